Background: an optimization exercise with open tools, aiming at a short achievable clock period and few clock cycles. Do not read the settings as production practice.
Function was checked by simulation only, so behaviour that the tests miss may differ from the original.
The runs stand in the order in which they began. Some may have run side by side, so a run need not build on the results above it, and the first need not be the original design.
The series may have gaps, and a smaller design here may also do less where the tests do not look.
Power is estimated from default activity; no workload was simulated.

===== design/flow/flow/run.sh =====
#!/bin/bash
# The standard layout (standard.sh, unchanged synthesis), with the
# timing repair steps aiming for extra setup slack so that the achieved
# period is pushed below the design's period. The SDC is not changed.
set -o pipefail
export SETUP_SLACK_MARGIN=$(cat flow/setup_margin.txt)
cp standard.sh standard.sh.log
bash standard.sh > standard_run.log 2>&1

===== design/flow/flow/setup_margin.txt =====
7.6

===== design/flow/standard.sh =====
#!/bin/bash
# synth_recipe.tcl (not shown) runs the flow's synth.tcl, then flattens the netlist and writes it again
# the make line also repeats each setting of config.mk as NAME=value (left out here)
make -C /OpenROAD-flow-scripts/flow DESIGN_CONFIG=/design/flow/config.mk WORK_HOME=/design/flow/orfs CLKGATE_MAP_FILE= SYNTH_SCRIPT=/design/flow/synth_recipe.tcl "${@:-finish}"

===== design/flow/config.mk =====
export PLATFORM = sky130hd
export DESIGN_NAME = mipsCore
export DESIGN_NICKNAME = mipsCore
export VERILOG_FILES = /design/flow/design.v
export SDC_FILE = /design/flow/constraint.sdc
export NUM_CORES = 4
export LEC_CHECK = 0
export CAP_MARGIN = 20
export CORE_MARGIN = 2
export CORE_UTILIZATION = 50
export PLACE_DENSITY = 0.65
export SLEW_MARGIN = 20

===== design/flow/constraint.sdc =====
create_clock -name core_clock -period 11.0 [get_ports {clk}]
set_input_delay 2.2000 -clock core_clock [delete_from_list [all_inputs] [get_ports {clk}]]
set_output_delay 2.2000 -clock core_clock [all_outputs]
set_load 0.01 [all_outputs]

===== design/flow/design.v =====
package mipsIsaPkg;
	typedef enum logic [5:0] {
		opSpecial = 6'h00,  
		opJ = 6'h02,
		opJal = 6'h03,
		opBeq = 6'h04,
		opBne = 6'h05,
		opAddiu = 6'h09,
		opOri = 6'h0d,
		opLui = 6'h0f,
		opLw = 6'h23,
		opSw = 6'h2b
	} opcode_t;
	typedef enum logic [5:0] {
		functSll = 6'h00,  
		functJr = 6'h08,
		functAddu = 6'h21,
		functSubu = 6'h23,
		functAnd = 6'h24,
		functOr = 6'h25,
		functSlt = 6'h2a
	} funct_t;
	typedef enum logic [2:0] {
		aluAdd = 3'd0,
		aluSub = 3'd1,
		aluAnd = 3'd2,
		aluOr = 3'd3,
		aluSlt = 3'd4,  
		aluSll = 3'd5,  
		aluLui = 3'd6   
	} aluOp_t;
endpackage
package mipsCorePkg;
	typedef logic [31:0] word_t;
	typedef logic [4:0] regAddr_t;
	localparam regAddr_t linkReg = 5'd31;
	typedef enum logic [1:0] {
		fwdReg = 2'b00,      
		fwdResultW = 2'b01,  
		fwdAluOutM = 2'b10   
	} fwdSel_t;
endpackage
`timescale 1ns/1ps
module alu (
	input mipsCorePkg::word_t a,
	input mipsCorePkg::word_t b,
	input mipsCorePkg::word_t bx,
	input logic cin,
	input mipsCorePkg::regAddr_t shamt,
	input logic opAdd,
	input logic opSub,
	input logic opAnd,
	input logic opOr,
	input logic opSlt,
	input logic opSll,
	output mipsCorePkg::word_t y,
	output logic eq
);
	mipsCorePkg::word_t sum;
	logic lt;
	logic [5:0][31:0] g;
	logic [5:0][31:0] p;
	assign g[0] = (a & bx) | {31'b0, cin & (a[0] | bx[0])};
	assign p[0] = a ^ bx;
	for (genvar l = 0; l < 5; l++) begin : gPrefix
		for (genvar i = 0; i < 32; i++) begin : gBit
			if (i >= (1 << l)) begin : gComb
				assign g[l + 1][i] = g[l][i] | (p[l][i] & g[l][i - (1 << l)]);
				assign p[l + 1][i] = p[l][i] & p[l][i - (1 << l)];
			end else begin : gPass
				assign g[l + 1][i] = g[l][i];
				assign p[l + 1][i] = p[l][i];
			end
		end
	end
	assign sum = (a ^ bx) ^ {g[5][30:0], cin};
	assign lt = (a[31] != b[31]) ? a[31] : sum[31];
	assign eq = (a == b);
	mipsCorePkg::word_t rest;
	assign rest = ({32{opAnd}} & (a & b))
		| ({32{opOr}} & (a | b))
		| ({32{opSll}} & (b << shamt));
	assign y = ({32{opAdd || opSub}} & sum) | {rest[31:1], rest[0] | (opSlt & lt)};
endmodule
`timescale 1ns/1ps
module regFile (
	input logic clk,
	input logic rstN,
	input mipsCorePkg::regAddr_t rdAddrA,
	input mipsCorePkg::regAddr_t rdAddrB,
	output mipsCorePkg::word_t rdDataA,
	output mipsCorePkg::word_t rdDataB,
	input mipsCorePkg::regAddr_t wrAddr,
	input mipsCorePkg::word_t wrData
);
	mipsCorePkg::word_t regs [32];
	logic [31:0] written;
	always_ff @(posedge clk or negedge rstN) begin
		if (!rstN)
			written <= '0;
		else if (wrAddr != '0)
			written[wrAddr] <= 1'b1;
	end
	always_ff @(posedge clk) begin
		if (wrAddr != '0)
			regs[wrAddr] <= wrData;
	end
	assign rdDataA = written[rdAddrA] ? regs[rdAddrA] : '0;
	assign rdDataB = written[rdAddrB] ? regs[rdAddrB] : '0;
endmodule
`timescale 1ns/1ps
module mipsCore #(
	parameter mipsCorePkg::word_t resetPc = '0
) (
	input logic clk,
	input logic rstN,
	output mipsCorePkg::word_t instrAddr,
	input mipsCorePkg::word_t instr,
	output mipsCorePkg::word_t dataAddr,
	output mipsCorePkg::word_t dataWrData,
	output logic dataWrEn,
	input mipsCorePkg::word_t dataRdData
);
	typedef mipsCorePkg::word_t word_t;
	typedef mipsCorePkg::regAddr_t regAddr_t;
	word_t pcF;
	word_t instrD, pcPlus4D;
	word_t linkPred;
	localparam int bhtBits = 5;
	logic [1:0] bht [1 << bhtBits];
	logic [bhtBits - 1:0] bhtIdxD, bhtIdxE;
	logic flipD, backE, bneE, brE;
	word_t srcAE, srcBE, srcBxE, srcCE, altPcE;
	logic cinE;
	regAddr_t shamtE, destE;
	logic opAddE, opSubE, opAndE, opOrE, opSltE, opSllE;
	logic loadE, storeE, ctlE, jrE, xorE;
	word_t aluOutM, storeDataM, memAddrM;
	logic loadFwdCE, loadFwdAE, loadFwdBE;
	regAddr_t destM;
	logic loadM, storeM;
	word_t resultW;
	regAddr_t destW;
	logic [5:0] opD, fnD;
	regAddr_t rsD, rtD, rdD;
	logic isR, isAddu, isSubu, isAnd, isOr, isSlt, isSll, isJr;
	logic isAddiu, isOri, isLui, isLw, isSw, isBeq, isBne, isJ, isJal;
	logic useA, useB, predTakenD, stallD, misE;
	logic zeroE, resolveD, takenD;
	regAddr_t destD;
	word_t immD, brTargetD, jTargetD, linkD, rdDataA, rdDataB, regAD, regBD, resultM;
	logic fwdAD, fwdBD;
	assign opD = instrD[31:26];
	assign fnD = instrD[5:0];
	assign rsD = instrD[25:21];
	assign rtD = instrD[20:16];
	assign rdD = instrD[15:11];
	assign isR = (opD == 6'h00);
	assign isSll = isR && fnD == 6'h00;
	assign isJr = isR && fnD == 6'h08;
	assign isAddu = isR && fnD == 6'h21;
	assign isSubu = isR && fnD == 6'h23;
	assign isAnd = isR && fnD == 6'h24;
	assign isOr = isR && fnD == 6'h25;
	assign isSlt = isR && fnD == 6'h2a;
	assign isJ = (opD == 6'h02);
	assign isJal = (opD == 6'h03);
	assign isBeq = (opD == 6'h04);
	assign isBne = (opD == 6'h05);
	assign isAddiu = (opD == 6'h09);
	assign isOri = (opD == 6'h0d);
	assign isLui = (opD == 6'h0f);
	assign isLw = (opD == 6'h23);
	assign isSw = (opD == 6'h2b);
	assign useA = (isAddu || isSubu || isAnd || isOr || isSlt || isJr ||
		isAddiu || isOri || isLw || isSw || isBeq || isBne) && rsD != '0;
	assign useB = (isAddu || isSubu || isAnd || isOr || isSlt || isSll ||
		isSw || isBeq || isBne) && rtD != '0;
	always_comb begin
		destD = '0;
		if (isAddu || isSubu || isAnd || isOr || isSlt || isSll)
			destD = rdD;
		else if (isAddiu || isOri || isLui || isLw)
			destD = rtD;
		else if (isJal)
			destD = 5'd31;
	end
	assign immD = isOri ? {16'b0, instrD[15:0]} : {{16{instrD[15]}}, instrD[15:0]};
	assign brTargetD = pcPlus4D + {{14{instrD[15]}}, instrD[15:0], 2'b00};
	assign jTargetD = {pcPlus4D[31:28], instrD[25:0], 2'b00};
	assign linkD = pcPlus4D + 32'd4;
	assign predTakenD = (isBeq || isBne) && (instrD[15] ^ flipD);
	regFile i_regFile (
		.clk(clk), .rstN(rstN),
		.rdAddrA(rsD), .rdAddrB(rtD), .rdDataA(rdDataA), .rdDataB(rdDataB),
		.wrAddr(destW), .wrData(resultW)
	);
	assign resultM = loadM ? dataRdData : aluOutM;
	always_comb begin
		if (destM != '0 && destM == rsD)
			regAD = resultM;
		else if (destW != '0 && destW == rsD)
			regAD = resultW;
		else
			regAD = rdDataA;
		if (destM != '0 && destM == rtD)
			regBD = resultM;
		else if (destW != '0 && destW == rtD)
			regBD = resultW;
		else
			regBD = rdDataB;
	end
	assign fwdAD = useA && rsD == destE;
	assign fwdBD = useB && rtD == destE;
	assign resolveD = (isBeq || isBne) && destE != '0 && !loadE &&
		(opAddE || opSubE || opAndE || opOrE) &&
		((rsD == destE && rtD == '0) || (rtD == destE && rsD == '0));
	assign takenD = zeroE ^ isBne;
	assign stallD = loadE && !isBeq && !isBne &&
		((useA && rsD == destE) || (useB && !isSw && rtD == destE));
	word_t pcNextF, pcPlus4F, redirectE, aE, bE, cE, yE;
	assign pcPlus4F = pcF + 32'd4;
	assign redirectE = jrE ? aE : altPcE;
	always_comb begin
		if (misE)
			pcNextF = redirectE;
		else if (stallD)
			pcNextF = pcF;
		else if (isJ || isJal)
			pcNextF = jTargetD;
		else if (isJr)
			pcNextF = linkPred;
		else if (resolveD)
			pcNextF = takenD ? brTargetD : pcPlus4F;
		else if (predTakenD)
			pcNextF = brTargetD;
		else
			pcNextF = pcPlus4F;
	end
	always_ff @(posedge clk or negedge rstN) begin
		if (!rstN) begin
			pcF <= resetPc;
			instrD <= '0;
			flipD <= 1'b0;
			linkPred <= '0;
		end else begin
			pcF <= pcNextF;
			if (!stallD) begin
				instrD <= misE ? '0 : instr;
				flipD <= !misE && bht[pcF[bhtBits + 1:2]][1];
				if (isJal)
					linkPred <= linkD;
			end
		end
	end
	always_ff @(posedge clk) begin
		if (!stallD) begin
			pcPlus4D <= pcPlus4F;
			bhtIdxD <= pcF[bhtBits + 1:2];
		end
	end
	word_t fetchAddr;
	always_ff @(posedge clk) begin
		fetchAddr <= rstN ? pcNextF : resetPc;
	end
	always_ff @(posedge clk or negedge rstN) begin
		if (!rstN) begin
			destE <= '0;
			{loadE, storeE, ctlE, brE, jrE} <= '0;
		end else if (stallD) begin
			destE <= '0;
			{loadE, storeE, ctlE, brE, jrE} <= '0;
		end else begin
			destE <= destD;
			loadE <= isLw;
			storeE <= isSw;
			ctlE <= ((isBeq || isBne) && !resolveD) || isJr;
			brE <= (isBeq || isBne) && !resolveD;
			jrE <= isJr;
		end
	end
	logic immOpD, subD, fwdAE_D, fwdBE_D;
	word_t luiImmD, otherAD, otherBD, otherBxD;
	assign immOpD = isAddiu || isOri || isLw || isSw;
	assign subD = isSubu || isSlt;
	assign luiImmD = {instrD[15:0], 16'b0};
	assign fwdAE_D = fwdAD && !(isJal || isLui);
	assign fwdBE_D = fwdBD && !(immOpD || isLui || isJal || isJr);
	assign otherAD = isJal ? linkD : (isLui ? '0 : regAD);
	assign otherBD = isJr ? linkPred : (isLui ? luiImmD : (immOpD ? immD : (isJal ? '0 : regBD)));
	assign otherBxD = isLui ? luiImmD : (immOpD ? immD : (isJal ? '0 : (regBD ^ {32{subD}})));
	always_ff @(posedge clk) begin
		srcAE <= fwdAE_D ? yE : otherAD;
		srcBE <= fwdBE_D ? yE : otherBD;
		srcBxE <= fwdBE_D ? (yE ^ {32{subD}}) : otherBxD;
		cinE <= subD;
		srcCE <= fwdBD ? yE : regBD;
		loadFwdCE <= loadE && fwdBD;
		loadFwdAE <= loadE && fwdAD;
		loadFwdBE <= loadE && fwdBD;
		shamtE <= instrD[10:6];
		opAddE <= isAddu || isAddiu || isLw || isSw || isJal;
		opSubE <= isSubu;
		opAndE <= isAnd;
		opOrE <= isOr || isOri || isLui;
		opSltE <= isSlt;
		opSllE <= isSll;
		xorE <= isJr ? 1'b1 : (isBne ^ predTakenD);
		altPcE <= predTakenD ? linkD : brTargetD;
		backE <= instrD[15];
		bneE <= isBne;
		bhtIdxE <= bhtIdxD;
	end
	logic eqE;
	assign aE = srcAE;
	assign bE = srcBE;
	assign cE = srcCE;
	alu i_alu (
		.a(aE), .b(bE), .bx(srcBxE), .cin(cinE), .shamt(shamtE),
		.opAdd(opAddE), .opSub(opSubE), .opAnd(opAndE), .opOr(opOrE),
		.opSlt(opSltE), .opSll(opSllE),
		.y(yE), .eq(eqAluE)
	);
	logic eqAluE;
	always_comb begin
		if (loadFwdAE && loadFwdBE)
			eqE = 1'b1;
		else if (loadFwdAE)
			eqE = (dataRdData == bE);
		else if (loadFwdBE)
			eqE = (aE == dataRdData);
		else
			eqE = eqAluE;
	end
	assign misE = ctlE && (eqE ^ xorE);
	always_ff @(posedge clk or negedge rstN) begin
		if (!rstN) begin
			for (int i = 0; i < (1 << bhtBits); i++)
				bht[i] <= 2'd1;
		end else if (brE) begin
			if ((eqE ^ bneE) != backE) begin
				if (bht[bhtIdxE] != 2'd3)
					bht[bhtIdxE] <= bht[bhtIdxE] + 2'd1;
			end else begin
				if (bht[bhtIdxE] != 2'd0)
					bht[bhtIdxE] <= bht[bhtIdxE] - 2'd1;
			end
		end
	end
	word_t zAddX;
	assign zAddX = (aE ^ srcBxE) ^ {aE[30:0] | srcBxE[30:0], 1'b0};
	always_comb begin
		if (opAddE)
			zeroE = (zAddX == '0);
		else if (opSubE)
			zeroE = eqAluE;
		else if (opOrE)
			zeroE = ((aE | bE) == '0);
		else
			zeroE = ((aE & bE) == '0);
	end
	always_ff @(posedge clk or negedge rstN) begin
		if (!rstN) begin
			{destM, loadM, storeM} <= '0;
			destW <= '0;
		end else begin
			{destM, loadM, storeM} <= {destE, loadE, storeE};
			destW <= destM;
		end
	end
	always_ff @(posedge clk) begin
		if (loadE || storeE)
			memAddrM <= yE;
	end
	always_ff @(posedge clk) begin
		aluOutM <= yE;
		storeDataM <= loadFwdCE ? dataRdData : cE;
		resultW <= resultM;
	end
	assign instrAddr = fetchAddr;
	assign dataAddr = memAddrM;
	assign dataWrData = storeDataM;
	assign dataWrEn = storeM;
endmodule

==> flow_summary.ini, run 1 <==
[setup_path]
cp_max_fo = 16
cp-end-kind = flip-flop
reg2reg_depth = 12
crit_path_start_kind = flip-flop
criticalPathCategory = reg -> reg
required_ns = 11.73
arrival_ns = 4.75

[power]
irDropWorstVdd_mv = 0.182
leakage_nw = 35.9
swShare = 0.320
combinationalPowerShare = 0.233
powerDensity_nw_per_um2 = 176
clockPowerShare = 0.332
p_int_mw = 11.9
p_switching_mw = 5.61
seqPwrFrac = 0.435

[placed_design]
place.gp.congestion = 1.05
numPortBuffers = 162
dp.final_hpwl_um = 202000
place_ws_ns = 4.68

[synthesis]
synthFlopType = edfxtp_1
synth_area_sq_um = 82500
synth-edff-count = 1093
seq_area_frac_synth = 0.539
synth_fp_nets = 6211
yosysUniqueCellTypes = 91
synth_area_leaders = edfxtp_1 (40%), mux4_2 (18%), dfxtp_1 (7.5%)
post-synth-top-area-cell = edfxtp_1
ys_ff_latch = 1618
ys.warnings.count = 3
synth_top_area_share = 0.398
syn_avg_cell_area_sq_um = 13.8
syn_inst = 5976
synthArstFlopShare = 0.133

[die]
placement_rows = 149
start_util = 0.502
coreArea_sq_um = 164000
die_area_sq_um = 168000
ios = 163
fp.dieH_um = 410
fp.dieW_um = 410

[clocking]
cts.sinks = 1618
clock_latency_ns = 0.86
ctsRootBufferMaster = clkbuf_16
clock_path_buffers = 3
h-tree-depth = 4
clk_pin_slew_ns = 0.06
cts_inserted_buffers = 173
cts_tree = built
postCtsHoldBufs = 0

[cells_and_area]
nets = 6563
drive_gt1_frac = 0.350
largest_reg_flops = 1024
num-fill-cells = 12448
largestRegisters = i_regFile.regs: 1024 flops, bht: 64 flops
syn2layout_area_growth_pct = 21.0
final_util = 0.607
top_register = i_regFile.regs

[global_routing]
grt_pass1_wl_um = 459000
grt_pass1_vias = 59554
antenna_found_initial = 19
grt_start_max_net_pins = 145
grt_overflow = 0
grt_usage = 0.390

[route]
wl_per_cell_um = 38.6
drtIter0Drc = 9066
drc = 0
num_vias = 60934
first_pass_iters = 8
vias_per_cell = 7.03
postRouteAntennaNets = 0
routed_wl_um = 335000

[min_path]
worstHoldPathCells = 0
hold_class = reg -> reg

[sta]
max_freq_mhz = 249
hold_viol = 0
drv_slew = 0
slew_headroom = 0.0913
fin_crit_ns = 4.02
setup_viol = 0
skew_ns = 0.0493
max_slew.worst_pin.slew_ns = 1.35
post-route-period-util = 0.365
setup_tns_ns = 0
fin_ws_ns = 6.98
rsz0062_at_grt = yes

[outcome]
status = no timing/DRC/antenna violations

[job]
cap_violations = 0
## cell usage after synthesis, types with 12 or more instances
cell          n
a21o_1       76
mux2_2      151
xor2_1      119
a21oi_1     221
and2_1       31
xnor2_1     146
nand2b_1     33
o31ai_1      48
edfxtp_1   1093
and4_1       12
nand2_1     338
buf_1        75
nor2b_1      29
nor2_1      305
a211o_1      16
o21ai_0     252
dfrtp_1     183
clkbuf_1    303
and3_1       35
mux2i_1     166
inv_1       209
o21a_1       15
or3_1        22
a31oi_1      31
ha_1        166
nor3_1      108
a211oi_1     61
nor3b_1      12
o22ai_1      29
a2111oi_0    15
buf_2        48
dfxtp_1     310
mux4_2      654
a22o_1       24
o211ai_1     35
nor4_1       39
nand4_1      69
a22oi_1      37
or2_2        13
a221oi_1     34
dfstp_2      32
o221ai_1     47
nand3_1     179
## logic make-up after synthesis
family                     Yosys count  share of synthesized area
and+or+nand+nor                   1262                     0.0733
AOI/OAI and AO/OA                 1051                     0.0849
xor gates and xnor gates           265                     0.0281
muxes                              971                      0.219
buffers and inverters              640                     0.0300
adders and majority gates          169                     0.0259
DFF                               1618                      0.539
## worst paths after layout
check	startpoint	to	slack [ns]
setup / recovery	srcAE[30]$_DFF_P_	fetchAddr[8]$_SDFF_PN0_	6.98
max in group asynchronous	rstN	instrD[23]$_DFFE_PN0N_	8.15
hold reg to reg	bhtIdxD[2]$_DFFE_PN_	bhtIdxE[2]$_DFF_P_	0.35
hold / removal	bhtIdxD[2]$_DFFE_PN_	bhtIdxE[2]$_DFF_P_	0.35
min in group asynchronous	rstN	bht[9][1]$_DFFE_PN0P_	1.33
setup reg to reg	srcAE[30]$_DFF_P_	fetchAddr[8]$_SDFF_PN0_	6.98
## power by group through the flow
stage	Clock [mW]	Combinational, mW	Sequential (mW)
2_1_floorplan	0	2.23	7.38
5_1_grt	6.09	4.27	7.64
3_5_place_dp	0	3.35	7.69
3_3_place_gp	0	3.34	7.68
4_1_cts	5.85	3.76	7.58
6_report	5.82	4.08	7.63
## critical path, stage by stage (launching register included)
cell	delay, ns
dfxtp_4	0.50
inv_1	0.13
ha_2	0.48
xor2_2	0.27
nand4_1	0.27
nor4_4	0.41
and4_2	0.41
o211ai_1	0.20
buf_4	0.21
nand3_4	0.32
mux2i_1	0.40
a21oi_4	0.11
and2_1	0.16
## cells in the final DEF (no fill, tap or decap), types with 76 or more instances in the layout
master     netlist  final
xnor2_1        146    135
mux2i_1        166    140
a21o_1          76     76
dfxtp_1        310    212
nor3_1         108     86
xor2_1         119    112
buf_4            2    242
ha_1           166    141
buf_6            1    113
inv_1          209    196
o21ai_0        252    169
nand2_1        338    328
clkbuf_16        0    190
mux4_2         654    654
a21oi_1        221    171
nor2_1         305    240
nand3_1        179    172
mux2_2         151    138
edfxtp_1      1093   1093
dfrtp_1        183    162
## metrics by stage
stage	cells	area [sq um]	total power [mW]	hold WS, ns
4_1_cts	8570	97500	17.2	0.344
3_3_place_gp	8067	87200	11.0	0.327
5_1_grt	8663	99800	18.0	0.357
3_5_place_dp	8067	87200	11.0	0.327
2_1_floorplan	5976	82900	9.60	0.323
6_report	8671	99900	17.5	0.345
## cell type report
| type | count | area [sq um] | area share |
|---|---|---|---|
| timing repair inverter | 1 | 5.00 | 0.0000501 |
| clock inverter | 97 | 937 | 0.00938 |
| clock buffer | 223 | 4640 | 0.0464 |
| multi-input combinational | 3721 | 38900 | 0.389 |
| antenna | 9 | 22.5 | 0.000226 |
| timing repair buffer | 602 | 7100 | 0.0711 |
| tap | 2189 | 2740 | 0.0274 |
| sequential | 1618 | 44700 | 0.448 |
| inverter | 211 | 830 | 0.00831 |
## what timing repair did
action / in CTS / in global routing
endpoints found under the setup margin: 732 / 523
resized for setup: 1249 / 283
hold endpoints to repair: 0 / 0
pin swaps: 125 / 101
setup buffers: 138 / 71
cloned: 45 / 18
## metal layers
metal  track usage  share of wire
met2         0.599           0.45
met1         0.498           0.35
met5             0        0.00052
met4         0.249          0.078
met3        0.0972           0.12
Testbench counts, summed over its fixed seeds: cycles 48,846.
==> run 2: changes to the inputs <==
--- a/design/flow/design.v
+++ b/design/flow/design.v
@@ -136,7 +136,7 @@
 	logic opAddE, opSubE, opAndE, opOrE, opSltE, opSllE;
 	logic loadE, storeE, ctlE, jrE, xorE;
 	word_t aluOutM, storeDataM, memAddrM;
-	logic loadFwdCE, loadFwdAE, loadFwdBE;
+	logic loadFwdCE;
 	regAddr_t destM;
 	logic loadM, storeM;
 	word_t resultW;
@@ -216,8 +216,7 @@
 		(opAddE || opSubE || opAndE || opOrE) &&
 		((rsD == destE && rtD == '0) || (rtD == destE && rsD == '0));
 	assign takenD = zeroE ^ isBne;
-	assign stallD = loadE && !isBeq && !isBne &&
-		((useA && rsD == destE) || (useB && !isSw && rtD == destE));
+	assign stallD = loadE && ((useA && rsD == destE) || (useB && !isSw && rtD == destE));
 	word_t pcNextF, pcPlus4F, redirectE, aE, bE, cE, yE;
 	assign pcPlus4F = pcF + 32'd4;
 	assign redirectE = jrE ? aE : altPcE;
@@ -296,8 +295,6 @@
 		cinE <= subD;
 		srcCE <= fwdBD ? yE : regBD;
 		loadFwdCE <= loadE && fwdBD;
-		loadFwdAE <= loadE && fwdAD;
-		loadFwdBE <= loadE && fwdBD;
 		shamtE <= instrD[10:6];
 		opAddE <= isAddu || isAddiu || isLw || isSw || isJal;
 		opSubE <= isSubu;
@@ -319,31 +316,32 @@
 		.a(aE), .b(bE), .bx(srcBxE), .cin(cinE), .shamt(shamtE),
 		.opAdd(opAddE), .opSub(opSubE), .opAnd(opAndE), .opOr(opOrE),
 		.opSlt(opSltE), .opSll(opSllE),
-		.y(yE), .eq(eqAluE)
+		.y(yE), .eq(eqE)
 	);
-	logic eqAluE;
-	always_comb begin
-		if (loadFwdAE && loadFwdBE)
-			eqE = 1'b1;
-		else if (loadFwdAE)
-			eqE = (dataRdData == bE);
-		else if (loadFwdBE)
-			eqE = (aE == dataRdData);
+	assign misE = ctlE && (eqE ^ xorE);
+	logic bhtUpdM, bhtDisagreeM;
+	logic [bhtBits - 1:0] bhtIdxM;
+	always_ff @(posedge clk or negedge rstN) begin
+		if (!rstN)
+			bhtUpdM <= 1'b0;
 		else
-			eqE = eqAluE;
+			bhtUpdM <= brE;
+	end
+	always_ff @(posedge clk) begin
+		bhtDisagreeM <= (eqE ^ bneE) != backE;
+		bhtIdxM <= bhtIdxE;
 	end
-	assign misE = ctlE && (eqE ^ xorE);
 	always_ff @(posedge clk or negedge rstN) begin
 		if (!rstN) begin
 			for (int i = 0; i < (1 << bhtBits); i++)
 				bht[i] <= 2'd1;
-		end else if (brE) begin
-			if ((eqE ^ bneE) != backE) begin
-				if (bht[bhtIdxE] != 2'd3)
-					bht[bhtIdxE] <= bht[bhtIdxE] + 2'd1;
+		end else if (bhtUpdM) begin
+			if (bhtDisagreeM) begin
+				if (bht[bhtIdxM] != 2'd3)
+					bht[bhtIdxM] <= bht[bhtIdxM] + 2'd1;
 			end else begin
-				if (bht[bhtIdxE] != 2'd0)
-					bht[bhtIdxE] <= bht[bhtIdxE] - 2'd1;
+				if (bht[bhtIdxM] != 2'd0)
+					bht[bhtIdxM] <= bht[bhtIdxM] - 2'd1;
 			end
 		end
 	end
@@ -353,7 +351,7 @@
 		if (opAddE)
 			zeroE = (zAddX == '0);
 		else if (opSubE)
-			zeroE = eqAluE;
+			zeroE = eqE;
 		else if (opOrE)
 			zeroE = ((aE | bE) == '0);
 		else
@@ -369,11 +367,15 @@
 		end
 	end
 	always_ff @(posedge clk) begin
-		if (loadE || storeE)
-			memAddrM <= yE;
+		memAddrM <= yE;
+	end
+	always_ff @(posedge clk or negedge rstN) begin
+		if (!rstN)
+			aluOutM <= '0;
+		else
+			aluOutM <= yE;
 	end
 	always_ff @(posedge clk) begin
-		aluOutM <= yE;
 		storeDataM <= loadFwdCE ? dataRdData : cE;
 		resultW <= resultM;
 	end
==> flow_summary.ini, run 2 <==
[cells_and_area]
final_cell_mix = edfxtp_1 (1061), mux4_2 (660), nand2_1 (435), nor2_1 (245), buf_4 (245)
syn2layout_area_growth_pct = 20.2
top_register = i_regFile.regs
largest_reg_flops = 1024
largestRegisters = i_regFile.regs: 1024 flops, bht: 64 flops
nets = 6312
final_common_cell = edfxtp_1
final_area_sq_um = 97300
drive_gt1_frac = 0.350

[synthesis]
synth_mux_area_frac = 0.221
synth_area_sq_um = 80900
ys_ff_latch = 1624
synthFlopType = edfxtp_1
post_synth_fa_ha_maj_area_fraction = 0.0264
synth.most_common_cell = edfxtp_1
yosysUniqueCellTypes = 98
synth_comb_area_leader = multiplexers
post-synth-top-area-cell = edfxtp_1
synth_area_leaders = edfxtp_1 (39%), mux4_2 (18%), dfxtp_1 (7.8%)
synthArstFlopShare = 0.153
yosys-top-cells-count = edfxtp_1 (1061), mux4_2 (660), nand2_1 (451)
synth_simple_gate_area_frac = 0.0706
synth_top_area_share = 0.394
synth_compound_area_frac = 0.0816
syn_inst = 5757
synth_xor_area_frac = 0.0206
synth_fp_nets = 5992
seq_area_frac_synth = 0.549
ys.warnings.count = 3
synth-edff-count = 1061
syn_avg_cell_area_sq_um = 14.1

[power]
p_int_mw = 12.1
clockPowerShare = 0.334
seqPwrFrac = 0.434
swShare = 0.317
irDropWorstVdd_mv = 0.178
leakage_nw = 35.6
power.total_mw = 17.7
p_switching_mw = 5.62
combinationalPowerShare = 0.232
powerDensity_nw_per_um2 = 182

[die]
ios = 163
fp.dieH_um = 406
start_util = 0.504
coreArea_sq_um = 161000
placement_rows = 147
die_area_sq_um = 165000
fp.dieW_um = 406

[setup_path]
required_ns = 11.72
arrival_ns = 4.31
criticalPathCategory = reg -> reg
crit_path_start_kind = flip-flop
cp-end-kind = flip-flop
worst_path_largest_cell_delay_ns = 0.50
crit_top_cell = mux4_2
cp_slowest_cell = mux4_2
critPathBufInv = 3
crit_chain = buf_12 -> buf_6 -> clkbuf_16 -> mux4_2 -> mux4_2 -> and3_1 -> o22ai_4 -> o21ai_1 -> nand2_1 -> o21ai_0 -> nand2_2 -> o21ai_2
path_delay_family = multiplexers
cp_max_fo = 12

[placed_design]
dp.final_hpwl_um = 185000
place.gp.congestion = 1.05
numPortBuffers = 162
dpl-instance-area_sq_um = 85100

[route]
num_vias = 58507
drtIter0Drc = 8431
vias_per_cell = 6.98
first_pass_iters = 7
drc = 0
wl_per_cell_um = 36.6
routed_wl_um = 307000
postRouteAntennaNets = 0

[clocking]
ctsRootBufferMaster = clkbuf_16
cts_tree = built
cts.sinks = 1624
clk_pin_slew_ns = 0.06
cts_inserted_buffers = 172
clock_latency_ns = 0.86
postCtsHoldBufs = 0
h-tree-depth = 4
clock_path_buffers = 3

[sta]
post-route-period-util = 0.327
rsz0062_at_grt = yes
setup_viol = 0
slew_headroom = 0.221
max_slew.worst_pin.slew_ns = 1.17
hold_viol = 0
drv_slew = 0
max_freq_mhz = 278
skew_ns = 0.0520
setup_tns_ns = 0
fin_crit_ns = 3.59

[job]
cap_violations = 0

[global_routing]
grt_start_max_net_pins = 134
grt_usage = 0.361
grt_pass1_wl_um = 418000
grt_pass1_vias = 55892
antenna_found_initial = 11
grt_overflow = 0

[min_path]
hold_class = reg -> reg

[outcome]
status = no timing/DRC/antenna violations
## run 2: changes by cell type after synthesis, moves of 33 or more
cell      previous run  this run
nand2_1            338       451
clkbuf_1           303       216
buf_2               48       116
nor3_1             108        43
mux2_2             151       108
xnor2_1            146       105
xor2_1             119        85
dfrtp_1            183       216
o31ai_1             48        15
## run 2: what timing repair did
action	4_1_cts	5_1_grt
pin swaps	57	108
endpoints found under the setup margin	809	394
cloned	22	27
resized for setup	1007	401
setup buffers	87	103
## run 2: through the flow
step	hold WS [ns]	util	worst slack, ns	std cells
after floorplan	0.310	-	7.45	5757
after global placement	0.313	0.529	5.42	7824
after detailed placement	0.316	0.529	5.42	7824
after CTS	0.327	0.586	7.39	8249
after global routing	0.331	0.605	7.40	8379
final	0.324	0.605	7.41	8384
## run 2: worst paths after layout
| kind | start | end | slack, ns | cells after the start |
|---|---|---|---|---|
| setup / recovery | instrD[21]$_DFFE_PN0N_ | srcAE[18]$_DFF_P_ | 7.41 | 12 |
| hold / removal | bhtIdxE[3]$_DFF_P_ | bhtIdxM[3]$_DFF_P_ | 0.32 | 0 |
| setup reg to reg | instrD[21]$_DFFE_PN0N_ | srcAE[18]$_DFF_P_ | 7.41 | 12 |
| hold reg to reg | bhtIdxE[3]$_DFF_P_ | bhtIdxM[3]$_DFF_P_ | 0.32 | 0 |
| max in group asynchronous | rstN | instrD[18]$_DFFE_PN0N_ | 8.21 | 2 |
| min in group asynchronous | rstN | i_regFile.written[27]$_DFFE_PN0P_ | 1.30 | 1 |
## run 2: cell type report
type / count / area (sq um)
tap: 2160 / 2700
timing repair buffer: 552 / 6360
inverter: 197 / 754
clock inverter: 74 / 946
fill: 12113 / 63400
antenna: 5 / 12.5
sequential: 1624 / 44800
clock buffer: 242 / 4770
multi-input combinational: 3530 / 37000
## run 2: kinds of logic (layout without fill, tap and decap cells)
group | after synthesis | after routing
DFF | 1624 | 1624
and+or+nand+nor | 1231 | 1231
adders and majority gates | 169 | 169
AOI/OAI and AO/OA | 994 | 995
muxes | 945 | 945
xor gates and xnor gates | 190 | 190
buffers and inverters | 604 | 1065
other | 0 | 5
## run 2: layer usage
metal | wire [um] | global-route usage | vias to the layer above
li1 | - | - | 23148
met1 | 108000 | 0.465 | 29977
met2 | 139000 | 0.548 | 4303
met3 | 36300 | 0.0950 | 1065
met4 | 24000 | 0.221 | 14
met5 | 92 | 0 | -
## run 2: power groups by stage
| stage | clock (mW) | sequential (mW) | combinational [mW] |
|---|---|---|---|
| global placement | 0 | 7.75 | 3.26 |
| detailed placement | 0 | 7.75 | 3.27 |
| global route | 6.18 | 7.71 | 4.28 |
| finish | 5.92 | 7.69 | 4.11 |
| floorplan | 0 | 7.40 | 2.19 |
| CTS | 5.94 | 7.64 | 3.64 |
Testbench counts for the RTL of run 2, summed over its fixed seeds: cycles 49,118.
==> run 3: changes to the inputs <==
--- a/design/flow/design.v
+++ b/design/flow/design.v
@@ -146,7 +146,6 @@
 	logic isR, isAddu, isSubu, isAnd, isOr, isSlt, isSll, isJr;
 	logic isAddiu, isOri, isLui, isLw, isSw, isBeq, isBne, isJ, isJal;
 	logic useA, useB, predTakenD, stallD, misE;
-	logic zeroE, resolveD, takenD;
 	regAddr_t destD;
 	word_t immD, brTargetD, jTargetD, linkD, rdDataA, rdDataB, regAD, regBD, resultM;
 	logic fwdAD, fwdBD;
@@ -212,10 +211,6 @@
 	end
 	assign fwdAD = useA && rsD == destE;
 	assign fwdBD = useB && rtD == destE;
-	assign resolveD = (isBeq || isBne) && destE != '0 && !loadE &&
-		(opAddE || opSubE || opAndE || opOrE) &&
-		((rsD == destE && rtD == '0) || (rtD == destE && rsD == '0));
-	assign takenD = zeroE ^ isBne;
 	assign stallD = loadE && ((useA && rsD == destE) || (useB && !isSw && rtD == destE));
 	word_t pcNextF, pcPlus4F, redirectE, aE, bE, cE, yE;
 	assign pcPlus4F = pcF + 32'd4;
@@ -229,8 +224,6 @@
 			pcNextF = jTargetD;
 		else if (isJr)
 			pcNextF = linkPred;
-		else if (resolveD)
-			pcNextF = takenD ? brTargetD : pcPlus4F;
 		else if (predTakenD)
 			pcNextF = brTargetD;
 		else
@@ -273,8 +266,8 @@
 			destE <= destD;
 			loadE <= isLw;
 			storeE <= isSw;
-			ctlE <= ((isBeq || isBne) && !resolveD) || isJr;
-			brE <= (isBeq || isBne) && !resolveD;
+			ctlE <= isBeq || isBne || isJr;
+			brE <= isBeq || isBne;
 			jrE <= isJr;
 		end
 	end
@@ -345,18 +338,6 @@
 			end
 		end
 	end
-	word_t zAddX;
-	assign zAddX = (aE ^ srcBxE) ^ {aE[30:0] | srcBxE[30:0], 1'b0};
-	always_comb begin
-		if (opAddE)
-			zeroE = (zAddX == '0);
-		else if (opSubE)
-			zeroE = eqE;
-		else if (opOrE)
-			zeroE = ((aE | bE) == '0);
-		else
-			zeroE = ((aE & bE) == '0);
-	end
 	always_ff @(posedge clk or negedge rstN) begin
 		if (!rstN) begin
 			{destM, loadM, storeM} <= '0;
==> flow_summary.ini, run 3 <==
[die]
start_util = 0.503
ios = 163
fp.dieH_um = 406
placement_rows = 147
coreArea_sq_um = 161000
die_area_sq_um = 165000
fp.dieW_um = 406

[setup_path]
timing.rr.start = instrD[27]$_DFFE_PN0N_
criticalPathCategory = reg -> reg
crit_chain = nor4_4 -> buf_4 -> nand2_1 -> or2_2 -> buf_4 -> nor2_1 -> a211oi_1 -> o311ai_0 -> o211ai_1 -> o21ai_0 -> and2_1
cp-end-kind = flip-flop
crit_top_cell = buf_4
arrival_ns = 4.42
required_ns = 11.81
worst_path_largest_cell_delay_ns = 0.57
cp_slowest_cell = o311ai_0
crit_path_start_kind = flip-flop
cp_max_fo = 42
path_delay_family = simple AND/OR/NAND/NOR gates
critPathBufInv = 2
cp-startpoint = instrD[27]$_DFFE_PN0N_

[sta]
max_freq_mhz = 277
drv_slew = 0
skew_ns = 0.0437
rsz0062_at_grt = yes
setup_viol = 0
setup_tns_ns = 0
hold_viol = 0
slew_headroom = 0.254
max_slew.worst_pin.slew_ns = 1.12
post-route-period-util = 0.328
fin_ws_ns = 7.39
fin_crit_ns = 3.61

[synthesis]
post-synth-top-area-cell = edfxtp_1
synth_fp_nets = 5895
synth.most_common_cell = edfxtp_1
synth_area_leaders = edfxtp_1 (39%), mux4_2 (17%), dfxtp_1 (7.8%)
synth_top_area_share = 0.394
ys.warnings.count = 3
synthArstFlopShare = 0.153
yosys-top-cells-count = edfxtp_1 (1061), mux4_2 (608), nand2_1 (366)
syn_avg_cell_area_sq_um = 14.2
yosysUniqueCellTypes = 101
seq_area_frac_synth = 0.550
synthFlopType = edfxtp_1
ys_ff_latch = 1624
synth-edff-count = 1061
syn_inst = 5691
synth_area_sq_um = 80800

[power]
swShare = 0.306
p_switching_mw = 5.22
combinationalPowerShare = 0.206
p_int_mw = 11.8
leakage_nw = 34.2
irDropWorstVdd_mv = 0.155
powerDensity_nw_per_um2 = 179
seqPwrFrac = 0.445
clockPowerShare = 0.349

[clocking]
cts_inserted_buffers = 172
clk_pin_slew_ns = 0.06
clock_path_buffers = 3
cts.sinks = 1624
h-tree-depth = 4
cts_tree = built
clock_latency_ns = 0.87
ctsRootBufferMaster = clkbuf_16
postCtsHoldBufs = 0

[route]
num_vias = 57355
drc = 0
first_pass_iters = 8
vias_per_cell = 6.93
wl_per_cell_um = 35.6
routed_wl_um = 294000
drtIter0Drc = 8943
postRouteAntennaNets = 0

[job]
cap_violations = 0

[cells_and_area]
final_common_cell = edfxtp_1
drive_gt1_frac = 0.320
top_register = i_regFile.regs
final_cell_mix = edfxtp_1 (1061), mux4_2 (608), nand2_1 (357), buf_4 (215), nor2_1 (206)
largestRegisters = i_regFile.regs: 1024 flops, bht: 64 flops
largest_reg_flops = 1024
nets = 6162
final_area_sq_um = 94900
syn2layout_area_growth_pct = 17.5
final_util = 0.591

[global_routing]
grt_usage = 0.350
grt_pass1_wl_um = 410000
antenna_found_initial = 10
grt_pass1_vias = 55843
grt_start_max_net_pins = 76
grt_overflow = 0

[placed_design]
place.gp.congestion = 1.02
dpl-instance-area_sq_um = 84500
numPortBuffers = 162
place_ws_ns = 5.24
dp.final_hpwl_um = 178000

[min_path]
holdCritStartpoint = bhtIdxE[4]$_DFF_P_
hold_class = reg -> reg

[outcome]
status = no timing/DRC/antenna violations
-- run 3: cell types whose count changed in the layout (fill, tap and decap cells not counted), sizes merged, moves of 24 or more --
cell | previous run | this run
nor3 | 44 | 104
a221oi | 33 | 73
mux4 | 660 | 614
nand4 | 47 | 23
nand2 | 451 | 372
a21oi | 201 | 228
nor2 | 302 | 256
xnor2 | 105 | 136
ha | 166 | 135
buf | 455 | 409
clkbuf | 266 | 220
-- run 3: final cells by class --
cell class | instances | area (sq um)
tap | 2160 | 2700
inverter | 169 | 677
timing repair buffer | 497 | 5640
antenna | 7 | 17.5
sequential | 1624 | 44700
clock buffer | 206 | 4600
clock inverter | 114 | 1130
timing repair inverter | 3 | 18.8
fill | 12192 | 65700
multi-input combinational | 3491 | 35400
-- run 3: per-layer routing --
metal | vias up | global-route usage | routed length (um)
met3 | 924 | 0.0881 | 35600
met5 | - | 0 | 46
met4 | 8 | 0.192 | 19600
li1 | 22974 | - | -
met2 | 4176 | 0.542 | 135000
met1 | 29273 | 0.455 | 104000
-- run 3: path summary, 6_finish.rpt --
check                                           to  slack [ns]  cells past startpoint
max                        fetchAddr[4]$_SDFF_PN0_        7.39                     11
min                             bhtIdxM[4]$_DFF_P_        0.33                      0
max reg2reg                fetchAddr[4]$_SDFF_PN0_        7.39                     11
min reg2reg                     bhtIdxM[4]$_DFF_P_        0.33                      0
max in group asynchronous    aluOutM[13]$_DFF_PN0_        7.95                      3
min in group asynchronous   instrD[22]$_DFFE_PN0N_        1.26                      1
-- run 3: power by group through the flow --
stage | sequential (mW) | clock [mW] | combinational (mW)
floorplan | 7.37 | 0 | 2.05
detailed placement | 7.67 | 0 | 2.96
global placement | 7.67 | 0 | 2.94
CTS | 7.54 | 5.97 | 3.21
finish | 7.58 | 5.94 | 3.50
global route | 7.60 | 6.22 | 3.70
-- run 3: kinds of logic (layout without fill, tap and decap cells) --
| logic type | count (synthesis) | count (layout) | share of synthesized area |
|---|---|---|---|
| compound gates | 1086 | 1086 | 0.0920 |
| xor+xnor | 199 | 199 | 0.0216 |
| fa+ha+maj | 138 | 138 | 0.0217 |
| buf+inv | 578 | 989 | 0.0348 |
| flops | 1624 | 1624 | 0.550 |
| mux | 928 | 928 | 0.212 |
| other cells | 0 | 7 | 0 |
| simple gates | 1138 | 1140 | 0.0676 |
-- run 3: worst reg2reg max path: cells and delay by family, from the launching register on --
| family | cells | cell delay [ns] |
|---|---|---|
| AOI/OAI and AO/OA | 4 | 1.06 |
| buffers and inverters | 2 | 0.55 |
| and+or+nand+nor | 5 | 1.46 |
| DFF | 1 | 0.49 |
-- run 3: what timing repair did --
action	4_1_cts	5_1_grt
pin swaps	42	47
setup buffers	94	56
cloned	19	15
resized for setup	827	241
endpoints found under the setup margin	1237	446
-- run 3: per-stage QoR --
step                instances  total power, mW  hold slack, ns
detailed placement       7760             10.6           0.312
finish                   8271             17.0           0.327
global placement         7759             10.6           0.312
floorplan                5691             9.42           0.310
global route             8264             17.5           0.330
CTS                      8193             16.7           0.327
Testbench counts for the RTL of run 3, summed over its fixed seeds: cycles 49,692.
==> run 4: changes to the inputs <==
--- a/design/flow/design.v
+++ b/design/flow/design.v
@@ -130,6 +130,7 @@
 	logic [1:0] bht [1 << bhtBits];
 	logic [bhtBits - 1:0] bhtIdxD, bhtIdxE;
 	logic flipD, backE, bneE, brE;
+	mipsCorePkg::regAddr_t rfAddrA, rfAddrB;
 	word_t srcAE, srcBE, srcBxE, srcCE, altPcE;
 	logic cinE;
 	regAddr_t shamtE, destE;
@@ -146,6 +147,7 @@
 	logic isR, isAddu, isSubu, isAnd, isOr, isSlt, isSll, isJr;
 	logic isAddiu, isOri, isLui, isLw, isSw, isBeq, isBne, isJ, isJal;
 	logic useA, useB, predTakenD, stallD, misE;
+	logic zeroE, resolveD, takenD;
 	regAddr_t destD;
 	word_t immD, brTargetD, jTargetD, linkD, rdDataA, rdDataB, regAD, regBD, resultM;
 	logic fwdAD, fwdBD;
@@ -191,7 +193,7 @@
 	assign predTakenD = (isBeq || isBne) && (instrD[15] ^ flipD);
 	regFile i_regFile (
 		.clk(clk), .rstN(rstN),
-		.rdAddrA(rsD), .rdAddrB(rtD), .rdDataA(rdDataA), .rdDataB(rdDataB),
+		.rdAddrA(rfAddrA), .rdAddrB(rfAddrB), .rdDataA(rdDataA), .rdDataB(rdDataB),
 		.wrAddr(destW), .wrData(resultW)
 	);
 	assign resultM = loadM ? dataRdData : aluOutM;
@@ -211,6 +213,10 @@
 	end
 	assign fwdAD = useA && rsD == destE;
 	assign fwdBD = useB && rtD == destE;
+	assign resolveD = (isBeq || isBne) && destE != '0 && !loadE &&
+		(opAddE || opSubE || opAndE || opOrE) &&
+		((rsD == destE && rtD == '0) || (rtD == destE && rsD == '0));
+	assign takenD = zeroE ^ isBne;
 	assign stallD = loadE && ((useA && rsD == destE) || (useB && !isSw && rtD == destE));
 	word_t pcNextF, pcPlus4F, redirectE, aE, bE, cE, yE;
 	assign pcPlus4F = pcF + 32'd4;
@@ -224,6 +230,8 @@
 			pcNextF = jTargetD;
 		else if (isJr)
 			pcNextF = linkPred;
+		else if (resolveD)
+			pcNextF = takenD ? brTargetD : pcPlus4F;
 		else if (predTakenD)
 			pcNextF = brTargetD;
 		else
@@ -249,6 +257,8 @@
 		if (!stallD) begin
 			pcPlus4D <= pcPlus4F;
 			bhtIdxD <= pcF[bhtBits + 1:2];
+			rfAddrA <= instr[25:21];
+			rfAddrB <= instr[20:16];
 		end
 	end
 	word_t fetchAddr;
@@ -266,8 +276,8 @@
 			destE <= destD;
 			loadE <= isLw;
 			storeE <= isSw;
-			ctlE <= isBeq || isBne || isJr;
-			brE <= isBeq || isBne;
+			ctlE <= ((isBeq || isBne) && !resolveD) || isJr;
+			brE <= (isBeq || isBne) && !resolveD;
 			jrE <= isJr;
 		end
 	end
@@ -338,6 +348,18 @@
 			end
 		end
 	end
+	word_t zAddX;
+	assign zAddX = (aE ^ srcBxE) ^ {aE[30:0] | srcBxE[30:0], 1'b0};
+	always_comb begin
+		if (opAddE)
+			zeroE = (zAddX == '0);
+		else if (opSubE)
+			zeroE = eqE;
+		else if (opOrE)
+			zeroE = ((aE | bE) == '0);
+		else
+			zeroE = ((aE & bE) == '0);
+	end
 	always_ff @(posedge clk or negedge rstN) begin
 		if (!rstN) begin
 			{destM, loadM, storeM} <= '0;
--- a/design/flow/config.mk
+++ b/design/flow/config.mk
@@ -8,5 +8,7 @@
 export CAP_MARGIN = 20
 export CORE_MARGIN = 2
 export CORE_UTILIZATION = 50
+export CTS_CLUSTER_DIAMETER = 80
+export CTS_CLUSTER_SIZE = 25
 export PLACE_DENSITY = 0.65
 export SLEW_MARGIN = 20
==> flow_summary.ini, run 4 <==
[setup_path]
worst_path_largest_cell_delay_ns = 0.70
required_ns = 11.63
crit_chain = buf_4 -> buf_4 -> nand2_1 -> nor4_1 -> buf_4 -> nor2b_1 -> nand3_1 -> xnor2_1 -> a21oi_1 -> a22oi_1
arrival_ns = 4.22
cp_slowest_cell = xnor2_1
timing.rr.start = pcPlus4D[2]$_DFFE_PN_
criticalPathCategory = reg -> reg
cp-startpoint = pcPlus4D[2]$_DFFE_PN_
cp_max_fo = 6
r2r-end = srcAE[21]$_DFF_P_
cp-end-kind = flip-flop
reg2reg_slack_ns = 7.41
reg2reg_depth = 10
crit_top_cell = buf_4
crit_path_start_kind = flip-flop

[synthesis]
synth_top_area_share = 0.394
synth.most_common_cell = edfxtp_1
post-synth-top-area-cell = edfxtp_1
syn_inst = 5837
synth_fp_nets = 6072
yosysUniqueCellTypes = 99
yosys-top-cells-count = edfxtp_1 (1071), mux4_2 (634), nand2_1 (469)
synthFlopType = edfxtp_1
synth_area_leaders = edfxtp_1 (39%), mux4_2 (17%), dfxtp_1 (8.0%)
ys.warnings.count = 3
synth_area_sq_um = 81700
ys_ff_latch = 1644
syn_avg_cell_area_sq_um = 14.0
synthArstFlopShare = 0.151
seq_area_frac_synth = 0.550
synth-edff-count = 1071

[min_path]
holdCritStartpoint = bhtIdxE[3]$_DFF_P_
worstHoldPathCells = 0
hold_class = reg -> reg
hold_end = bhtIdxM[3]$_DFF_P_

[placed_design]
numPortBuffers = 162
dpl-instance-area_sq_um = 85900
dp.final_hpwl_um = 192000
place.gp.congestion = 1.03
place_inst = 7893

[sta]
rsz0062_at_grt = yes
hold_viol = 0
drv_slew = 0
fin_crit_ns = 3.59
post-route-period-util = 0.327
setup_viol = 0
skew_ns = 0.0723
setup_tns_ns = 0
slew_headroom = 0.215
worst_hold_slack_ns = 0.325
max_slew.worst_pin.slew_ns = 1.17
max_freq_mhz = 278

[route]
num_vias = 57599
routed_wl_um = 303000
drtIter0Drc = 8509
postRouteAntennaNets = 0
wl_per_cell_um = 36.7
vias_per_cell = 6.99
first_pass_iters = 14
drc = 0

[die]
fp.dieW_um = 408
fp.dieH_um = 408
ios = 163
coreArea_sq_um = 163000
start_util = 0.502
placement_rows = 148
die_area_sq_um = 167000

[clocking]
ctsRootBufferMaster = clkbuf_16
h-tree-depth = 3
clock_path_buffers = 3
cts_inserted_buffers = 96
clk_pin_slew_ns = 0.10
clock_latency_ns = 0.80
cts_tree = built
cts.sinks = 1644

[cells_and_area]
nets = 6229
final_cells = 8244
syn2layout_area_growth_pct = 14.8
drive_gt1_frac = 0.315
final_area_sq_um = 93700
multi_input_area_sq_um = 36700
final_cell_mix = edfxtp_1 (1071), mux4_2 (634), nand2_1 (462), buf_4 (220), o21ai_0 (217)
num-fill-cells = 12864
final_common_cell = edfxtp_1
largestRegisters = i_regFile.regs: 1024 flops, bht: 64 flops
top_register = i_regFile.regs
largest_reg_flops = 1024
regArea_sq_um = 45200

[global_routing]
grt_pass1_vias = 55294
grt_usage = 0.355
antenna_found_initial = 11
grt_overflow = 0
grt_pass1_wl_um = 420000
grt_start_max_net_pins = 99

[outcome]
status = no timing/DRC/antenna violations

[job]
cap_violations = 0

[power]
irDropWorstVdd_mv = 0.151
powerDensity_nw_per_um2 = 164
leakage_nw = 34.1
[run 4: changes by cell type after synthesis, sizes merged, moves of 32 or more]
cell    before  now
buf        196  122
nor3       104   71
nand2      371  469
clkbuf     212  300
o21ai      222  254
[run 4: kinds of logic (layout without fill, tap and decap cells)]
group / Yosys count / count (layout) / synth area share
other cells: 0 / 2 / 0
mux: 973 / 973 / 0.218
flops: 1644 / 1644 / 0.550
compound gates: 1075 / 1075 / 0.0892
buf+inv: 599 / 825 / 0.0288
xor+xnor: 182 / 183 / 0.0195
simple gates: 1195 / 1198 / 0.0681
fa+ha+maj: 169 / 169 / 0.0262
[run 4: power breakdown]
group          total (mW)  leakage [nW]  internal (mW)  switching [mW]
combinational        3.51          16.3           1.45            2.07
sequential           7.70          16.1           7.03           0.672
clock                4.15          1.60           1.81            2.34
total                15.4          34.1           10.3            5.08
[run 4: critical path: cells and delay by family, from the launching register on]
family | cells | cell delay, ns
simple gates | 4 | 0.89
compound gates | 2 | 0.82
flops | 1 | 0.49
buf+inv | 3 | 0.53
xor+xnor | 1 | 0.70
[run 4: timing repair]
| item | in CTS | in global routing |
|---|---|---|
| hold buffers | 0 | 0 |
| setup buffers | 87 | 69 |
| cloned | 10 | 12 |
| pin swaps | 49 | 68 |
| endpoints found under the setup margin | 925 | 362 |
| resized for setup | 893 | 257 |
[run 4: area by class of cell]
| type | instances | area share |
|---|---|---|
| Timing Repair Buffer | 477 | 0.0543 |
| Tap cell | 2175 | 0.0290 |
| Antenna cell | 2 | 0.0000534 |
| Multi-Input combinational cell | 3598 | 0.392 |
| Sequential cell | 1644 | 0.482 |
| Inverter | 177 | 0.00734 |
| Clock buffer | 105 | 0.0267 |
| Clock inverter | 66 | 0.00862 |
[run 4: per-layer routing]
layer / track usage / part of all wire
met1: 0.464 / 0.35
met2: 0.557 / 0.46
met3: 0.0708 / 0.11
met4: 0.205 / 0.074
met5: 0 / 0.000023
[run 4: metrics by stage]
step | power (mW) | util | worst slack, ns
floorplan | 9.37 | - | 7.45
global placement | 10.7 | 0.528 | 5.69
detailed placement | 10.8 | 0.528 | 5.58
CTS | 15.1 | 0.565 | 7.45
global route | 15.8 | 0.577 | 7.44
finish | 15.4 | 0.577 | 7.41
[run 4: how the worst max path moves through the flow]
stage / end / slack (ns) / cells past startpoint
global placement: fetchAddr[20]$_SDFF_PN0_ / 5.69 / 10
floorplan: i_regFile.regs[11][0]$_DFFE_PP_ / 7.45 / 9
CTS: instrAddr[28] / 7.45 / 1
global route: srcBE[21]$_DFF_P_ / 7.44 / 13
finish: srcAE[21]$_DFF_P_ / 7.41 / 10
detailed placement: fetchAddr[21]$_SDFF_PN0_ / 5.58 / 10
Testbench counts for the RTL of run 4, summed over its fixed seeds: cycles 49,118.
==> run 5: changes to the inputs <==
--- a/design/flow/design.v
+++ b/design/flow/design.v
@@ -124,7 +124,7 @@
 	typedef mipsCorePkg::word_t word_t;
 	typedef mipsCorePkg::regAddr_t regAddr_t;
 	word_t pcF;
-	word_t instrD, pcPlus4D;
+	word_t instrD, pcPlus4D, pcPlus8D;
 	word_t linkPred;
 	localparam int bhtBits = 5;
 	logic [1:0] bht [1 << bhtBits];
@@ -189,7 +189,7 @@
 	assign immD = isOri ? {16'b0, instrD[15:0]} : {{16{instrD[15]}}, instrD[15:0]};
 	assign brTargetD = pcPlus4D + {{14{instrD[15]}}, instrD[15:0], 2'b00};
 	assign jTargetD = {pcPlus4D[31:28], instrD[25:0], 2'b00};
-	assign linkD = pcPlus4D + 32'd4;
+	assign linkD = pcPlus8D;
 	assign predTakenD = (isBeq || isBne) && (instrD[15] ^ flipD);
 	regFile i_regFile (
 		.clk(clk), .rstN(rstN),
@@ -256,6 +256,7 @@
 	always_ff @(posedge clk) begin
 		if (!stallD) begin
 			pcPlus4D <= pcPlus4F;
+			pcPlus8D <= pcF + 32'd8;
 			bhtIdxD <= pcF[bhtBits + 1:2];
 			rfAddrA <= instr[25:21];
 			rfAddrB <= instr[20:16];
==> flow_summary.ini, run 5 <==
[outcome]
status = no timing/DRC/antenna violations

[global_routing]
grt_pass1_vias = 54448
antenna_found_initial = 17
grt_overflow = 0
grt_start_max_net_pins = 108
grt_pass1_wl_um = 421000
grt_usage = 0.355

[clocking]
clk_pin_slew_ns = 0.10
h-tree-depth = 3
cts_inserted_buffers = 94
ctsRootBufferMaster = clkbuf_16
cts.sinks = 1673
clock_latency_ns = 0.76
clock_path_buffers = 3
cts_tree = built

[synthesis]
yosys-top-cells-count = edfxtp_1 (1100), mux4_2 (650), nand2_1 (491)
synth_fp_nets = 5982
post-synth-top-area-cell = edfxtp_1
syn_inst = 5747
synth_area_sq_um = 82100
synth_top_area_share = 0.402
seq_area_frac_synth = 0.558
yosysUniqueCellTypes = 94
synthFlopType = edfxtp_1
syn_avg_cell_area_sq_um = 14.3
ys_ff_latch = 1673
synth.most_common_cell = edfxtp_1
synth_area_leaders = edfxtp_1 (40%), mux4_2 (18%), dfxtp_1 (7.9%)
synthArstFlopShare = 0.148
ys.warnings.count = 3
synth-edff-count = 1100

[die]
fp.dieW_um = 409
placement_rows = 148
start_util = 0.504
coreArea_sq_um = 163000
ios = 163
die_area_sq_um = 167000
fp.dieH_um = 409

[job]
cap_violations = 0

[route]
wl_met3_um = 34200
wl_met1_um = 110000
postRouteAntennaNets = 0
top_layer_used = met5
wl_per_cell_um = 37.2
met2_length_um = 139000
num_vias = 57127
routed_wl_um = 305000
drc = 0
first_pass_iters = 9
vias_per_cell = 6.97
drtIter0Drc = 8340

[placed_design]
dp.final_hpwl_um = 186000
place_inst = 7811
dpl-instance-area_sq_um = 86300
place.gp.congestion = 1.04
place_ws_ns = 5.93
numPortBuffers = 162

[sta]
fin_ws_ns = 7.32
worst_hold_slack_ns = 0.330
max_slew.worst_pin.slew_ns = 1.19
slew_headroom = 0.201
max_freq_mhz = 272
drv_slew = 0
post-route-period-util = 0.334
fin_crit_ns = 3.68
setup_viol = 0
rsz0062_at_grt = yes
skew_ns = 0.0446
setup_tns_ns = 0
hold_viol = 0

[setup_path]
reg2reg_slack_ns = 7.32
cp.depth = 10
cp-end-kind = flip-flop
path_delay_family = simple AND/OR/NAND/NOR gates
r2r-end = fetchAddr[28]$_SDFF_PN0_
crit_chain = or2_4 -> nor3_1 -> a2111oi_1 -> o21a_2 -> buf_4 -> o211a_4 -> or4_1 -> a211o_1 -> a31oi_2 -> and2_1
reg2reg_depth = 10
cp_max_fo = 6
cp_slowest_cell = nor3_1
timing.rr.start = opAddE$_DFF_P_
worst_path_largest_cell_delay_ns = 0.74
required_ns = 11.67
criticalPathCategory = reg -> reg
critPathBufInv = 1
crit_path_start_kind = flip-flop
arrival_ns = 4.35

[power]
powerDensity_nw_per_um2 = 163
leakage_nw = 33.9
power.total_mw = 15.5
irDropWorstVdd_mv = 0.169

[cells_and_area]
regArea_sq_um = 46100
final_area_sq_um = 95200
num-fill-cells = 12625
drive_gt1_frac = 0.336
top_register = i_regFile.regs
final_cell_mix = edfxtp_1 (1100), mux4_2 (650), nand2_1 (475), buf_4 (241), nor2_1 (209)
largest_reg_flops = 1024
final_common_cell = edfxtp_1
final_cells = 8199
final_util = 0.584
nets = 6186
largestRegisters = i_regFile.regs: 1024 flops, bht: 64 flops
multi_input_area_sq_um = 36600
syn2layout_area_growth_pct = 16.0

[min_path]
worstHoldPathCells = 0
hold_class = reg -> reg
hold_end = bhtIdxM[3]$_DFF_P_
holdCritStartpoint = bhtIdxE[3]$_DFF_P_
[run 5: how the worst max path moves through the flow]
| stage | start | endpoint | slack, ns |
|---|---|---|---|
| CTS | srcAE[0]$_DFF_P_ | srcBE[28]$_DFF_P_ | 7.42 |
| global route | instrD[27]$_DFFE_PN0N_ | fetchAddr[28]$_SDFF_PN0_ | 7.32 |
| detailed placement | flip-flop | srcAE[15]$_DFF_P_ | 5.93 |
| finish | opAddE$_DFF_P_ | fetchAddr[28]$_SDFF_PN0_ | 7.32 |
| global placement | flip-flop | srcAE[15]$_DFF_P_ | 5.91 |
| floorplan | destW[0]$_DFF_PN0_ | i_regFile.regs[11][0]$_DFFE_PP_ | 7.45 |
[run 5: cells by family (layout without fill, tap and decap cells)]
| family | Yosys count | after routing | synth area share |
|---|---|---|---|
| flops | 1673 | 1673 | 0.558 |
| xor+xnor | 206 | 206 | 0.0220 |
| mux | 991 | 991 | 0.222 |
| other cells | 0 | 5 | 0 |
| compound gates | 930 | 935 | 0.0776 |
| buf+inv | 585 | 852 | 0.0280 |
| fa+ha+maj | 169 | 169 | 0.0260 |
| simple gates | 1193 | 1193 | 0.0664 |
[run 5: area by class of cell]
class / count / area share
sequential: 1673 / 0.485
multi-input combinational: 3494 / 0.385
timing repair buffer: 528 / 0.0613
tap: 2175 / 0.0286
clock buffer: 110 / 0.0257
clock inverter: 54 / 0.00781
inverter: 159 / 0.00687
antenna: 5 / 0.000131
timing repair inverter: 1 / 0.0000920
[run 5: routing by layer]
layer / up-vias / global-route usage
met4: 14 / 0.205
met2: 3932 / 0.548
met5: - / 0
li1: 22879 / -
met1: 29414 / 0.468
met3: 888 / 0.0754
[run 5: report_power, final]
| group | leakage (nW) | internal [mW] | switching, mW |
|---|---|---|---|
| clock network | 1.53 | 1.82 | 2.30 |
| logic | 16.7 | 1.47 | 2.09 |
| registers | 15.7 | 7.21 | 0.601 |
| total | 33.9 | 10.5 | 5.00 |
[run 5: worst register-to-register path, stage by stage, from the launching register on]
cell	delay, ns
dfxtp_1	0.49
or2_4	0.34
nor3_1	0.74
a2111oi_1	0.16
o21a_2	0.27
buf_4	0.18
o211a_4	0.26
or4_1	0.52
a211o_1	0.31
a31oi_2	0.19
and2_1	0.14
[run 5: what timing repair did]
action | 4_1_cts | 5_1_grt
cloned | 22 | 18
hold buffers | 0 | 0
hold endpoints to repair | 0 | 0
endpoints found under the setup margin | 808 | 357
pin swaps | 65 | 96
setup buffers | 100 | 78
gates resized for setup | 965 | 324
Testbench counts for the RTL of run 5, summed over its fixed seeds: cycles 49,118.
==> run 6: changes to the inputs <==
==> design/flow/flow/setup_margin.txt (replaced) <==
7.45
==> flow_summary.ini, run 6 <==
[route]
wl_per_cell_um = 36.7
num_vias = 56132
first_pass_iters = 6
drtIter0Drc = 7675
vias_per_cell = 6.91
drc = 0
routed_wl_um = 298000
postRouteAntennaNets = 0

[synthesis]
ys_ff_latch = 1673
synth_area_sq_um = 82100
seq_area_frac_synth = 0.558
synth_fp_nets = 5982
yosysUniqueCellTypes = 94
syn_inst = 5747
synth.most_common_cell = edfxtp_1
synth-edff-count = 1100
post-synth-top-area-cell = edfxtp_1
syn_avg_cell_area_sq_um = 14.3
synthArstFlopShare = 0.148
synth_top_area_share = 0.402
ys.warnings.count = 3
synthFlopType = edfxtp_1
yosys-top-cells-count = edfxtp_1 (1100), mux4_2 (650), nand2_1 (491)
synth_area_leaders = edfxtp_1 (40%), mux4_2 (18%), dfxtp_1 (7.9%)

[die]
ios = 163
die_area_sq_um = 167000
placement_rows = 148
start_util = 0.504
fp.dieW_um = 409
fp.dieH_um = 409
coreArea_sq_um = 163000

[min_path]
hold_class = reg -> reg
worstHoldPathCells = 0
hold_end = bhtIdxM[4]$_DFF_P_
holdCritStartpoint = bhtIdxE[4]$_DFF_P_

[global_routing]
grt_start_max_net_pins = 146
grt_pass1_wl_um = 415000
grt_usage = 0.349
grt_pass1_vias = 54204
grt_overflow = 0
antenna_found_initial = 11

[setup_path]
arrival_ns = 4.19
reg2reg_slack_ns = 7.34
reg2reg_depth = 12
criticalPathCategory = reg -> reg
crit_path_start_kind = flip-flop
path_delay_family = compound AO/OA/AOI/OAI gates
worst_path_largest_cell_delay_ns = 0.52
critPathBufInv = 2
r2r-end = srcBxE[28]$_DFF_P_
cp_max_fo = 9
crit_chain = buf_12 -> mux4_2 -> mux4_2 -> mux2i_4 -> nor2_1 -> buf_6 -> a32oi_4 -> a21oi_4 -> nand3_1 -> o21ai_0 -> o221ai_1 -> o211ai_1
timing.rr.start = rfAddrB[0]$_DFFE_PN_
required_ns = 11.54
crit_top_cell = mux4_2
cp-end-kind = flip-flop
cp-startpoint = rfAddrB[0]$_DFFE_PN_
cp_slowest_cell = mux4_2

[sta]
setup_viol = 0
setup_tns_ns = 0
slew_headroom = 0.247
hold_viol = 0
rsz0062_at_grt = yes
max_freq_mhz = 274
fin_crit_ns = 3.66
max_slew.worst_pin.slew_ns = 1.13
drv_slew = 0
skew_ns = 0.0594
post-route-period-util = 0.332

[clocking]
cts_inserted_buffers = 98
ctsRootBufferMaster = clkbuf_16
postCtsHoldBufs = 0
clk_pin_slew_ns = 0.10
clock_latency_ns = 0.78
cts.sinks = 1673
h-tree-depth = 3
clock_path_buffers = 3
cts_tree = built

[placed_design]
dp.final_hpwl_um = 188000
numPortBuffers = 162
place.gp.congestion = 1.04

[cells_and_area]
regArea_sq_um = 46000
multi_input_area_sq_um = 36300
final_common_cell = edfxtp_1
num-fill-cells = 12933
final_cell_mix = edfxtp_1 (1100), mux4_2 (650), nand2_1 (481), dfxtp_1 (235), nor2_1 (208)
largestRegisters = i_regFile.regs: 1024 flops, bht: 64 flops
nets = 6102
top_register = i_regFile.regs
largest_reg_flops = 1024
drive_gt1_frac = 0.299
syn2layout_area_growth_pct = 14.0

[outcome]
status = no timing/DRC/antenna violations

[power]
power.total_mw = 15.6
leakage_nw = 33.0
irDropWorstVdd_mv = 0.162
powerDensity_nw_per_um2 = 167

[job]
cap_violations = 0
## run 6: cell count changes in the layout (fill, tap and decap cells not counted), moves of 16 or more
cell / delta
clkdlybuf4s15_2: +30
clkdlybuf4s15_1: +22
dfxtp_1: +60
inv_1: +25
buf_4: -56
ha_1: +21
dfxtp_4: -28
dfxtp_2: -32
o21ai_2: -16
buf_6: -72
## run 6: final cells by class
| type | count | area share |
|---|---|---|
| multi-input combinational | 3497 | 0.387 |
| inverter | 159 | 0.00651 |
| clock buffer | 112 | 0.0273 |
| tap | 2175 | 0.0291 |
| sequential | 1673 | 0.491 |
| antenna | 3 | 0.0000802 |
| clock inverter | 66 | 0.00945 |
| timing repair buffer | 438 | 0.0486 |
## run 6: worst max path at each step
stage                                       to  cells past startpoint
3_5_place_dp                  srcBE[0]$_DFF_P_                     10
6_report                    srcBxE[28]$_DFF_P_                     12
3_3_place_gp                 srcBE[12]$_DFF_P_                      9
4_1_cts                      srcAE[14]$_DFF_P_                     10
5_1_grt                       srcBE[0]$_DFF_P_                     10
2_1_floorplan  i_regFile.regs[11][0]$_DFFE_PP_                      9
## run 6: logic make-up after synthesis
group | after synthesis | share of synthesized area
compound gates | 930 | 0.0776
xor+xnor | 206 | 0.0220
fa+ha+maj | 169 | 0.0260
buf+inv | 585 | 0.0280
flops | 1673 | 0.558
mux | 991 | 0.222
simple gates | 1193 | 0.0664
## run 6: per-stage QoR
| step | std cells | area, sq um | setup WS, ns | hold slack [ns] | util |
|---|---|---|---|---|---|
| global placement | 7801 | 86300 | 5.86 | 0.311 | 0.529 |
| finish | 8123 | 93600 | 7.34 | 0.328 | 0.574 |
| floorplan | 5747 | 82100 | 7.45 | 0.310 | - |
| detailed placement | 7801 | 86300 | 5.88 | 0.312 | 0.529 |
| CTS | 8071 | 92100 | 7.30 | 0.330 | 0.565 |
| global route | 8120 | 93600 | 7.33 | 0.335 | 0.574 |
## run 6: worst reg2reg max path: cells and delay by family (launching register included)
kind                   cells  cell delay (ns)
AOI/OAI and AO/OA          5             1.26
muxes                      3             1.25
DFF                        1             0.40
buffers and inverters      2             0.35
and+or+nand+nor            2             0.18
## run 6: layer usage
metal,global-route usage,share of wire,routed length [um]
met1,0.468,0.37,110000
met2,0.540,0.46,137000
met3,0.0664,0.10,31300
met4,0.193,0.067,20100
met5,0,0.00022,65
## run 6: timing repair
item | CTS | global route
pin swaps | 57 | 64
setup buffers | 81 | 41
setup endpoints to repair | 690 | 397
resized for setup | 675 | 203
gates cloned | 11 | 8
## run 6: report_power, final
| part | internal, mW | leakage, nW | switching [mW] |
|---|---|---|---|
| registers | 7.21 | 15.7 | 0.646 |
| clock network | 1.89 | 1.66 | 2.41 |
| logic | 1.39 | 15.7 | 2.08 |
==> run 7: changes to the inputs <==
--- a/design/flow/design.v
+++ b/design/flow/design.v
@@ -86,8 +86,8 @@
 module regFile (
 	input logic clk,
 	input logic rstN,
-	input mipsCorePkg::regAddr_t rdAddrA,
-	input mipsCorePkg::regAddr_t rdAddrB,
+	input logic [31:0] rdSelA,
+	input logic [31:0] rdSelB,
 	output mipsCorePkg::word_t rdDataA,
 	output mipsCorePkg::word_t rdDataB,
 	input mipsCorePkg::regAddr_t wrAddr,
@@ -105,8 +105,14 @@
 		if (wrAddr != '0)
 			regs[wrAddr] <= wrData;
 	end
-	assign rdDataA = written[rdAddrA] ? regs[rdAddrA] : '0;
-	assign rdDataB = written[rdAddrB] ? regs[rdAddrB] : '0;
+	always_comb begin
+		rdDataA = '0;
+		rdDataB = '0;
+		for (int i = 1; i < 32; i++) begin
+			rdDataA = rdDataA | ({32{rdSelA[i] && written[i]}} & regs[i]);
+			rdDataB = rdDataB | ({32{rdSelB[i] && written[i]}} & regs[i]);
+		end
+	end
 endmodule
 `timescale 1ns/1ps
 module mipsCore #(
@@ -124,13 +130,13 @@
 	typedef mipsCorePkg::word_t word_t;
 	typedef mipsCorePkg::regAddr_t regAddr_t;
 	word_t pcF;
-	word_t instrD, pcPlus4D, pcPlus8D;
+	word_t instrD, pcPlus4D;
 	word_t linkPred;
 	localparam int bhtBits = 5;
 	logic [1:0] bht [1 << bhtBits];
 	logic [bhtBits - 1:0] bhtIdxD, bhtIdxE;
 	logic flipD, backE, bneE, brE;
-	mipsCorePkg::regAddr_t rfAddrA, rfAddrB;
+	logic [31:0] rfSelA, rfSelB;
 	word_t srcAE, srcBE, srcBxE, srcCE, altPcE;
 	logic cinE;
 	regAddr_t shamtE, destE;
@@ -189,11 +195,11 @@
 	assign immD = isOri ? {16'b0, instrD[15:0]} : {{16{instrD[15]}}, instrD[15:0]};
 	assign brTargetD = pcPlus4D + {{14{instrD[15]}}, instrD[15:0], 2'b00};
 	assign jTargetD = {pcPlus4D[31:28], instrD[25:0], 2'b00};
-	assign linkD = pcPlus8D;
+	assign linkD = pcPlus4D + 32'd4;
 	assign predTakenD = (isBeq || isBne) && (instrD[15] ^ flipD);
 	regFile i_regFile (
 		.clk(clk), .rstN(rstN),
-		.rdAddrA(rfAddrA), .rdAddrB(rfAddrB), .rdDataA(rdDataA), .rdDataB(rdDataB),
+		.rdSelA(rfSelA), .rdSelB(rfSelB), .rdDataA(rdDataA), .rdDataB(rdDataB),
 		.wrAddr(destW), .wrData(resultW)
 	);
 	assign resultM = loadM ? dataRdData : aluOutM;
@@ -256,10 +262,9 @@
 	always_ff @(posedge clk) begin
 		if (!stallD) begin
 			pcPlus4D <= pcPlus4F;
-			pcPlus8D <= pcF + 32'd8;
 			bhtIdxD <= pcF[bhtBits + 1:2];
-			rfAddrA <= instr[25:21];
-			rfAddrB <= instr[20:16];
+			rfSelA <= 32'd1 << instr[25:21];
+			rfSelB <= 32'd1 << instr[20:16];
 		end
 	end
 	word_t fetchAddr;
==> design/flow/flow/setup_margin.txt (replaced) <==
7.6
==> flow_summary.ini, run 7 <==
[sta]
fin_crit_ns = 3.59
max_freq_mhz = 279
post-route-period-util = 0.326
max_slew.worst_pin.slew_ns = 1.23
setup_viol = 0
rsz0062_at_grt = yes
setup_tns_ns = 0
skew_ns = 0.0717
slew_headroom = 0.159
drv_slew = 0
worst_hold_slack_ns = 0.329
fin_ws_ns = 7.41
hold_viol = 0

[synthesis]
synth_comb_area_leader = compound AO/OA/AOI/OAI gates
yosysUniqueCellTypes = 103
syn_inst = 6498
ys.warnings.count = 3
synth_mux_area_frac = 0.0354
synthArstFlopShare = 0.149
synth_simple_gate_area_frac = 0.105
synth_area_sq_um = 77100
synthFlopType = edfxtp_1
post-synth-top-area-cell = edfxtp_1
synth_compound_area_frac = 0.185
synth.most_common_cell = edfxtp_1
seq_area_frac_synth = 0.587
yosys-top-cells-count = edfxtp_1 (1091), a22oi_1 (464), nand2_1 (455)
synth_fp_nets = 6733
synth_xor_area_frac = 0.0265
post_synth_fa_ha_maj_area_fraction = 0.0277
synth_area_leaders = edfxtp_1 (42%), dfxtp_1 (8.2%), dfrtp_1 (7.0%)
ys_ff_latch = 1653
synth-edff-count = 1091
syn_avg_cell_area_sq_um = 11.9
synth_top_area_share = 0.425

[route]
drtIter0Drc = 12582
first_pass_iters = 10
drc = 0
num_vias = 66924
wl_per_cell_um = 42.8
vias_per_cell = 7.61
routed_wl_um = 377000
postRouteAntennaNets = 0

[power]
powerDensity_nw_per_um2 = 171
p_switching_mw = 5.09
seqPwrFrac = 0.502
combinationalPowerShare = 0.220
p_int_mw = 10.2
swShare = 0.332
leakage_nw = 33.3
clockPowerShare = 0.278
power.total_mw = 15.3
irDropWorstVdd_mv = 0.164

[global_routing]
antenna_found_initial = 23
grt_pass1_vias = 62110
grt_overflow = 0
grt_pass1_wl_um = 507000
grt_start_max_net_pins = 88
grt_usage = 0.464

[setup_path]
cp-end-kind = flip-flop
arrival_ns = 4.17
critPathCapture = srcBxE[17]$_DFF_P_
timing.rr.start = i_regFile.written[8]$_DFFE_PN0P_
reg2reg_slack_ns = 7.41
cp-startpoint = i_regFile.written[8]$_DFFE_PN0P_
r2r-end = srcBxE[17]$_DFF_P_
crit_path_start_kind = flip-flop
required_ns = 11.58
cp_max_fo = 18
criticalPathCategory = reg -> reg
reg2reg_depth = 11

[die]
coreArea_sq_um = 154000
fp.dieW_um = 397
fp.dieH_um = 397
start_util = 0.502
ios = 163
die_area_sq_um = 157000
placement_rows = 144

[placed_design]
dpl-instance-area_sq_um = 81200
dp.final_hpwl_um = 229000
place.gp.congestion = 1.02
numPortBuffers = 162
place_ws_ns = 5.74

[clocking]
clock_latency_ns = 0.79
clk_pin_slew_ns = 0.09
cts_inserted_buffers = 95
clock_path_buffers = 3
postCtsHoldBufs = 0
cts.sinks = 1653
ctsRootBufferMaster = clkbuf_16
cts_tree = built
h-tree-depth = 3

[cells_and_area]
syn2layout_area_growth_pct = 16.3
final_common_cell = edfxtp_1
drive_gt1_frac = 0.216
nets = 6895
largestRegisters = i_regFile.regs: 992 flops, bht: 64 flops
top_register = i_regFile.regs
largest_reg_flops = 992
final_area_sq_um = 89600
final_cell_mix = edfxtp_1 (1091), a22oi_1 (463), nand2_1 (448), nor2_1 (296), buf_4 (276)

[min_path]
hold_class = reg -> reg

[outcome]
status = no timing/DRC/antenna violations

[job]
cap_violations = 0
==> run 7: cell count changes in the layout (fill, tap and decap cells not counted), moves of 76 or more <==
cell	change
buf_4	+91
a22oi_1	+422
a221oi_1	+228
a22o_1	+226
nand3_1	+76
buf_6	+94
mux2i_1	-84
nand4_1	+117
mux4_2	-628
nor2_1	+88
==> run 7: worst min path at each step <==
stage	start	endpoint	slack, ns	cells after the start
floorplan	bhtIdxE[0]$_DFF_P_	bhtIdxM[0]$_DFF_P_	0.31	0
global placement	bhtIdxE[4]$_DFF_P_	bhtIdxM[4]$_DFF_P_	0.31	0
detailed placement	bhtIdxE[3]$_DFF_P_	bhtIdxM[3]$_DFF_P_	0.31	0
CTS	bhtIdxE[3]$_DFF_P_	bhtIdxM[3]$_DFF_P_	0.33	0
global route	bhtIdxE[2]$_DFF_P_	bhtIdxM[2]$_DFF_P_	0.34	0
finish	bhtIdxE[1]$_DFF_P_	bhtIdxM[1]$_DFF_P_	0.33	0
==> run 7: repair_timing <==
action / 4_1_cts / 5_1_grt
cloned: 15 / 2
setup buffers: 89 / 97
pin swaps: 67 / 105
setup endpoints to repair: 813 / 458
resized for setup: 936 / 349
==> run 7: critical path: stages, from the launching register on <==
cell and delay [ns]:
dfrtp_1 0.49, and2_4 0.48, buf_4 0.57, a22oi_1 0.13, nand2_1 0.13, and4b_1 0.19
and3_1 0.22, o31a_1 0.32, xnor2_1 0.26, o21ai_2 0.12, o211ai_1 0.25, o21ai_2 0.18
==> run 7: layer usage <==
| layer | GRT usage | part of all wire |
|---|---|---|
| met5 | 0.00708 | 0.00090 |
| met3 | 0.171 | 0.15 |
| met4 | 0.363 | 0.11 |
| met1 | 0.566 | 0.33 |
| met2 | 0.664 | 0.41 |
==> run 7: cells by family (layout without fill, tap and decap cells) <==
group / after synthesis / in the layout
AOI/OAI and AO/OA: 1906 / 1907
xor gates and xnor gates: 233 / 233
adders and majority gates: 169 / 169
buffers and inverters: 655 / 890
DFF: 1653 / 1653
muxes: 231 / 231
other: 0 / 16
and+or+nand+nor: 1651 / 1654
==> run 7: area by class of cell <==
class                      instances  area, sq um
timing repair buffer             537         5160
inverter                         177          717
antenna                           16         40.0
fill                           12550        63900
sequential                      1653        45600
clock buffer                     121         2610
tap                             2044         2560
clock inverter                    53          739
timing repair inverter             2         17.5
multi-input combinational       4194        32200
==> run 7: power by group through the flow <==
stage | logic (mW) | registers (mW) | clock network, mW
after floorplan | 1.64 | 7.41 | 0
after global placement | 2.64 | 7.79 | 0
after detailed placement | 2.64 | 7.78 | 0
after CTS | 2.96 | 7.64 | 4.23
after global routing | 3.49 | 7.69 | 4.46
final | 3.37 | 7.69 | 4.25
==> run 7: metrics by stage <==
stage                     cells  utilization
after detailed placement   8404        0.529
after floorplan            6498            -
after global placement     8404        0.529
after global routing       8783        0.584
final                      8797        0.584
after CTS                  8682        0.569
Testbench counts for the RTL of run 7, summed over its fixed seeds: cycles 49,118.
==> run 8: changes to the inputs <==
--- a/design/flow/design.v
+++ b/design/flow/design.v
@@ -86,8 +86,8 @@
 module regFile (
 	input logic clk,
 	input logic rstN,
-	input logic [31:0] rdSelA,
-	input logic [31:0] rdSelB,
+	input mipsCorePkg::regAddr_t rdAddrA,
+	input mipsCorePkg::regAddr_t rdAddrB,
 	output mipsCorePkg::word_t rdDataA,
 	output mipsCorePkg::word_t rdDataB,
 	input mipsCorePkg::regAddr_t wrAddr,
@@ -105,14 +105,8 @@
 		if (wrAddr != '0)
 			regs[wrAddr] <= wrData;
 	end
-	always_comb begin
-		rdDataA = '0;
-		rdDataB = '0;
-		for (int i = 1; i < 32; i++) begin
-			rdDataA = rdDataA | ({32{rdSelA[i] && written[i]}} & regs[i]);
-			rdDataB = rdDataB | ({32{rdSelB[i] && written[i]}} & regs[i]);
-		end
-	end
+	assign rdDataA = written[rdAddrA] ? regs[rdAddrA] : '0;
+	assign rdDataB = written[rdAddrB] ? regs[rdAddrB] : '0;
 endmodule
 `timescale 1ns/1ps
 module mipsCore #(
@@ -136,7 +130,7 @@
 	logic [1:0] bht [1 << bhtBits];
 	logic [bhtBits - 1:0] bhtIdxD, bhtIdxE;
 	logic flipD, backE, bneE, brE;
-	logic [31:0] rfSelA, rfSelB;
+	mipsCorePkg::regAddr_t rfAddrA, rfAddrB;
 	word_t srcAE, srcBE, srcBxE, srcCE, altPcE;
 	logic cinE;
 	regAddr_t shamtE, destE;
@@ -199,7 +193,7 @@
 	assign predTakenD = (isBeq || isBne) && (instrD[15] ^ flipD);
 	regFile i_regFile (
 		.clk(clk), .rstN(rstN),
-		.rdSelA(rfSelA), .rdSelB(rfSelB), .rdDataA(rdDataA), .rdDataB(rdDataB),
+		.rdAddrA(rfAddrA), .rdAddrB(rfAddrB), .rdDataA(rdDataA), .rdDataB(rdDataB),
 		.wrAddr(destW), .wrData(resultW)
 	);
 	assign resultM = loadM ? dataRdData : aluOutM;
@@ -263,8 +257,8 @@
 		if (!stallD) begin
 			pcPlus4D <= pcPlus4F;
 			bhtIdxD <= pcF[bhtBits + 1:2];
-			rfSelA <= 32'd1 << instr[25:21];
-			rfSelB <= 32'd1 << instr[20:16];
+			rfAddrA <= instr[25:21];
+			rfAddrB <= instr[20:16];
 		end
 	end
 	word_t fetchAddr;
--- a/design/flow/config.mk
+++ b/design/flow/config.mk
@@ -7,8 +7,8 @@
 export LEC_CHECK = 0
 export CAP_MARGIN = 20
 export CORE_MARGIN = 2
-export CORE_UTILIZATION = 50
+export CORE_UTILIZATION = 40
 export CTS_CLUSTER_DIAMETER = 80
 export CTS_CLUSTER_SIZE = 25
-export PLACE_DENSITY = 0.65
+export PLACE_DENSITY = 0.55
 export SLEW_MARGIN = 20
==> flow_summary.ini, run 8 <==
[die]
ios = 163
coreArea_sq_um = 203000
start_util = 0.403
die_area_sq_um = 208000
fp.dieW_um = 456
fp.dieH_um = 456
placement_rows = 165

[route]
drtIter0Drc = 7382
wl_per_cell_um = 36.2
vias_per_cell = 6.46
num_vias = 56875
postRouteAntennaNets = 0
drc = 0
first_pass_iters = 6
routed_wl_um = 319000

[setup_path]
crit_chain = buf_6
reg2reg_slack_ns = 7.59
required_ns = 8.80
criticalPathCategory = reg -> out
crit_path_start_kind = flip-flop
cp.depth = 1
cp_slowest_cell = dfxtp_4
critPathCapture = instrAddr[31]
cp_max_fo = 1
timing.rr.start = srcAE[0]$_DFF_P_
reg2reg_depth = 14
path_delay_family = flip-flops
r2r-end = srcAE[8]$_DFF_P_
cp-end-kind = output port
arrival_ns = 1.35
cp-startpoint = fetchAddr[31]$_SDFF_PN0_
critPathBufInv = 1
worst_path_largest_cell_delay_ns = 0.40

[synthesis]
synthArstFlopShare = 0.151
yosysUniqueCellTypes = 99
syn_inst = 5837
post-synth-top-area-cell = edfxtp_1
synth.most_common_cell = edfxtp_1
yosys-top-cells-count = edfxtp_1 (1071), mux4_2 (634), nand2_1 (469)
synth_area_sq_um = 81700
synthFlopType = edfxtp_1
synth-edff-count = 1071
ys.warnings.count = 3
synth_top_area_share = 0.394
synth_area_leaders = edfxtp_1 (39%), mux4_2 (17%), dfxtp_1 (8.0%)
synth_fp_nets = 6072
seq_area_frac_synth = 0.550
ys_ff_latch = 1644
syn_avg_cell_area_sq_um = 14.0

[sta]
worst_hold_slack_ns = 0.328
setup_tns_ns = 0
fin_ws_ns = 7.45
max_slew.worst_pin.slew_ns = 1.16
setup_viol = 0
rsz0062_at_grt = yes
drv_slew = 0
skew_ns = 0.0663
max_freq_mhz = 281
hold_viol = 0
fin_crit_ns = 3.55
post-route-period-util = 0.323
slew_headroom = 0.202

[min_path]
worstHoldPathCells = 0
hold_class = reg -> reg

[global_routing]
antenna_found_initial = 11
grt_pass1_vias = 55582
grt_start_max_net_pins = 76
grt_overflow = 0
grt_pass1_wl_um = 441000
grt_usage = 0.300

[cells_and_area]
nets = 6264
drive_gt1_frac = 0.316
largestRegisters = i_regFile.regs: 1024 flops, bht: 64 flops
final_area_sq_um = 94800
final_common_cell = edfxtp_1
top_register = i_regFile.regs
num-fill-cells = 17584
final_util = 0.468
multi_input_area_sq_um = 36400
final_cell_mix = edfxtp_1 (1071), mux4_2 (634), nand2_1 (460), buf_4 (251), o21ai_0 (216)
regArea_sq_um = 45200
final_cells = 8800
syn2layout_area_growth_pct = 16.0
largest_reg_flops = 1024

[clocking]
clk_pin_slew_ns = 0.09
cts_inserted_buffers = 110
cts_tree = built
ctsRootBufferMaster = clkbuf_16
cts.sinks = 1644
clock_path_buffers = 3
h-tree-depth = 3
clock_latency_ns = 0.85

[placed_design]
numPortBuffers = 162
dp.final_hpwl_um = 204000
place_inst = 8417
dpl-instance-area_sq_um = 86700
place_ws_ns = 5.89
place.gp.congestion = 0.970

[power]
leakage_nw = 34.4
powerDensity_nw_per_um2 = 167
irDropWorstVdd_mv = 0.179
power.total_mw = 15.8

[job]
cap_violations = 0

[outcome]
status = no timing/DRC/antenna violations
[run 8: changes by cell type after synthesis, sizes merged, moves of 105 or more]
cell	before	now
a22oi	464	31
nand4	149	43
a22o	246	36
mux4	22	634
mux2i	94	199
a221oi	260	42
[run 8: repair_timing]
action                     in CTS  in global routing
hold endpoints to repair        0                  0
setup buffers                  84                 65
resized for setup             856                233
gates cloned                   12                 10
hold buffers                    0                  0
setup endpoints to repair    1152                381
pin swaps                      38                 48
[run 8: per-layer routing]
layer  vias up  routed length [um]  GRT usage
met5         -                  41          0
met4         6               21000      0.160
met3       690               24300     0.0460
met2      2907              151000      0.485
met1     29933              123000      0.390
li1      23339                   -          -
[run 8: cell families (layout without fill, tap and decap cells)]
logic type	after synthesis	in the layout	synth area share
compound gates	1075	1075	0.0892
flops	1644	1644	0.550
simple gates	1195	1196	0.0681
buf+inv	599	885	0.0288
other cells	0	3	0
fa+ha+maj	169	169	0.0262
mux	973	973	0.218
xor+xnor	182	183	0.0195
[run 8: worst min-delay path by stage]
| stage | from | to | slack [ns] |
|---|---|---|---|
| floorplan | bhtIdxE[0]$_DFF_P_ | bhtIdxM[0]$_DFF_P_ | 0.31 |
| detailed placement | bhtIdxE[0]$_DFF_P_ | bhtIdxM[0]$_DFF_P_ | 0.31 |
| global route | bhtIdxE[0]$_DFF_P_ | bhtIdxM[0]$_DFF_P_ | 0.34 |
| finish | bhtIdxE[4]$_DFF_P_ | bhtIdxM[4]$_DFF_P_ | 0.33 |
| global placement | bhtIdxE[0]$_DFF_P_ | bhtIdxM[0]$_DFF_P_ | 0.31 |
| CTS | bhtIdxE[4]$_DFF_P_ | bhtIdxM[4]$_DFF_P_ | 0.33 |
[run 8: report_power, final]
group	total [mW]	internal, mW	switching, mW
sequential	7.61	7.02	0.590
combinational	3.52	1.46	2.06
clock	4.69	2.13	2.56
total	15.8	10.6	5.21
[run 8: area by class of cell]
cell class / count / area share
well taps: 2672 / 0.0353
inverters: 177 / 0.00726
repair buffers: 499 / 0.0542
clock inverters: 90 / 0.0124
multi-input cells: 3596 / 0.384
flip-flops and latches: 1644 / 0.477
clock buffers: 118 / 0.0294
diodes: 3 / 0.0000792
repair inverters: 1 / 0.0000924
Testbench counts for the RTL of run 8, summed over its fixed seeds: cycles 49,118.
==> run 9: changes to the inputs <==
--- a/design/flow/design.v
+++ b/design/flow/design.v
@@ -86,8 +86,8 @@
 module regFile (
 	input logic clk,
 	input logic rstN,
-	input mipsCorePkg::regAddr_t rdAddrA,
-	input mipsCorePkg::regAddr_t rdAddrB,
+	input logic [31:0] rdSelA,
+	input logic [31:0] rdSelB,
 	output mipsCorePkg::word_t rdDataA,
 	output mipsCorePkg::word_t rdDataB,
 	input mipsCorePkg::regAddr_t wrAddr,
@@ -105,8 +105,14 @@
 		if (wrAddr != '0)
 			regs[wrAddr] <= wrData;
 	end
-	assign rdDataA = written[rdAddrA] ? regs[rdAddrA] : '0;
-	assign rdDataB = written[rdAddrB] ? regs[rdAddrB] : '0;
+	always_comb begin
+		rdDataA = '0;
+		rdDataB = '0;
+		for (int i = 1; i < 32; i++) begin
+			rdDataA = rdDataA | ({32{rdSelA[i] && written[i]}} & regs[i]);
+			rdDataB = rdDataB | ({32{rdSelB[i] && written[i]}} & regs[i]);
+		end
+	end
 endmodule
 `timescale 1ns/1ps
 module mipsCore #(
@@ -130,7 +136,7 @@
 	logic [1:0] bht [1 << bhtBits];
 	logic [bhtBits - 1:0] bhtIdxD, bhtIdxE;
 	logic flipD, backE, bneE, brE;
-	mipsCorePkg::regAddr_t rfAddrA, rfAddrB;
+	logic [31:0] rfSelA, rfSelB;
 	word_t srcAE, srcBE, srcBxE, srcCE, altPcE;
 	logic cinE;
 	regAddr_t shamtE, destE;
@@ -193,7 +199,7 @@
 	assign predTakenD = (isBeq || isBne) && (instrD[15] ^ flipD);
 	regFile i_regFile (
 		.clk(clk), .rstN(rstN),
-		.rdAddrA(rfAddrA), .rdAddrB(rfAddrB), .rdDataA(rdDataA), .rdDataB(rdDataB),
+		.rdSelA(rfSelA), .rdSelB(rfSelB), .rdDataA(rdDataA), .rdDataB(rdDataB),
 		.wrAddr(destW), .wrData(resultW)
 	);
 	assign resultM = loadM ? dataRdData : aluOutM;
@@ -257,8 +263,8 @@
 		if (!stallD) begin
 			pcPlus4D <= pcPlus4F;
 			bhtIdxD <= pcF[bhtBits + 1:2];
-			rfAddrA <= instr[25:21];
-			rfAddrB <= instr[20:16];
+			rfSelA <= 32'd1 << instr[25:21];
+			rfSelB <= 32'd1 << instr[20:16];
 		end
 	end
 	word_t fetchAddr;
==> flow_summary.ini, run 9 <==
[global_routing]
grt_usage = 0.383
grt_overflow = 0
grt_pass1_wl_um = 523000
grt_pass1_vias = 62119
antenna_found_initial = 12
grt_start_max_net_pins = 83

[synthesis]
syn_avg_cell_area_sq_um = 11.9
synth_comb_area_leader = compound AO/OA/AOI/OAI gates
ys.warnings.count = 3
synth_top_area_share = 0.425
synth_mux_area_frac = 0.0354
post_synth_fa_ha_maj_area_fraction = 0.0277
seq_area_frac_synth = 0.587
synth_compound_area_frac = 0.185
synth_area_sq_um = 77100
synth_xor_area_frac = 0.0265
synth.most_common_cell = edfxtp_1
synth-edff-count = 1091
synth_fp_nets = 6733
ys_ff_latch = 1653
syn_inst = 6498
synth_simple_gate_area_frac = 0.105
post-synth-top-area-cell = edfxtp_1
yosysUniqueCellTypes = 103
yosys-top-cells-count = edfxtp_1 (1091), a22oi_1 (464), nand2_1 (455)
synth_area_leaders = edfxtp_1 (42%), dfxtp_1 (8.2%), dfrtp_1 (7.0%)
synthFlopType = edfxtp_1
synthArstFlopShare = 0.149

[clocking]
cts_tree = built
ctsRootBufferMaster = clkbuf_16
postCtsHoldBufs = 0
clock_path_buffers = 3
h-tree-depth = 3
cts.sinks = 1653
cts_inserted_buffers = 101
clk_pin_slew_ns = 0.11
clock_latency_ns = 0.84

[sta]
drv_slew = 0
fin_crit_ns = 3.70
max_freq_mhz = 270
setup_viol = 0
post-route-period-util = 0.337
slew_headroom = 0.163
rsz0062_at_grt = yes
worst_hold_slack_ns = 0.325
hold_viol = 0
setup_tns_ns = 0
skew_ns = 0.0739
max_slew.worst_pin.slew_ns = 1.26
fin_ws_ns = 7.30

[setup_path]
arrival_ns = 4.37
criticalPathCategory = reg -> reg
reg2reg_slack_ns = 7.30
required_ns = 11.67
cp_max_fo = 5
cp-end-kind = flip-flop
crit_path_start_kind = flip-flop

[cells_and_area]
final_common_cell = edfxtp_1
largestRegisters = i_regFile.regs: 992 flops, bht: 64 flops
largest_reg_flops = 992
num-fill-cells = 17202
drive_gt1_frac = 0.213
final_cell_mix = edfxtp_1 (1091), a22oi_1 (463), nand2_1 (445), nor2_1 (301), buf_4 (288)
multi_input_area_sq_um = 32000
syn2layout_area_growth_pct = 17.3
final_util = 0.471
regArea_sq_um = 45600
top_register = i_regFile.regs
nets = 6919

[die]
die_area_sq_um = 196000
start_util = 0.402
coreArea_sq_um = 192000
ios = 163
fp.dieW_um = 443
placement_rows = 161
fp.dieH_um = 443

[power]
p_int_mw = 10.2
seqPwrFrac = 0.502
clockPowerShare = 0.293
powerDensity_nw_per_um2 = 168
leakage_nw = 33.4
combinationalPowerShare = 0.205
swShare = 0.329
irDropWorstVdd_mv = 0.123
p_switching_mw = 5.01

[placed_design]
numPortBuffers = 162
place.gp.congestion = 1.02
place_ws_ns = 6.17
dp.final_hpwl_um = 240000

[route]
drc = 0
postRouteAntennaNets = 0
vias_per_cell = 7.08
num_vias = 65815
routed_wl_um = 390000
first_pass_iters = 9
drtIter0Drc = 12290
wl_per_cell_um = 42.0

[min_path]
hold_class = reg -> reg

[outcome]
status = no timing/DRC/antenna violations

[job]
cap_violations = 0
run 9: worst max-delay path, stage by stage, from the launching register on:
cell     delay, ns
dfxtp_4       0.47
inv_4         0.07
ha_4          0.29
xor2_2        0.18
nand4_1       0.34
nor4_4        0.43
nand3_2       0.18
a21o_4        0.29
a31oi_4       0.28
buf_12        0.17
mux2_4        0.30
a221o_1       0.35
and2_1        0.17
run 9: path summary, 6_finish.rpt:
path / to / from / depth (start not counted)
worst max-delay path: fetchAddr[21]$_SDFF_PN0_ / srcAE[13]$_DFF_P_ / 12
worst min-delay path: bhtIdxM[3]$_DFF_P_ / bhtIdxE[3]$_DFF_P_ / 0
worst max register to register: fetchAddr[21]$_SDFF_PN0_ / srcAE[13]$_DFF_P_ / 12
worst min register to register: bhtIdxM[3]$_DFF_P_ / bhtIdxE[3]$_DFF_P_ / 0
max in group asynchronous: bht[30][1]$_DFFE_PN0P_ / rstN / 2
min in group asynchronous: linkPred[2]$_DFFE_PN0P_ / rstN / 1
run 9: kinds of logic after synthesis:
family          Yosys count
fa+ha+maj               169
compound gates         1906
mux                     231
simple gates           1651
flops                  1653
xor+xnor                233
buf+inv                 655
run 9: power by group through the flow:
| stage | combinational (mW) | sequential (mW) | clock [mW] |
|---|---|---|---|
| after floorplan | 1.64 | 7.41 | 0 |
| after global routing | 3.29 | 7.66 | 4.68 |
| after CTS | 2.86 | 7.62 | 4.46 |
| after detailed placement | 2.55 | 7.74 | 0 |
| after global placement | 2.55 | 7.74 | 0 |
| final | 3.13 | 7.65 | 4.46 |
run 9: layer usage:
layer,up-vias,share of wire,global-route usage
li1,25664,-,-
met4,10,0.099,0.287
met3,1787,0.13,0.120
met2,5816,0.42,0.572
met5,-,0.00029,0
met1,32538,0.34,0.463
run 9: what timing repair did:
action | CTS | global route
endpoints found under the hold margin | 0 | 0
gates resized for setup | 1007 | 242
pin swaps | 80 | 74
cloned | 11 | 6
setup endpoints to repair | 663 | 317
setup buffers | 99 | 79
run 9: cell type report:
type,instances,area share
clock buffer,112,0.0291
timing repair inverter,1,0.0000968
antenna,11,0.000304
inverter,177,0.00768
sequential,1653,0.504
multi-input combinational,4193,0.354
timing repair buffer,557,0.0604
clock inverter,69,0.0101
tap,2526,0.0349
run 9: stage by stage:
step                total power [mW]  instances  instance area, sq um
floorplan                       9.05       6498                 77100
global placement                10.3       8911                 82000
detailed placement              10.3       8912                 82000
CTS                             14.9       9203                 88700
global route                    15.6       9290                 90400
finish                          15.2       9299                 90500
Testbench counts for the RTL of run 9, summed over its fixed seeds: cycles 49,118.

[static timing again, ports no longer ideal]
The results above use ideal ports. As a check the final layouts listed here were re-extracted and re-timed, cells and wires unchanged. Step 1: set_driving_cell puts a clkbuf_16 on clk and a buf_2 on each other input, an assumption about the parent block. Step 2 moves the port delays by t, midway between the first and last clock arrival at a register: inputs arrive t later, outputs are due t later. That takes back most of the time a late clock gives input paths. Three values: ideal, step 1, step 2; two values: the first two.
run | t (ns) | setup WS [ns] | hold slack, ns | worst setup path after step 2
run 1 | 0.934 | 6.983 / 6.983 / 6.118 | 0.345 / 0.345 / 0.345 | input to register
run 2 | 0.922 | 7.405 / 7.335 / 6.648 | 0.324 / 0.324 / 0.324 | input to register
run 3 | 0.943 | 7.393 / 7.333 / 6.791 | 0.327 / 0.327 / 0.327 | input to register
run 4 | 0.852 | 7.405 / 7.376 / 6.764 | 0.325 / 0.325 / 0.325 | input to register
run 5 | 0.826 | 7.321 / 7.321 / 6.715 | 0.330 / 0.330 / 0.330 | input to register
run 6 | 0.838 | 7.344 / 7.344 / 6.610 | 0.328 / 0.328 / 0.328 | input to register
run 7 | 0.840 | 7.413 / 7.413 / 6.744 | 0.329 / 0.329 / 0.329 | input to register
run 8 | 0.897 | 7.446 / 7.363 / 6.725 | 0.328 / 0.328 / 0.328 | input to register
run 9 | 0.889 | 7.298 / 7.298 / 6.837 | 0.325 / 0.325 / 0.325 | input to register
After both steps setup and hold are still met in every run listed. For run 1, which loses most, drivers alone change the setup slack by 0.000 ns; drivers and shift together by -0.865 ns.
